Context: an optimization exercise on an open-source flow, tuned for small area. The choices shown serve that exercise and are no tape-out recipe. The RTL was checked by simulation tests, not by an equivalence proof against the original design. The runs stand in the order in which they began. Some may have run side by side, so a run need not build on the results above it, and the first need not be the original design. Some runs may be left out. An edit can pass the tests and still lose a function that they never use. Power and IR drop assume default switching activity.

<file path="flow/run.sh">
#!/bin/bash
# synth_recipe.tcl (not shown) runs the flow's synth.tcl, then flattens the netlist and writes it again
# the make line also repeats each setting of config.mk as NAME=value (left out here)
make -C /OpenROAD-flow-scripts/flow DESIGN_CONFIG=/design/flow/config.mk WORK_HOME=/design/flow/orfs CLKGATE_MAP_FILE= SYNTH_SCRIPT=/design/flow/synth_recipe.tcl finish
</file>
<file path="flow/config.mk">
export PLATFORM = sky130hd
export DESIGN_NAME = wb_regfile
export DESIGN_NICKNAME = wb_regfile
export VERILOG_FILES = /design/flow/design.v
export SDC_FILE = /design/flow/constraint.sdc
export NUM_CORES = 4
export LEC_CHECK = 0
export CAP_MARGIN = 20
export CORE_MARGIN = 2
export CORE_UTILIZATION = 40
export SLEW_MARGIN = 20
</file>
<file path="flow/constraint.sdc">
create_clock -name core_clock -period 10.0 [get_ports {clk}]
set_input_delay 2.0000 -clock core_clock [delete_from_list [all_inputs] [get_ports {clk}]]
set_output_delay 2.0000 -clock core_clock [all_outputs]
set_load 0.01 [all_outputs]
</file>
<file path="flow/design.v">
package mips_pkg;
  localparam int DATA_W   = 32;
  localparam int ADDR_W   = 5;
  localparam int REG_ZERO = 0;
endpackage
module wb_sel
#(
  parameter int DW = mips_pkg::DATA_W
) (
  input  logic          wm2reg,
  input  logic [DW-1:0] walu,
  input  logic [DW-1:0] wmo,
  output logic [DW-1:0] wdi
);
  always_comb begin
    wdi = walu;
    if (wm2reg) begin
      wdi = wmo;
    end else begin
      wdi = walu;
    end
  end
endmodule
module wb_regfile #(
  parameter int DATA_W = mips_pkg::DATA_W,
  parameter int ADDR_W = mips_pkg::ADDR_W,
  parameter int CNT_W  = 16
) (
  input  logic              clk,
  input  logic              rst,
  input  logic              wwreg,
  input  logic              wm2reg,
  input  logic [DATA_W-1:0] walu,
  input  logic [DATA_W-1:0] wmo,
  input  logic [ADDR_W-1:0] wrn,
  input  logic [ADDR_W-1:0] rna,
  input  logic [ADDR_W-1:0] rnb,
  output logic [DATA_W-1:0] qa,
  output logic [DATA_W-1:0] qb,
  output logic [DATA_W-1:0] wdi,
  output logic [CNT_W-1:0]  commit_cnt,
  output logic              commit_ovf
);
  localparam int NREG = 1 << ADDR_W;
  localparam logic [ADDR_W-1:0] ZERO_IDX = ADDR_W'(mips_pkg::REG_ZERO);
  logic [DATA_W-1:0] wdi_s;
  logic              commit_s;
  logic [DATA_W-1:0] regs_r [0:NREG-1];
  logic [CNT_W-1:0]  cnt_r;
  logic              ovf_r;
  wb_sel #(
    .DW(DATA_W)
  ) u_wb_sel (
    .wm2reg(wm2reg),
    .walu  (walu),
    .wmo   (wmo),
    .wdi   (wdi_s)
  );
  assign wdi = wdi_s;
  assign commit_s = wwreg && (wrn != ZERO_IDX);
  always_ff @(posedge clk or posedge rst) begin
    if (rst) begin
      for (int i = 0; i < NREG; i++) begin
        regs_r[i] <= {DATA_W{1'b0}};
      end
    end else if (commit_s) begin
      regs_r[wrn] <= wdi_s;
    end
  end
  always_ff @(posedge clk or posedge rst) begin
    if (rst) begin
      cnt_r <= {CNT_W{1'b0}};
      ovf_r <= 1'b0;
    end else if (commit_s) begin
      cnt_r <= cnt_r + CNT_W'(1);
      if (cnt_r == {CNT_W{1'b1}}) begin
        ovf_r <= 1'b1;
      end
    end
  end
  assign commit_cnt = cnt_r;
  assign commit_ovf = ovf_r;
  always_comb begin
    qa = {DATA_W{1'b0}};
    if (rst || (rna == ZERO_IDX)) begin
      qa = {DATA_W{1'b0}};
    end else if (commit_s && (rna == wrn)) begin
      qa = wdi_s;
    end else begin
      qa = regs_r[rna];
    end
  end
  always_comb begin
    qb = {DATA_W{1'b0}};
    if (rst || (rnb == ZERO_IDX)) begin
      qb = {DATA_W{1'b0}};
    end else if (commit_s && (rnb == wrn)) begin
      qb = wdi_s;
    end else begin
      qb = regs_r[rnb];
    end
  end
endmodule
</file>
==> run_summary.xml, run 1 <==
<?xml version="1.0" encoding="UTF-8"?>
<metrics>
  <group name="floorplan">
    <metric name="overall_die_height" unit="um">356</metric>
    <metric name="die_w" unit="um">356</metric>
    <metric name="core_area" unit="um2">123000</metric>
    <metric name="ios" unit="">196</metric>
    <metric name="die-area" unit="um2">127000</metric>
    <metric name="std_cell_rows" unit="">129</metric>
    <metric name="start_util" unit="%">40.2</metric>
  </group>
  <group name="sta">
    <metric name="worst_slack" unit="ps">1090</metric>
    <metric name="fin_worst_skew" unit="ps">5.75</metric>
    <metric name="maxSlewViolCount" unit="">0</metric>
    <metric name="timing.final.setup_violations" unit="">0</metric>
    <metric name="max_freq" unit="MHz">112</metric>
    <metric name="rsz_0062_raised_after_global_routing" unit="">false</metric>
    <metric name="finalHoldViolations" unit="">0</metric>
    <metric name="timing_worst_slew_pin_value" unit="ps">1380</metric>
    <metric name="worst_slew_margin_rel" unit="%">7.82</metric>
    <metric name="crit_path_time_final" unit="ps">8910</metric>
    <metric name="layout_worst_path_cycle_share" unit="%">89.1</metric>
    <metric name="fin_tns_setup" unit="ps">0</metric>
    <metric name="timing.hold.ws" unit="ps">474</metric>
  </group>
  <group name="routing">
    <metric name="vias" unit="">52800</metric>
    <metric name="firstDrtPassIters" unit="">20</metric>
    <metric name="ant_nets" unit="">0</metric>
    <metric name="wl" unit="um">284000</metric>
    <metric name="detail_route.vias_per_cell" unit="">7.28</metric>
    <metric name="drc" unit="">0</metric>
    <metric name="drt-wirelength-per-cell" unit="um">39.2</metric>
    <metric name="drt_iter0_markers" unit="">12100</metric>
  </group>
  <group name="placement">
    <metric name="finalWeightedCongestion" unit="">1.07</metric>
    <metric name="place_inst" unit="">7022</metric>
    <metric name="dp_worst_setup_slack" unit="ps">1540</metric>
    <metric name="place.port_buffers" unit="">195</metric>
    <metric name="detailed_place.area" unit="um2">54200</metric>
    <metric name="dp.final_hpwl" unit="um">173000</metric>
  </group>
  <group name="final_layout">
    <metric name="finalCoreUtilization" unit="%">47.1</metric>
    <metric name="layout-area-overhead-vs-synth" unit="%">17.3</metric>
    <metric name="finalNetCount" unit="">5588</metric>
    <metric name="drive_above_1_share" unit="%">10.4</metric>
    <metric name="post_layout_nonfiller_instances" unit="">7247</metric>
    <metric name="design_area" unit="um2">58100</metric>
  </group>
  <group name="logic_synthesis">
    <metric name="syn-mean-instance-area" unit="um2">9.00</metric>
    <metric name="largest_area_contributor_in_the_netlist" unit="">sky130_fd_sc_hd__dfrtp_1</metric>
    <metric name="synth_common_cells" unit="">1009 x sky130_fd_sc_hd__dfrtp_1, 737 x sky130_fd_sc_hd__nor2_1, 681 x sky130_fd_sc_hd__a21oi_1</metric>
    <metric name="yosys.cell_types.count" unit="">68</metric>
    <metric name="synthTopCellsByArea" unit="">sky130_fd_sc_hd__dfrtp_1 51%, sky130_fd_sc_hd__a22oi_1 8.6%, sky130_fd_sc_hd__a21oi_1 6.9%</metric>
    <metric name="yosys.cell_count.top_type" unit="">sky130_fd_sc_hd__dfrtp_1</metric>
    <metric name="asyncSetResetFlopFracSynth" unit="%">100</metric>
    <metric name="synth_enable_flop_cells" unit="">0</metric>
    <metric name="synth_cells" unit="">5504</metric>
    <metric name="ys.warnings.count" unit="">3</metric>
    <metric name="yosys_most_used_dff" unit="">sky130_fd_sc_hd__dfrtp_1</metric>
    <metric name="ys_ff_latch" unit="">1009</metric>
    <metric name="synth_area" unit="um2">49500</metric>
    <metric name="synth.top_cell.area_share" unit="%">51.0</metric>
    <metric name="synth-seq-area-share" unit="%">51.0</metric>
    <metric name="synth_nets" unit="">5588</metric>
  </group>
  <group name="pwr">
    <metric name="switching_share" unit="%">33.5</metric>
    <metric name="report.power.total" unit="mW">12.4</metric>
    <metric name="peakVddDrop" unit="V">0.000136</metric>
    <metric name="p_per_area" unit="nW/um2">213</metric>
    <metric name="static_leak" unit="nW">24.0</metric>
    <metric name="power.share.clock" unit="%">34.2</metric>
    <metric name="power.sequential.fraction" unit="%">49.3</metric>
    <metric name="internal_power" unit="mW">8.22</metric>
    <metric name="power.net_switching" unit="mW">4.15</metric>
    <metric name="p_comb_share" unit="%">16.6</metric>
  </group>
  <group name="global_route">
    <metric name="grt_busiest_layer" unit="">met2</metric>
    <metric name="track_usage" unit="%">43.7</metric>
    <metric name="grt_max_degree" unit="">172</metric>
    <metric name="grt_first_pass_wirelength" unit="um">388000</metric>
    <metric name="grt_pass1_vias" unit="">48300</metric>
    <metric name="grtUsageMet2" unit="%">57.9</metric>
    <metric name="initial_antenna_violation_count" unit="">29</metric>
    <metric name="grt.met3_usage" unit="%">22.1</metric>
    <metric name="gr-total-overflow" unit="">0</metric>
    <metric name="grt_util_met1" unit="%">54.1</metric>
  </group>
  <group name="clock_tree">
    <metric name="cts-buffers-inserted" unit="">110</metric>
    <metric name="clock_pin_slew_on_the_worst_setup_and_hold_paths" unit="ps">60</metric>
    <metric name="post_cts_resized" unit="">0</metric>
    <metric name="clock_path_buffers" unit="">3</metric>
    <metric name="master_cell_of_the_clock_root_buffer" unit="">sky130_fd_sc_hd__clkbuf_16</metric>
    <metric name="postCtsSetupBuffers" unit="">0</metric>
    <metric name="hold_bufs_at_cts" unit="">0</metric>
    <metric name="h-tree-depth" unit="">3</metric>
    <metric name="tritoncts_num_sinks" unit="">1009</metric>
    <metric name="clk-insertion-delay-late" unit="ps">740</metric>
    <metric name="cts_tree" unit="">built</metric>
  </group>
  <group name="worst_setup_path">
    <metric name="timing_worst_setup_path_type" unit="">input port to output pin</metric>
    <metric name="worst_r2r_endpoint" unit="">cnt_r[8]</metric>
    <metric name="timing.critical_path.from_type" unit="">input port</metric>
    <metric name="r2r_slack" unit="ps">8490</metric>
    <metric name="crit_path_end" unit="">qa[11]</metric>
    <metric name="cp_data_required_time" unit="ps">8000</metric>
    <metric name="timing.critical_path.fanout_max" unit="">26</metric>
    <metric name="critPathLaunch" unit="">rna[4]</metric>
    <metric name="worst-endpoint-arrival" unit="ps">6910</metric>
    <metric name="reg2regPathDepth" unit="">5</metric>
    <metric name="critical_path.endpoint_type" unit="">output pin</metric>
    <metric name="r2r-start" unit="">cnt_r[0]</metric>
  </group>
  <group name="status">
    <metric name="outcome" unit="">finished clean</metric>
  </group>
  <group name="hold_path">
    <metric name="worstHoldPathType" unit="">flip-flop to flip-flop</metric>
  </group>
  <group name="run">
    <metric name="drv_cap" unit="">0</metric>
  </group>
</metrics>
[flip-flops by register name (all words and copies together), names as in the netlist]
signal / cells
regs_r: 992
cnt_r: 16
ovf_r: 1
[worst min-delay path by stage]
stage | start | end | slack (ps) | cells after the start
detailed placement | ovf_r | ovf_r | 460 | 1
CTS | ovf_r | ovf_r | 480 | 1
global placement | ovf_r | ovf_r | 460 | 1
floorplan | regs_r[16][19] | regs_r[16][19] | 460 | 2
global route | ovf_r | ovf_r | 510 | 1
finish | ovf_r | ovf_r | 470 | 1
[area by class of cell]
type	count	area, um2
repair buffers	424	3980
fillers	11900	65200
clock inverters	34	357
flip-flops and latches	1009	25200
multi-input cells	3917	23000
inverters	42	161
well taps	1637	2050
clock buffers	169	3290
diodes	15	37.5
[power by group through the flow]
stage	Combinational, mW	Clock [mW]	Sequential, mW
global route	2.24	4.38	6.11
floorplan	1.30	0	5.63
finish	2.05	4.22	6.09
detailed placement	1.97	0	6.05
CTS	1.97	4.20	5.99
global placement	1.91	0	6.05
[routing by layer]
metal  up-vias  wire length (um)
met2      5629            108000
met5         -               506
met3      1959             48900
met4        45             28300
li1      20100                 -
met1     25000             98200
[cell usage in the layout (no fill, tap or decap), types with 22 or more instances in the layout]
cell                              netlist  routed
sky130_fd_sc_hd__dfrtp_1             1009    1009
sky130_fd_sc_hd__clkdlybuf4s50_1        0     184
sky130_fd_sc_hd__nand3_1               71      70
sky130_fd_sc_hd__clkbuf_8               0      23
sky130_fd_sc_hd__buf_4                  1     203
sky130_fd_sc_hd__mux2i_1               78      46
sky130_fd_sc_hd__inv_1                 42      41
sky130_fd_sc_hd__nor2_4                 1      78
sky130_fd_sc_hd__a22o_1               138     138
sky130_fd_sc_hd__a211oi_1              45      45
sky130_fd_sc_hd__mux2_2                22      22
sky130_fd_sc_hd__a22oi_1              569     569
sky130_fd_sc_hd__nor3_1                80      78
sky130_fd_sc_hd__o21ai_0              405     405
sky130_fd_sc_hd__nor4_1                37      36
sky130_fd_sc_hd__a221oi_1             142     142
sky130_fd_sc_hd__nor2_1               737     668
sky130_fd_sc_hd__a21oi_1              681     680
sky130_fd_sc_hd__nand2_1              540     528
sky130_fd_sc_hd__nand4_1              129     129
sky130_fd_sc_hd__clkbuf_16              0     114
sky130_fd_sc_hd__clkbuf_1             417      32
[cell families (layout without fill, tap and decap cells)]
family	Yosys count	in the layout	share of synthesized area, %
compound gates	2070	2070	26.7
simple gates	1721	1721	15.1
flops	1009	1009	51.0
buf+inv	578	669	4.61
mux	100	100	2.08
xor+xnor	25	25	0.442
fa+ha+maj	1	1	0.0253
other cells	0	15	0
[critical path, stage by stage]
cell and delay, ps:
sky130_fd_sc_hd__buf_2 620, sky130_fd_sc_hd__nand2b_1 820, sky130_fd_sc_hd__nor2_4 1170, sky130_fd_sc_hd__buf_4 510, sky130_fd_sc_hd__a22oi_1 160, sky130_fd_sc_hd__nand4_1 110, sky130_fd_sc_hd__nor3_1 70, sky130_fd_sc_hd__a211oi_1 690
sky130_fd_sc_hd__clkdlybuf4s50_1 690
==> run 2: changes to the inputs <==
==> flow/design.v (replaced) <==
package mips_pkg;
  localparam int DATA_W   = 32;
  localparam int ADDR_W   = 5;
  localparam int REG_ZERO = 0;
endpackage
module wb_sel
#(
  parameter int DW = mips_pkg::DATA_W
) (
  input  logic          wm2reg,
  input  logic [DW-1:0] walu,
  input  logic [DW-1:0] wmo,
  output logic [DW-1:0] wdi
);
  always_comb begin
    wdi = walu;
    if (wm2reg) begin
      wdi = wmo;
    end else begin
      wdi = walu;
    end
  end
endmodule
module wb_regfile #(
  parameter int DATA_W = mips_pkg::DATA_W,
  parameter int ADDR_W = mips_pkg::ADDR_W,
  parameter int CNT_W  = 16
) (
  input  logic              clk,
  input  logic              rst,
  input  logic              wwreg,
  input  logic              wm2reg,
  input  logic [DATA_W-1:0] walu,
  input  logic [DATA_W-1:0] wmo,
  input  logic [ADDR_W-1:0] wrn,
  input  logic [ADDR_W-1:0] rna,
  input  logic [ADDR_W-1:0] rnb,
  output logic [DATA_W-1:0] qa,
  output logic [DATA_W-1:0] qb,
  output logic [DATA_W-1:0] wdi,
  output logic [CNT_W-1:0]  commit_cnt,
  output logic              commit_ovf
);
  localparam int NREG = 1 << ADDR_W;
  logic [DATA_W-1:0] wdi_s;
  logic              commit_s;
  logic [NREG-1:1]   wen;
  logic [NREG-1:1]   vld_r;
  logic [(NREG-1)*DATA_W-1:0] regs;   
  logic [CNT_W-1:0]  cnt_r;
  logic              ovf_r;
  wb_sel #(
    .DW(DATA_W)
  ) u_wb_sel (
    .wm2reg(wm2reg),
    .walu  (walu),
    .wmo   (wmo),
    .wdi   (wdi_s)
  );
  assign wdi = wdi_s;
  assign commit_s = wwreg && (wrn != '0);
  for (genvar i = 1; i < NREG; i++) begin : g_row
    assign wen[i] = wwreg && (wrn == ADDR_W'(i));
    rf_row #(
      .DW(DATA_W)
    ) u_row (
      .clk(clk),
      .en (wen[i]),
      .enb(~wen[i]),
      .w  (wdi_s),
      .q  (regs[(i-1)*DATA_W +: DATA_W])
    );
  end
  always_ff @(posedge clk or posedge rst) begin
    if (rst) begin
      vld_r <= '0;
    end else begin
      vld_r <= vld_r | wen;
    end
  end
  logic [CNT_W:0] cnt_inc;
  assign cnt_inc = {1'b0, cnt_r} + (CNT_W+1)'(commit_s);
  always_ff @(posedge clk or posedge rst) begin
    if (rst) begin
      cnt_r <= '0;
      ovf_r <= 1'b0;
    end else begin
      cnt_r <= cnt_inc[CNT_W-1:0];
      ovf_r <= ovf_r | cnt_inc[CNT_W];
    end
  end
  assign commit_cnt = cnt_r;
  assign commit_ovf = ovf_r;
  rf_rdport #(
    .DW(DATA_W), .AW(ADDR_W)
  ) u_rda (
    .rst(rst), .commit(commit_s), .wrn(wrn), .rn(rna), .vld(vld_r),
    .wdi(wdi_s), .regs(regs), .q(qa)
  );
  rf_rdport #(
    .DW(DATA_W), .AW(ADDR_W)
  ) u_rdb (
    .rst(rst), .commit(commit_s), .wrn(wrn), .rn(rnb), .vld(vld_r),
    .wdi(wdi_s), .regs(regs), .q(qb)
  );
endmodule
module rf_row #(
  parameter int DW = 32
) (
  input  logic          clk,
  input  logic          en,
  input  logic          enb,
  input  logic [DW-1:0] w,
  output logic [DW-1:0] q
);
  for (genvar b = 0; b < DW; b++) begin : g_bit
    rf_bit u_bit (.clk(clk), .en(en), .enb(enb), .w(w[b]), .q(q[b]));
  end
endmodule
module rf_bit (
  input  logic clk,
  input  logic en,
  input  logic enb,
  input  logic w,
  output logic q
);
  always_ff @(posedge clk) begin
    q <= (q & enb) | (w & en);
  end
endmodule
module rf_rdport #(
  parameter int DW = 32,
  parameter int AW = 5
) (
  input  logic            rst,
  input  logic            commit,
  input  logic [AW-1:0]   wrn,
  input  logic [AW-1:0]   rn,
  input  logic [(1<<AW)-1:1] vld,
  input  logic [DW-1:0]   wdi,
  input  logic [((1<<AW)-1)*DW-1:0] regs,
  output logic [DW-1:0]   q
);
  localparam int N = 1 << AW;
  logic          hit;
  logic [N-1:0]  sel;
  assign hit    = commit && (wrn == rn);
  assign sel[0] = hit && !rst;
  for (genvar i = 1; i < N; i++) begin : g_sel
    assign sel[i] = (rn == AW'(i)) && vld[i] && !hit && !rst;
  end
  for (genvar b = 0; b < DW; b++) begin : g_bit
    logic [N-1:0] d;
    assign d[0] = wdi[b];
    for (genvar i = 1; i < N; i++) begin : g_in
      assign d[i] = regs[(i-1)*DW + b];
    end
    rf_aomux32 u_mux (.s(sel), .d(d), .y(q[b]));
  end
endmodule
module rf_aomux32 (
  input  logic [31:0] s,
  input  logic [31:0] d,
  output logic        y
);
  logic [10:0] g;
  for (genvar k = 0; k < 10; k++) begin : g_aoi
    rf_aoi222 u_aoi (
      .s0(s[3*k]), .d0(d[3*k]), .s1(s[3*k+1]), .d1(d[3*k+1]),
      .s2(s[3*k+2]), .d2(d[3*k+2]), .y(g[k])
    );
  end
  rf_aoi22 u_aoi_last (.s0(s[30]), .d0(d[30]), .s1(s[31]), .d1(d[31]), .y(g[10]));
  rf_nand11 u_nand (.a(g), .y(y));
endmodule
module rf_aoi222 (
  input  logic s0, d0, s1, d1, s2, d2,
  output logic y
);
  assign y = ~((s0 & d0) | (s1 & d1) | (s2 & d2));
endmodule
module rf_aoi22 (
  input  logic s0, d0, s1, d1,
  output logic y
);
  assign y = ~((s0 & d0) | (s1 & d1));
endmodule
module rf_nand11 (
  input  logic [10:0] a,
  output logic        y
);
  assign y = ~&a;
endmodule
==> flow/flow/run.sh (new file) <==
#!/bin/bash
# Own layout flow: the standard ORFS layout with three changes.
#  1. After floorplan, combinational cells that synthesis sized up are swapped
#     back to their smallest variant (flow/downsize.tcl); placement's
#     repair_design re-sizes or buffers wherever a net needs it.
#  2. Port buffers use buf_1 instead of the placer's default pick.
#  3. CTS clusters up to 30 sinks per leaf buffer and inserts no dummy loads.
# Each step's full output goes to its own log in the work folder.
set -euo pipefail
RES=orfs/results/${FLOW_PLATFORM}/wb_regfile/base

bash standard.sh synth > 1_synth_std.log 2>&1
bash standard.sh floorplan > 2_floorplan_std.log 2>&1
ODB=$RES/2_floorplan.odb openroad -no_init -exit flow/downsize.tcl > 2_downsize.log 2>&1
bash standard.sh \
  "BUFFER_PORTS_ARGS=-buffer_cell sky130_fd_sc_hd__buf_1" \
  "CTS_ARGS=-sink_clustering_enable -repair_clock_nets -sink_clustering_size 30 -sink_clustering_max_diameter 60 -dont_use_dummy_load" \
  finish > 3_finish_std.log 2>&1
==> flow/flow/downsize.tcl (new file) <==
# Area recovery before placement: swap each combinational cell that synthesis
# sized up for the smallest cell of the same function. Placement's
# repair_design sizes or buffers again where a net needs it.
set odb $::env(ODB)
read_db $odb
set db [ord::get_db]
set block [ord::get_db_block]
set libs [$db getLibs]
# smallest-area variant for each base name
array set best {}
foreach lib $libs { foreach m [$lib getMasters] {
  set n [$m getName]
  if {[regexp {^(sky130_fd_sc_hd__[a-z0-9]+)_([0-9]+)$} $n -> base sz]} {
    set a [expr {[$m getWidth] * [$m getHeight]}]
    if {![info exists best($base)] || $a < [lindex $best($base) 1]} { set best($base) [list $m $a] }
  }
} }
set cnt 0
foreach inst [$block getInsts] {
  set m [$inst getMaster]
  set n [$m getName]
  if {[regexp {^(sky130_fd_sc_hd__[a-z0-9]+)_([0-9]+)$} $n -> base sz]} {
    if {[regexp {tap|fill|decap|dly|clkbuf|df|dl|sdf|edf|conb} $base]} continue
    if {[info exists best($base)]} {
      set bm [lindex $best($base) 0]
      if {[$bm getName] ne $n && [lindex $best($base) 1] < [expr {[$m getWidth]*[$m getHeight]}]} {
        $inst swapMaster $bm
        incr cnt
      }
    }
  }
}
puts "downsized $cnt"
write_db $odb
==> flow/standard.sh (new file) <==
#!/bin/bash
# synth_recipe.tcl (not shown) runs the flow's synth.tcl, then flattens the netlist and writes it again
# the make line also repeats each setting of config.mk as NAME=value (left out here)
make -C /OpenROAD-flow-scripts/flow DESIGN_CONFIG=/design/flow/config.mk WORK_HOME=/design/flow/orfs CLKGATE_MAP_FILE= SYNTH_SCRIPT=/design/flow/synth_recipe.tcl "${@:-finish}"
--- a/flow/config.mk
+++ b/flow/config.mk
@@ -7,5 +7,7 @@
 export LEC_CHECK = 0
 export CAP_MARGIN = 20
 export CORE_MARGIN = 2
-export CORE_UTILIZATION = 40
+export CORE_UTILIZATION = 60
 export SLEW_MARGIN = 20
+export SYNTH_HIERARCHICAL = 1
+export SYNTH_MINIMUM_KEEP_SIZE = 0
removed: flow/run.sh
==> run 2 against run 1 <==
Still clean on timing, DRC and antenna. First-iteration DRC count fell by 11%. Wire length fell by 35%. Sequential power fell by 5.6%. Synthesized cell count fell by 39%. Total power fell by 21%. Count of clock-buffer cells in the layout fell by 103. Maximum frequency rose by 10%. Critical path type unchanged. Critical endpoint is now qa[16]. Largest cell class unchanged.
==> run_summary.xml, run 2 <==
<?xml version="1.0" encoding="UTF-8"?>
<metrics>
  <group name="clock_tree">
    <metric name="postCtsSetupBuffers" unit="">0</metric>
    <metric name="clock_pin_slew_on_the_worst_setup_and_hold_paths" unit="ps">70</metric>
    <metric name="cts_tree" unit="">built</metric>
    <metric name="cts-buffers-inserted" unit="">66</metric>
    <metric name="clk-insertion-delay-late" unit="ps">620</metric>
    <metric name="tritoncts_num_sinks" unit="">1040</metric>
    <metric name="hold_bufs_at_cts" unit="">0</metric>
    <metric name="h-tree-depth" unit="">3</metric>
    <metric name="post_cts_resized" unit="">0</metric>
    <metric name="clock_path_buffers" unit="">3</metric>
    <metric name="master_cell_of_the_clock_root_buffer" unit="">sky130_fd_sc_hd__clkbuf_16</metric>
  </group>
  <group name="worst_setup_path">
    <metric name="critical_path.endpoint_type" unit="">output pin</metric>
    <metric name="worst-path-buf-inv" unit="">3</metric>
    <metric name="critical_path.top_delay_family" unit="">simple AND/OR/NAND/NOR gates</metric>
    <metric name="cp_common_cell" unit="">sky130_fd_sc_hd__buf_1</metric>
    <metric name="max_stage_delay" unit="ps">810</metric>
    <metric name="worst-endpoint-arrival" unit="ps">6070</metric>
    <metric name="cp_data_required_time" unit="ps">8000</metric>
    <metric name="crit_chain" unit="">buf_1 &gt; or2_2 &gt; o41a_1 &gt; and2_4 &gt; a21oi_4 &gt; buf_16 &gt; a222oi_1 &gt; nand4_1 &gt; or3_1 &gt; buf_1</metric>
    <metric name="timing.critical_path.fanout_max" unit="">32</metric>
    <metric name="cp.depth" unit="">10</metric>
    <metric name="reg2regPathDepth" unit="">5</metric>
    <metric name="timing_worst_setup_path_type" unit="">input port to output pin</metric>
    <metric name="timing.critical_path.from_type" unit="">input port</metric>
    <metric name="cp_slowest_cell" unit="">sky130_fd_sc_hd__and2_4</metric>
  </group>
  <group name="logic_synthesis">
    <metric name="synth.top_cell.area_share" unit="%">48.2</metric>
    <metric name="largest_area_contributor_in_the_netlist" unit="">sky130_fd_sc_hd__dfxtp_1</metric>
    <metric name="yosys_most_used_dff" unit="">sky130_fd_sc_hd__dfxtp_1</metric>
    <metric name="ys.warnings.count" unit="">9</metric>
    <metric name="synth-seq-area-share" unit="%">51.1</metric>
    <metric name="synth_area" unit="um2">41200</metric>
    <metric name="syn-mean-instance-area" unit="um2">12.2</metric>
    <metric name="synth_common_cells" unit="">992 x sky130_fd_sc_hd__a22o_1, 992 x sky130_fd_sc_hd__dfxtp_1, 640 x sky130_fd_sc_hd__a222oi_1</metric>
    <metric name="synthTopCellsByArea" unit="">sky130_fd_sc_hd__dfxtp_1 48%, sky130_fd_sc_hd__a22o_1 21%, sky130_fd_sc_hd__a222oi_1 16%</metric>
    <metric name="yosys.cell_types.count" unit="">43</metric>
    <metric name="ys_ff_latch" unit="">1040</metric>
    <metric name="asyncSetResetFlopFracSynth" unit="%">4.62</metric>
    <metric name="synth_cells" unit="">3381</metric>
    <metric name="synth_nets" unit="">3467</metric>
    <metric name="synth_enable_flop_cells" unit="">0</metric>
  </group>
  <group name="sta">
    <metric name="worst_slew_margin_rel" unit="%">21.6</metric>
    <metric name="fin_tns_setup" unit="ps">0</metric>
    <metric name="timing.final.setup_violations" unit="">0</metric>
    <metric name="crit_path_time_final" unit="ps">8070</metric>
    <metric name="finalHoldViolations" unit="">0</metric>
    <metric name="maxSlewViolCount" unit="">0</metric>
    <metric name="fin_worst_skew" unit="ps">17.4</metric>
    <metric name="timing_worst_slew_pin_value" unit="ps">1170</metric>
    <metric name="max_freq" unit="MHz">124</metric>
    <metric name="rsz_0062_raised_after_global_routing" unit="">false</metric>
    <metric name="layout_worst_path_cycle_share" unit="%">80.7</metric>
  </group>
  <group name="status">
    <metric name="outcome" unit="">finished clean</metric>
  </group>
  <group name="placement">
    <metric name="place.port_buffers" unit="">195</metric>
    <metric name="finalWeightedCongestion" unit="">0.991</metric>
    <metric name="detailed_place.area" unit="um2">44400</metric>
    <metric name="dp.final_hpwl" unit="um">105000</metric>
  </group>
  <group name="global_route">
    <metric name="initial_antenna_violation_count" unit="">7</metric>
    <metric name="grt_max_degree" unit="">49</metric>
    <metric name="grt_first_pass_wirelength" unit="um">265000</metric>
    <metric name="grt_pass1_vias" unit="">40100</metric>
    <metric name="gr-total-overflow" unit="">0</metric>
    <metric name="track_usage" unit="%">49.9</metric>
  </group>
  <group name="pwr">
    <metric name="power.net_switching" unit="mW">2.73</metric>
    <metric name="switching_share" unit="%">28.0</metric>
    <metric name="internal_power" unit="mW">7.01</metric>
    <metric name="static_leak" unit="nW">17.1</metric>
    <metric name="power.sequential.fraction" unit="%">59.0</metric>
    <metric name="power.share.clock" unit="%">26.4</metric>
    <metric name="peakVddDrop" unit="V">0.000175</metric>
    <metric name="p_per_area" unit="nW/um2">211</metric>
    <metric name="p_comb_share" unit="%">14.6</metric>
  </group>
  <group name="routing">
    <metric name="drt_iter0_markers" unit="">10800</metric>
    <metric name="drt-wirelength-per-cell" unit="um">39.9</metric>
    <metric name="wl" unit="um">186000</metric>
    <metric name="ant_nets" unit="">0</metric>
    <metric name="detail_route.vias_per_cell" unit="">9.10</metric>
    <metric name="vias" unit="">42400</metric>
    <metric name="firstDrtPassIters" unit="">15</metric>
    <metric name="drc" unit="">0</metric>
  </group>
  <group name="floorplan">
    <metric name="core_area" unit="um2">68300</metric>
    <metric name="die-area" unit="um2">70800</metric>
    <metric name="ios" unit="">196</metric>
    <metric name="start_util" unit="%">60.3</metric>
    <metric name="std_cell_rows" unit="">96</metric>
    <metric name="die_w" unit="um">266</metric>
    <metric name="overall_die_height" unit="um">266</metric>
  </group>
  <group name="final_layout">
    <metric name="top_register" unit="">g_row.u_row.g_bit.u_bit.q</metric>
    <metric name="number_of_flip_flops_in_the_largest_register" unit="">992</metric>
    <metric name="layout_common_cells" unit="">992 x sky130_fd_sc_hd__a22o_1, 992 x sky130_fd_sc_hd__dfxtp_1, 640 x sky130_fd_sc_hd__a222oi_1, 194 x sky130_fd_sc_hd__buf_1, 156 x sky130_fd_sc_hd__nand4_1</metric>
    <metric name="finalNetCount" unit="">3860</metric>
    <metric name="design_area" unit="um2">46100</metric>
    <metric name="top_regs" unit="">g_row.u_row.g_bit.u_bit.q: 992 flops, vld_r: 31 flops, cnt_r: 16 flops</metric>
    <metric name="drive_above_1_share" unit="%">8.85</metric>
    <metric name="layout-area-overhead-vs-synth" unit="%">11.7</metric>
  </group>
  <group name="hold_path">
    <metric name="worstHoldPathType" unit="">flip-flop to flip-flop</metric>
    <metric name="min_path_cells" unit="">1</metric>
  </group>
  <group name="run">
    <metric name="drv_cap" unit="">0</metric>
  </group>
</metrics>
## run 2: kinds of logic after synthesis
family / synth area share, %
muxes: 1.15
DFF: 51.1
AOI/OAI and AO/OA: 39.4
and+or+nand+nor: 6.78
buffers and inverters: 0.926
xor gates and xnor gates: 0.546
adders and majority gates: 0.0911
## run 2: final cells by class
class                           instances  area [um2]
Antenna cell                            2        5.00
Clock buffer                           66        1650
Fill cell                            5154       22300
Inverter                               34         129
Multi-Input combinational cell       2275       20000
Sequential cell                      1040       21100
Tap cell                              882        1100
Timing Repair Buffer                  357        2090
## run 2: per-layer routing
layer	wire [um]	GRT usage (%)	vias to the layer above	part of all wire, %
met1	62200	63.0	20300	34
met5	164	1.52	-	0.088
met2	74700	69.6	4703	40
met3	31500	17.0	1088	17
li1	-	-	16300	-
met4	17100	38.4	14	9.2
## run 2: final timing paths
| path | slack, ps | endpoint | from |
|---|---|---|---|
| min | 490 | cnt_r[10] | cnt_r[10] |
| max reg2reg | 8420 | cnt_r[14] | cnt_r[0] |
| max | 1930 | qa[16] | wrn[4] |
| min reg2reg | 490 | cnt_r[10] | cnt_r[10] |
| max in group asynchronous | 7610 | vld_r[2] | rst |
| min in group asynchronous | 1820 | vld_r[14] | rst |
## run 2: Yosys stat by module, one instance, submodules excluded, excerpt
| module | copies in the design | cells inside | flops+latches | area [um2] |
|---|---|---|---|---|
| rf_nand11 | 64 | 4 | 0 | 23.8 |
| rf_aoi22 | 64 | 1 | 0 | 12.5 |
| rf_aoi222 | 640 | 1 | 0 | 10.0 |
| rf_bit | 992 | 2 | 1 | 28.8 |
| wb_regfile | 1 | 209 | 48 | 2150 |
## run 2: metrics by stage
| step | utilization (%) | power [mW] | worst slack (ps) | hold slack [ps] | std cells |
|---|---|---|---|---|---|
| floorplan | - | 6.67 | 2180 | 455 | 3381 |
| global placement | 64.7 | 7.03 | 2280 | 452 | 4580 |
| detailed placement | 64.9 | 7.17 | 2140 | 474 | 4587 |
| CTS | 67.3 | 9.64 | 2130 | 491 | 4653 |
| global route | 67.4 | 10.0 | 1900 | 501 | 4654 |
| finish | 67.4 | 9.74 | 1930 | 491 | 4656 |
## run 2: power by group through the flow
stage | clock [mW] | combinational (mW) | sequential (mW)
2_1_floorplan | 0 | 1.06 | 5.61
3_3_place_gp | 0 | 1.32 | 5.71
3_5_place_dp | 0 | 1.39 | 5.79
4_1_cts | 2.55 | 1.39 | 5.70
5_1_grt | 2.69 | 1.50 | 5.83
6_report | 2.57 | 1.42 | 5.75
==> run 3: changes to the inputs <==
--- a/flow/config.mk
+++ b/flow/config.mk
@@ -7,7 +7,7 @@
 export LEC_CHECK = 0
 export CAP_MARGIN = 20
 export CORE_MARGIN = 2
-export CORE_UTILIZATION = 60
+export CORE_UTILIZATION = 45
 export SLEW_MARGIN = 20
 export SYNTH_HIERARCHICAL = 1
 export SYNTH_MINIMUM_KEEP_SIZE = 0
==> run 3 against run 2 <==
Worst setup slack gained 40 ps. Final cell count up 6.7%. Total power grew 2.3%. Highest routed layer unchanged. Final area grew 1.3%. Non-clock buffer count unchanged. Largest cell class unchanged. Global-route usage fell by 12 points. Still clean. Synthesized area stayed put. Count of clock-buffer cells in the layout rose by 11. Core utilization is 16 points lower. Largest power group unchanged. Synthesized cell count unchanged. Clock power rose by 9.7%.
==> run_summary.xml, run 3 <==
<?xml version="1.0" encoding="UTF-8"?>
<metrics>
  <group name="global_route">
    <metric name="grt_pass1_vias" unit="">37100</metric>
    <metric name="track_usage" unit="%">38.3</metric>
    <metric name="gr-total-overflow" unit="">0</metric>
    <metric name="grt_first_pass_wirelength" unit="um">268000</metric>
    <metric name="grt_max_degree" unit="">49</metric>
    <metric name="initial_antenna_violation_count" unit="">3</metric>
  </group>
  <group name="pwr">
    <metric name="peakVddDrop" unit="V">0.000124</metric>
    <metric name="p_comb_share" unit="%">14.1</metric>
    <metric name="switching_share" unit="%">27.8</metric>
    <metric name="internal_power" unit="mW">7.19</metric>
    <metric name="report.power.total" unit="mW">9.97</metric>
    <metric name="static_leak" unit="nW">17.3</metric>
    <metric name="power.net_switching" unit="mW">2.77</metric>
    <metric name="p_per_area" unit="nW/um2">214</metric>
    <metric name="power.share.clock" unit="%">28.3</metric>
    <metric name="power.sequential.fraction" unit="%">57.5</metric>
  </group>
  <group name="worst_setup_path">
    <metric name="timing.critical_path.fanout_max" unit="">32</metric>
    <metric name="worst_r2r_endpoint" unit="">cnt_r[14]</metric>
    <metric name="worst-path-buf-inv" unit="">3</metric>
    <metric name="cp_data_required_time" unit="ps">8000</metric>
    <metric name="critical_path.endpoint_type" unit="">output pin</metric>
    <metric name="cp_common_cell" unit="">sky130_fd_sc_hd__buf_1</metric>
    <metric name="max_stage_delay" unit="ps">1080</metric>
    <metric name="r2r-start" unit="">cnt_r[0]</metric>
    <metric name="reg2regPathDepth" unit="">5</metric>
    <metric name="timing.critical_path.from_type" unit="">input port</metric>
    <metric name="critical_path.top_delay_family" unit="">simple AND/OR/NAND/NOR gates</metric>
    <metric name="r2r_slack" unit="ps">8460</metric>
    <metric name="cp_slowest_cell" unit="">sky130_fd_sc_hd__and3b_2</metric>
    <metric name="worst-endpoint-arrival" unit="ps">6030</metric>
    <metric name="crit_chain" unit="">buf_1 &gt; or2_2 &gt; o41a_1 &gt; and2_4 &gt; buf_4 &gt; and3b_2 &gt; a222oi_1 &gt; nand4_1 &gt; or3_1 &gt; buf_1</metric>
    <metric name="timing_worst_setup_path_type" unit="">input port to output pin</metric>
  </group>
  <group name="placement">
    <metric name="place_inst" unit="">4892</metric>
    <metric name="dp.final_hpwl" unit="um">109000</metric>
    <metric name="place.port_buffers" unit="">195</metric>
    <metric name="detailed_place.area" unit="um2">44700</metric>
    <metric name="dp_worst_setup_slack" unit="ps">2230</metric>
    <metric name="finalWeightedCongestion" unit="">0.924</metric>
  </group>
  <group name="hold_path">
    <metric name="worstHoldPathType" unit="">flip-flop to flip-flop</metric>
    <metric name="hold_end" unit="">ovf_r</metric>
    <metric name="min_path_cells" unit="">1</metric>
    <metric name="holdCritStartpoint" unit="">ovf_r</metric>
  </group>
  <group name="final_layout">
    <metric name="multi_input_area" unit="um2">20100</metric>
    <metric name="area.sequential" unit="um2">21100</metric>
    <metric name="design_area" unit="um2">46700</metric>
    <metric name="top_regs" unit="">g_row.u_row.g_bit.u_bit.q: 992 flops, vld_r: 31 flops, cnt_r: 16 flops</metric>
    <metric name="number_of_flip_flops_in_the_largest_register" unit="">992</metric>
    <metric name="finalCoreUtilization" unit="%">51.1</metric>
    <metric name="drive_above_1_share" unit="%">9.46</metric>
    <metric name="finalNetCount" unit="">3871</metric>
    <metric name="top_register" unit="">g_row.u_row.g_bit.u_bit.q</metric>
    <metric name="fillerInstances" unit="">8041</metric>
    <metric name="layout-area-overhead-vs-synth" unit="%">13.2</metric>
    <metric name="layout_common_cells" unit="">992 x sky130_fd_sc_hd__a22o_1, 992 x sky130_fd_sc_hd__dfxtp_1, 640 x sky130_fd_sc_hd__a222oi_1, 194 x sky130_fd_sc_hd__buf_1, 160 x sky130_fd_sc_hd__buf_4</metric>
    <metric name="post_layout_nonfiller_instances" unit="">4970</metric>
  </group>
  <group name="sta">
    <metric name="crit_path_time_final" unit="ps">8030</metric>
    <metric name="timing_worst_slew_pin_value" unit="ps">1250</metric>
    <metric name="timing.final.setup_violations" unit="">0</metric>
    <metric name="rsz_0062_raised_after_global_routing" unit="">false</metric>
    <metric name="worst_slack" unit="ps">1970</metric>
    <metric name="layout_worst_path_cycle_share" unit="%">80.3</metric>
    <metric name="max_freq" unit="MHz">124</metric>
    <metric name="finalHoldViolations" unit="">0</metric>
    <metric name="fin_worst_skew" unit="ps">33.0</metric>
    <metric name="fin_tns_setup" unit="ps">0</metric>
    <metric name="worst_slew_margin_rel" unit="%">16.2</metric>
    <metric name="timing.hold.ws" unit="ps">465</metric>
    <metric name="maxSlewViolCount" unit="">0</metric>
  </group>
  <group name="clock_tree">
    <metric name="clock_pin_slew_on_the_worst_setup_and_hold_paths" unit="ps">70</metric>
    <metric name="cts-buffers-inserted" unit="">77</metric>
    <metric name="cts_tree" unit="">built</metric>
    <metric name="clock_path_buffers" unit="">3</metric>
    <metric name="postCtsSetupBuffers" unit="">0</metric>
    <metric name="h-tree-depth" unit="">3</metric>
    <metric name="hold_bufs_at_cts" unit="">0</metric>
    <metric name="master_cell_of_the_clock_root_buffer" unit="">sky130_fd_sc_hd__clkbuf_16</metric>
    <metric name="tritoncts_num_sinks" unit="">1040</metric>
    <metric name="clk-insertion-delay-late" unit="ps">630</metric>
    <metric name="post_cts_resized" unit="">0</metric>
  </group>
  <group name="floorplan">
    <metric name="core_area" unit="um2">91200</metric>
    <metric name="start_util" unit="%">45.2</metric>
    <metric name="overall_die_height" unit="um">307</metric>
    <metric name="std_cell_rows" unit="">111</metric>
    <metric name="ios" unit="">196</metric>
    <metric name="die-area" unit="um2">94000</metric>
    <metric name="die_w" unit="um">307</metric>
  </group>
  <group name="logic_synthesis">
    <metric name="largest_area_contributor_in_the_netlist" unit="">sky130_fd_sc_hd__dfxtp_1</metric>
    <metric name="synthTopCellsByArea" unit="">sky130_fd_sc_hd__dfxtp_1 48%, sky130_fd_sc_hd__a22o_1 21%, sky130_fd_sc_hd__a222oi_1 16%</metric>
    <metric name="synth_common_cells" unit="">992 x sky130_fd_sc_hd__a22o_1, 992 x sky130_fd_sc_hd__dfxtp_1, 640 x sky130_fd_sc_hd__a222oi_1</metric>
    <metric name="yosys_most_used_dff" unit="">sky130_fd_sc_hd__dfxtp_1</metric>
    <metric name="asyncSetResetFlopFracSynth" unit="%">4.62</metric>
    <metric name="syn-mean-instance-area" unit="um2">12.2</metric>
    <metric name="synth_cells" unit="">3381</metric>
    <metric name="synth_enable_flop_cells" unit="">0</metric>
    <metric name="synth_area" unit="um2">41200</metric>
    <metric name="yosys.cell_types.count" unit="">43</metric>
    <metric name="ys.warnings.count" unit="">9</metric>
    <metric name="synth_nets" unit="">3467</metric>
    <metric name="synth.top_cell.area_share" unit="%">48.2</metric>
    <metric name="synth-seq-area-share" unit="%">51.1</metric>
    <metric name="ys_ff_latch" unit="">1040</metric>
  </group>
  <group name="routing">
    <metric name="drt_iter0_markers" unit="">9681</metric>
    <metric name="detail_route.vias_per_cell" unit="">8.15</metric>
    <metric name="drc" unit="">0</metric>
    <metric name="ant_nets" unit="">0</metric>
    <metric name="vias" unit="">40500</metric>
    <metric name="drt-wirelength-per-cell" unit="um">38.2</metric>
    <metric name="wl" unit="um">190000</metric>
    <metric name="firstDrtPassIters" unit="">14</metric>
  </group>
  <group name="run">
    <metric name="drv_cap" unit="">0</metric>
  </group>
  <group name="status">
    <metric name="outcome" unit="">finished clean</metric>
  </group>
</metrics>
-- run 3: final cells by class --
cell class                      count  share of cell area (%)
Sequential cell                  1040                    45.1
Multi-Input combinational cell   2275                    43.0
Timing Repair Buffer              357                    4.26
Clock buffer                       77                    4.13
Tap cell                         1186                    3.18
Inverter                           34                   0.276
Antenna cell                        1                 0.00536
-- run 3: kinds of logic after synthesis --
family / after synthesis / share of synthesized area (%)
AOI/OAI and AO/OA: 1759 / 39.4
DFF: 1040 / 51.1
and+or+nand+nor: 457 / 6.78
buffers and inverters: 66 / 0.926
muxes: 32 / 1.15
xor gates and xnor gates: 24 / 0.546
adders and majority gates: 3 / 0.0911
-- run 3: worst max-delay path by stage --
stage	from	endpoint	cells past startpoint
after floorplan	wrn[3]	qa[0]	9
after global placement	wrn[3]	qb[28]	10
after detailed placement	wrn[4]	qa[22]	10
after CTS	wrn[4]	qa[22]	10
after global routing	wrn[4]	qb[11]	10
final	wrn[4]	qb[5]	10
-- run 3: modules after synthesis, one instance, submodules excluded, excerpt --
module,flip-flops and latches,cells inside,area [um2],times used
wb_regfile,48,209,2150,1
rf_bit,1,2,28.8,992
rf_nand11,0,4,23.8,64
rf_aoi22,0,1,12.5,64
rf_aoi222,0,1,10.0,640
-- run 3: power groups by stage --
| stage | Sequential [mW] | Clock, mW | Combinational (mW) |
|---|---|---|---|
| 4_1_cts | 5.69 | 2.84 | 1.39 |
| 5_1_grt | 5.83 | 2.98 | 1.50 |
| 6_report | 5.73 | 2.82 | 1.41 |
| 3_5_place_dp | 5.77 | 0 | 1.39 |
| 2_1_floorplan | 5.61 | 0 | 1.06 |
| 3_3_place_gp | 5.76 | 0 | 1.35 |
-- run 3: routing by layer --
layer,wire (um),share of wire (%),up-vias,GRT usage (%)
met4,13000,6.8,2,22.4
li1,-,-,16300,-
met2,74700,39,3768,52.9
met5,13,0.0068,-,0.310
met3,28800,15,596,11.1
met1,73400,39,19900,52.8
==> run 4: changes to the inputs <==
--- a/flow/design.v
+++ b/flow/design.v
@@ -59,14 +59,24 @@
   );
   assign wdi = wdi_s;
   assign commit_s = wwreg && (wrn != '0);
+  logic [3:0] wlo;
+  logic [7:0] whi;
+  logic [NREG-1:1] wenb;
+  for (genvar k = 0; k < 4; k++) begin : g_wlo
+    assign wlo[k] = (wrn[1:0] == 2'(k));
+  end
+  for (genvar j = 0; j < 8; j++) begin : g_whi
+    assign whi[j] = wwreg && (wrn[4:2] == 3'(j));
+  end
   for (genvar i = 1; i < NREG; i++) begin : g_row
-    assign wen[i] = wwreg && (wrn == ADDR_W'(i));
+    rf_and2  u_en  (.a(wlo[i % 4]), .b(whi[i / 4]), .y(wen[i]));
+    rf_nand2 u_enb (.a(wlo[i % 4]), .b(whi[i / 4]), .y(wenb[i]));
     rf_row #(
       .DW(DATA_W)
     ) u_row (
       .clk(clk),
       .en (wen[i]),
-      .enb(~wen[i]),
+      .enb(wenb[i]),
       .w  (wdi_s),
       .q  (regs[(i-1)*DATA_W +: DATA_W])
     );
@@ -143,11 +153,21 @@
 );
   localparam int N = 1 << AW;
   logic          hit;
+  logic          ok;
+  logic [3:0]    lo;
+  logic [7:0]    hi;
   logic [N-1:0]  sel;
-  assign hit    = commit && (wrn == rn);
-  assign sel[0] = hit && !rst;
+  assign hit = commit && (wrn == rn);
+  assign ok  = !hit && !rst;
+  for (genvar k = 0; k < 4; k++) begin : g_lo
+    assign lo[k] = (rn[1:0] == 2'(k));
+  end
+  for (genvar j = 0; j < 8; j++) begin : g_hi
+    assign hi[j] = ok && (rn[4:2] == 3'(j));
+  end
+  rf_and2 u_sel0 (.a(hit), .b(!rst), .y(sel[0]));
   for (genvar i = 1; i < N; i++) begin : g_sel
-    assign sel[i] = (rn == AW'(i)) && vld[i] && !hit && !rst;
+    rf_and3 u_sel (.a(lo[i % 4]), .b(hi[i / 4]), .c(vld[i]), .y(sel[i]));
   end
   for (genvar b = 0; b < DW; b++) begin : g_bit
     logic [N-1:0] d;
@@ -191,3 +211,21 @@
 );
   assign y = ~&a;
 endmodule
+module rf_and2 (
+  input  logic a, b,
+  output logic y
+);
+  assign y = a & b;
+endmodule
+module rf_nand2 (
+  input  logic a, b,
+  output logic y
+);
+  assign y = ~(a & b);
+endmodule
+module rf_and3 (
+  input  logic a, b, c,
+  output logic y
+);
+  assign y = a & b & c;
+endmodule
==> flow/flow/run.sh (replaced) <==
#!/bin/bash
# Own layout flow: the standard ORFS layout with three changes.
#  1. After floorplan, combinational cells that synthesis sized up are swapped
#     back to their smallest variant (flow/downsize.tcl); placement's
#     repair_design re-sizes or buffers wherever a net needs it.
#  2. Port buffers use buf_1 instead of the placer's default pick.
#  3. CTS builds the tree from clkbuf_4, clusters up to 8 sinks per leaf
#     buffer and inserts no dummy loads.
# Each step's full output goes to its own log in the work folder.
set -euo pipefail
RES=orfs/results/${FLOW_PLATFORM}/wb_regfile/base

bash standard.sh synth > 1_synth_std.log 2>&1
bash standard.sh floorplan > 2_floorplan_std.log 2>&1
ODB=$RES/2_floorplan.odb openroad -no_init -exit flow/downsize.tcl > 2_downsize.log 2>&1
bash standard.sh \
  "BUFFER_PORTS_ARGS=-buffer_cell sky130_fd_sc_hd__buf_1" \
  "CTS_ARGS=-sink_clustering_enable -repair_clock_nets -buf_list sky130_fd_sc_hd__clkbuf_4 -sink_clustering_size 8 -sink_clustering_max_diameter 40 -dont_use_dummy_load" \
  finish > 3_finish_std.log 2>&1
==> flow/config.mk (replaced) <==
export PLATFORM = sky130hd
export DESIGN_NAME = wb_regfile
export DESIGN_NICKNAME = wb_regfile
export VERILOG_FILES = /design/flow/design.v
export SDC_FILE = /design/flow/constraint.sdc
export NUM_CORES = 4
export LEC_CHECK = 0
export CAP_MARGIN = 5
export CORE_MARGIN = 2
export CORE_UTILIZATION = 50
export SLEW_MARGIN = 5
export SYNTH_HIERARCHICAL = 1
export SYNTH_MINIMUM_KEEP_SIZE = 0
==> run 4 against run 3 <==
The layout now fails its checks (max-capacitance violations, max-slew violations). Die area shrank 11%. Wire length up 5.7%. Global-route usage up 7.6 points. Largest cell class unchanged. Worst setup slack worse by 250 ps. Combinational power hardly changed. Worst hold slack improved by 21 ps. Maximum frequency fell by 3.0%. Critical endpoint is now qa[7]. Clock power down 22%. Sequential power about the same.
==> run_summary.xml, run 4 <==
<?xml version="1.0" encoding="UTF-8"?>
<metrics>
  <group name="logic_synthesis">
    <metric name="ys_ff_latch" unit="">1040</metric>
    <metric name="yosys_most_used_dff" unit="">sky130_fd_sc_hd__dfxtp_1</metric>
    <metric name="synthTopCellsByArea" unit="">sky130_fd_sc_hd__dfxtp_1 49%, sky130_fd_sc_hd__a22o_1 21%, sky130_fd_sc_hd__a222oi_1 16%</metric>
    <metric name="syn-mean-instance-area" unit="um2">12.3</metric>
    <metric name="synth_nets" unit="">3395</metric>
    <metric name="synth_area" unit="um2">40800</metric>
    <metric name="asyncSetResetFlopFracSynth" unit="%">4.62</metric>
    <metric name="yosys.cell_types.count" unit="">38</metric>
    <metric name="synth_common_cells" unit="">992 x sky130_fd_sc_hd__a22o_1, 992 x sky130_fd_sc_hd__dfxtp_1, 640 x sky130_fd_sc_hd__a222oi_1</metric>
    <metric name="synth-seq-area-share" unit="%">51.6</metric>
    <metric name="synth.top_cell.area_share" unit="%">48.7</metric>
    <metric name="ys.warnings.count" unit="">9</metric>
    <metric name="synth_enable_flop_cells" unit="">0</metric>
    <metric name="largest_area_contributor_in_the_netlist" unit="">sky130_fd_sc_hd__dfxtp_1</metric>
    <metric name="synth_cells" unit="">3310</metric>
  </group>
  <group name="final_layout">
    <metric name="number_of_flip_flops_in_the_largest_register" unit="">992</metric>
    <metric name="post_layout_nonfiller_instances" unit="">4866</metric>
    <metric name="design_area" unit="um2">44600</metric>
    <metric name="drive_above_1_share" unit="%">10.1</metric>
    <metric name="top_register" unit="">g_row.u_row.g_bit.u_bit.q</metric>
    <metric name="top_regs" unit="">g_row.u_row.g_bit.u_bit.q: 992 flops, vld_r: 31 flops, cnt_r: 16 flops</metric>
    <metric name="layout_common_cells" unit="">992 x sky130_fd_sc_hd__a22o_1, 992 x sky130_fd_sc_hd__dfxtp_1, 640 x sky130_fd_sc_hd__a222oi_1, 194 x sky130_fd_sc_hd__buf_1, 160 x sky130_fd_sc_hd__clkbuf_4</metric>
    <metric name="layout-area-overhead-vs-synth" unit="%">9.31</metric>
    <metric name="finalNetCount" unit="">3885</metric>
  </group>
  <group name="sta">
    <metric name="timing.final.setup_violations" unit="">0</metric>
    <metric name="timing_worst_slew_pin_value" unit="ps">1590</metric>
    <metric name="crit_path_time_final" unit="ps">8290</metric>
    <metric name="worst_slew_margin_rel" unit="%">-5.83</metric>
    <metric name="finalHoldViolations" unit="">0</metric>
    <metric name="fin_tns_setup" unit="ps">0</metric>
    <metric name="maxSlewViolCount" unit="">18</metric>
    <metric name="rsz_0062_raised_after_global_routing" unit="">false</metric>
    <metric name="fin_worst_skew" unit="ps">78.9</metric>
    <metric name="worst_slack" unit="ps">1710</metric>
    <metric name="max_freq" unit="MHz">121</metric>
    <metric name="layout_worst_path_cycle_share" unit="%">82.9</metric>
  </group>
  <group name="global_route">
    <metric name="gr-total-overflow" unit="">0</metric>
    <metric name="grt_pass1_vias" unit="">39600</metric>
    <metric name="track_usage" unit="%">45.9</metric>
    <metric name="grt_max_degree" unit="">49</metric>
    <metric name="initial_antenna_violation_count" unit="">14</metric>
    <metric name="grt_first_pass_wirelength" unit="um">280000</metric>
  </group>
  <group name="worst_setup_path">
    <metric name="worst-path-buf-inv" unit="">4</metric>
    <metric name="timing.critical_path.fanout_max" unit="">17</metric>
    <metric name="worst-endpoint-arrival" unit="ps">6290</metric>
    <metric name="crit_chain" unit="">buf_1 &gt; nor2_1 &gt; buf_4 &gt; nand2_1 &gt; o21a_1 &gt; and2_1 &gt; a21oi_1 &gt; and3_1 &gt; buf_4 &gt; a222oi_1 &gt; nand4_1 &gt; or3_1 &gt; buf_1</metric>
    <metric name="critical_path.top_delay_family" unit="">simple AND/OR/NAND/NOR gates</metric>
    <metric name="timing_worst_setup_path_type" unit="">input port to output pin</metric>
    <metric name="cp_slowest_cell" unit="">sky130_fd_sc_hd__and3_1</metric>
    <metric name="cp_data_required_time" unit="ps">8000</metric>
    <metric name="timing.critical_path.from_type" unit="">input port</metric>
    <metric name="critical_path.endpoint_type" unit="">output pin</metric>
    <metric name="max_stage_delay" unit="ps">1340</metric>
  </group>
  <group name="routing">
    <metric name="wl" unit="um">201000</metric>
    <metric name="vias" unit="">41800</metric>
    <metric name="ant_nets" unit="">0</metric>
    <metric name="drt-wirelength-per-cell" unit="um">41.2</metric>
    <metric name="firstDrtPassIters" unit="">15</metric>
    <metric name="drc" unit="">0</metric>
    <metric name="drt_iter0_markers" unit="">8985</metric>
    <metric name="detail_route.vias_per_cell" unit="">8.58</metric>
  </group>
  <group name="pwr">
    <metric name="p_per_area" unit="nW/um2">209</metric>
    <metric name="static_leak" unit="nW">17.0</metric>
    <metric name="report.power.total" unit="mW">9.31</metric>
    <metric name="peakVddDrop" unit="V">0.000107</metric>
  </group>
  <group name="floorplan">
    <metric name="die-area" unit="um2">83900</metric>
    <metric name="overall_die_height" unit="um">290</metric>
    <metric name="std_cell_rows" unit="">104</metric>
    <metric name="core_area" unit="um2">80700</metric>
    <metric name="ios" unit="">196</metric>
    <metric name="start_util" unit="%">50.5</metric>
    <metric name="die_w" unit="um">290</metric>
  </group>
  <group name="placement">
    <metric name="finalWeightedCongestion" unit="">0.984</metric>
    <metric name="dp.final_hpwl" unit="um">117000</metric>
    <metric name="place.port_buffers" unit="">195</metric>
    <metric name="place_inst" unit="">4698</metric>
    <metric name="detailed_place.area" unit="um2">43400</metric>
    <metric name="dp_worst_setup_slack" unit="ps">2240</metric>
  </group>
  <group name="clock_tree">
    <metric name="postCtsSetupBuffers" unit="">0</metric>
    <metric name="cts_tree" unit="">built</metric>
    <metric name="clock_path_buffers" unit="">3</metric>
    <metric name="clock_pin_slew_on_the_worst_setup_and_hold_paths" unit="ps">70</metric>
    <metric name="h-tree-depth" unit="">4</metric>
    <metric name="tritoncts_num_sinks" unit="">1040</metric>
    <metric name="hold_bufs_at_cts" unit="">0</metric>
    <metric name="master_cell_of_the_clock_root_buffer" unit="">sky130_fd_sc_hd__clkbuf_4</metric>
    <metric name="clk-insertion-delay-late" unit="ps">1060</metric>
    <metric name="cts-buffers-inserted" unit="">160</metric>
    <metric name="post_cts_resized" unit="">0</metric>
  </group>
  <group name="status">
    <metric name="check.faults" unit="">max-capacitance violations, max-slew violations</metric>
    <metric name="outcome" unit="">complete, but fails checks</metric>
  </group>
  <group name="run">
    <metric name="drv_cap" unit="">1</metric>
  </group>
  <group name="hold_path">
    <metric name="worstHoldPathType" unit="">flip-flop to flip-flop</metric>
  </group>
</metrics>
[run 4: cell types whose count changed in the layout (fill, tap and decap cells not counted), moves of 31 or more]
cell	before	now
sky130_fd_sc_hd__clkbuf_4	0	160
sky130_fd_sc_hd__clkbuf_16	77	0
sky130_fd_sc_hd__a21oi_4	62	0
sky130_fd_sc_hd__and3_1	0	50
sky130_fd_sc_hd__nand3_1	111	69
sky130_fd_sc_hd__nand2_1	5	44
sky130_fd_sc_hd__and2_2	0	31
[run 4: metal layers]
metal,track usage [%],part of all wire (%),vias up
met2,66.0,41,4157
met4,37.5,9.8,8
met3,16.3,15,1062
met1,55.2,34,20300
met5,0.114,0.034,-
li1,-,-,16300
[run 4: worst paths after layout]
kind	from	end	slack, ps	cells past startpoint
max in group asynchronous	rst	vld_r[19]	7840	2
max reg2reg	cnt_r[0]	cnt_r[13]	8380	5
max	wrn[0]	qa[7]	1710	13
min reg2reg	vld_r[28]	vld_r[28]	490	1
min	vld_r[28]	vld_r[28]	490	1
min in group asynchronous	rst	vld_r[10]	1350	2
[run 4: power by group]
part	internal [mW]	total, mW	switching (mW)
combinational	0.807	1.40	0.597
sequential	5.02	5.72	0.707
clock	0.732	2.19	1.45
total	6.56	9.31	2.76
[run 4: Yosys stat by module, one instance, submodules excluded, excerpt]
module / area, um2 / times used / flops+latches
rf_nand2: 3.75 / 31 / 0
wb_regfile: 1790 / 1 / 48
rf_and3: 6.26 / 62 / 0
rf_aoi22: 12.5 / 64 / 0
rf_aoi222: 10.0 / 640 / 0
rf_nand11: 23.8 / 64 / 0
[run 4: cells by family (layout without fill, tap and decap cells)]
family | count (synthesis) | count (layout) | synth area share [%]
buffers and inverters | 14 | 502 | 0.310
other | 0 | 8 | 0
AND/OR/NAND/NOR | 484 | 484 | 7.00
AO/OA/AOI/OAI | 1714 | 1714 | 39.3
flip-flops | 1040 | 1040 | 51.6
multiplexers | 32 | 32 | 1.16
adder cells (fa/ha/maj) | 2 | 2 | 0.0614
XOR/XNOR | 24 | 24 | 0.552
[run 4: cell type report]
| cell class | instances | area [um2] |
|---|---|---|
| fill | 7003 | 36100 |
| sequential | 1040 | 21100 |
| multi-input combinational | 2256 | 19100 |
| timing repair buffer | 336 | 1790 |
| tap | 1060 | 1330 |
| clock buffer | 160 | 1200 |
| inverter | 6 | 22.5 |
| antenna | 8 | 20.0 |
[run 4: per-stage QoR]
stage / utilization [%] / hold slack (ps)
after floorplan: - / 445
after global placement: 53.7 / 457
after detailed placement: 53.7 / 465
after CTS: 55.2 / 479
after global routing: 55.2 / 497
final: 55.2 / 486
==> run 5: changes to the inputs <==
--- a/flow/config.mk
+++ b/flow/config.mk
@@ -5,9 +5,9 @@
 export SDC_FILE = /design/flow/constraint.sdc
 export NUM_CORES = 4
 export LEC_CHECK = 0
-export CAP_MARGIN = 5
+export CAP_MARGIN = 20
 export CORE_MARGIN = 2
 export CORE_UTILIZATION = 50
-export SLEW_MARGIN = 5
+export SLEW_MARGIN = 20
 export SYNTH_HIERARCHICAL = 1
 export SYNTH_MINIMUM_KEEP_SIZE = 0
==> run 5 against run 4 <==
Now clean on timing, DRC and antenna. Critical path type unchanged. Clock skew is 1.9 ps lower. Synthesized cell count is the same. Non-clock buffer count grew 1.
==> run_summary.xml, run 5 <==
<?xml version="1.0" encoding="UTF-8"?>
<metrics>
  <group name="clock_tree">
    <metric name="h-tree-depth" unit="">4</metric>
    <metric name="tritoncts_num_sinks" unit="">1040</metric>
    <metric name="cts_tree" unit="">built</metric>
    <metric name="post_cts_resized" unit="">0</metric>
    <metric name="master_cell_of_the_clock_root_buffer" unit="">sky130_fd_sc_hd__clkbuf_4</metric>
    <metric name="clk-insertion-delay-late" unit="ps">1060</metric>
    <metric name="clock_path_buffers" unit="">3</metric>
    <metric name="postCtsSetupBuffers" unit="">0</metric>
    <metric name="cts-buffers-inserted" unit="">160</metric>
    <metric name="hold_bufs_at_cts" unit="">0</metric>
    <metric name="clock_pin_slew_on_the_worst_setup_and_hold_paths" unit="ps">50</metric>
  </group>
  <group name="hold_path">
    <metric name="holdCritStartpoint" unit="">vld_r[17]</metric>
    <metric name="min_path_cells" unit="">1</metric>
    <metric name="hold_end" unit="">vld_r[17]</metric>
    <metric name="worstHoldPathType" unit="">flip-flop to flip-flop</metric>
  </group>
  <group name="worst_setup_path">
    <metric name="timing.critical_path.fanout_max" unit="">32</metric>
    <metric name="r2r-start" unit="">cnt_r[0]</metric>
    <metric name="worst_r2r_endpoint" unit="">cnt_r[13]</metric>
    <metric name="worst-path-buf-inv" unit="">4</metric>
    <metric name="cp_slowest_cell" unit="">sky130_fd_sc_hd__nand4_1</metric>
    <metric name="critical_path.top_delay_family" unit="">simple AND/OR/NAND/NOR gates</metric>
    <metric name="max_stage_delay" unit="ps">770</metric>
    <metric name="reg2regPathDepth" unit="">5</metric>
    <metric name="timing_worst_setup_path_type" unit="">input port to output pin</metric>
    <metric name="timing.critical_path.from_type" unit="">input port</metric>
    <metric name="cp_data_required_time" unit="ps">8000</metric>
    <metric name="r2r_slack" unit="ps">8380</metric>
    <metric name="critical_path.endpoint_type" unit="">output pin</metric>
    <metric name="worst-endpoint-arrival" unit="ps">5990</metric>
    <metric name="cp.depth" unit="">13</metric>
    <metric name="crit_chain" unit="">buf_1 &gt; nor2_1 &gt; buf_4 &gt; nand2_1 &gt; o21a_1 &gt; and2_1 &gt; a21oi_1 &gt; and3_1 &gt; buf_4 &gt; a222oi_1 &gt; nand4_1 &gt; or3_1 &gt; buf_1</metric>
  </group>
  <group name="logic_synthesis">
    <metric name="synth_area" unit="um2">40800</metric>
    <metric name="synth_common_cells" unit="">992 x sky130_fd_sc_hd__a22o_1, 992 x sky130_fd_sc_hd__dfxtp_1, 640 x sky130_fd_sc_hd__a222oi_1</metric>
    <metric name="yosys.cell_types.count" unit="">38</metric>
    <metric name="synth-adder-area-share" unit="%">0.0614</metric>
    <metric name="synthXorXnorAreaFrac" unit="%">0.552</metric>
    <metric name="largest_area_contributor_in_the_netlist" unit="">sky130_fd_sc_hd__dfxtp_1</metric>
    <metric name="synth_comb_area_leader" unit="">compound AO/OA/AOI/OAI gates</metric>
    <metric name="asyncSetResetFlopFracSynth" unit="%">4.62</metric>
    <metric name="synthTopCellsByArea" unit="">sky130_fd_sc_hd__dfxtp_1 49%, sky130_fd_sc_hd__a22o_1 21%, sky130_fd_sc_hd__a222oi_1 16%</metric>
    <metric name="synth_cells" unit="">3310</metric>
    <metric name="synth_enable_flop_cells" unit="">0</metric>
    <metric name="ys_ff_latch" unit="">1040</metric>
    <metric name="syn-mean-instance-area" unit="um2">12.3</metric>
    <metric name="synth.top_cell.area_share" unit="%">48.7</metric>
    <metric name="post_synth_and_or_nand_nor_area_fraction" unit="%">7.00</metric>
    <metric name="synth_nets" unit="">3395</metric>
    <metric name="synth_mux_area_share" unit="%">1.16</metric>
    <metric name="yosys_most_used_dff" unit="">sky130_fd_sc_hd__dfxtp_1</metric>
    <metric name="synth-seq-area-share" unit="%">51.6</metric>
    <metric name="ys.warnings.count" unit="">9</metric>
    <metric name="synth-compound-area-share" unit="%">39.3</metric>
  </group>
  <group name="final_layout">
    <metric name="drive_above_1_share" unit="%">10.2</metric>
    <metric name="top_regs" unit="">g_row.u_row.g_bit.u_bit.q: 992 flops, vld_r: 31 flops, cnt_r: 16 flops</metric>
    <metric name="multi_input_area" unit="um2">19200</metric>
    <metric name="area.sequential" unit="um2">21100</metric>
    <metric name="finalNetCount" unit="">3886</metric>
    <metric name="number_of_flip_flops_in_the_largest_register" unit="">992</metric>
    <metric name="fillerInstances" unit="">7003</metric>
    <metric name="top_register" unit="">g_row.u_row.g_bit.u_bit.q</metric>
    <metric name="layout_common_cells" unit="">992 x sky130_fd_sc_hd__a22o_1, 992 x sky130_fd_sc_hd__dfxtp_1, 640 x sky130_fd_sc_hd__a222oi_1, 194 x sky130_fd_sc_hd__buf_1, 160 x sky130_fd_sc_hd__clkbuf_4</metric>
    <metric name="finalCoreUtilization" unit="%">55.3</metric>
    <metric name="layout-area-overhead-vs-synth" unit="%">9.36</metric>
  </group>
  <group name="sta">
    <metric name="finalHoldViolations" unit="">0</metric>
    <metric name="fin_tns_setup" unit="ps">0</metric>
    <metric name="timing.hold.ws" unit="ps">482</metric>
    <metric name="crit_path_time_final" unit="ps">7990</metric>
    <metric name="layout_worst_path_cycle_share" unit="%">79.9</metric>
    <metric name="worst_slew_margin_rel" unit="%">15.9</metric>
    <metric name="max_freq" unit="MHz">125</metric>
    <metric name="maxSlewViolCount" unit="">0</metric>
    <metric name="timing.final.setup_violations" unit="">0</metric>
    <metric name="timing_worst_slew_pin_value" unit="ps">1260</metric>
    <metric name="fin_worst_skew" unit="ps">77.0</metric>
    <metric name="rsz_0062_raised_after_global_routing" unit="">false</metric>
  </group>
  <group name="pwr">
    <metric name="power.net_switching" unit="mW">2.76</metric>
    <metric name="switching_share" unit="%">29.6</metric>
    <metric name="power.sequential.fraction" unit="%">61.5</metric>
    <metric name="power.share.clock" unit="%">23.4</metric>
    <metric name="peakVddDrop" unit="V">0.000108</metric>
    <metric name="internal_power" unit="mW">6.56</metric>
    <metric name="p_comb_share" unit="%">15.1</metric>
    <metric name="static_leak" unit="nW">17.0</metric>
    <metric name="p_per_area" unit="nW/um2">209</metric>
    <metric name="report.power.total" unit="mW">9.31</metric>
  </group>
  <group name="placement">
    <metric name="finalWeightedCongestion" unit="">0.984</metric>
    <metric name="place.port_buffers" unit="">195</metric>
    <metric name="dp.final_hpwl" unit="um">117000</metric>
  </group>
  <group name="floorplan">
    <metric name="overall_die_height" unit="um">290</metric>
    <metric name="die_w" unit="um">290</metric>
    <metric name="ios" unit="">196</metric>
    <metric name="core_area" unit="um2">80700</metric>
    <metric name="start_util" unit="%">50.5</metric>
    <metric name="std_cell_rows" unit="">104</metric>
    <metric name="die-area" unit="um2">83900</metric>
  </group>
  <group name="global_route">
    <metric name="track_usage" unit="%">45.9</metric>
    <metric name="initial_antenna_violation_count" unit="">14</metric>
    <metric name="grt_pass1_vias" unit="">39600</metric>
    <metric name="grt_first_pass_wirelength" unit="um">280000</metric>
    <metric name="gr-total-overflow" unit="">0</metric>
    <metric name="grt_max_degree" unit="">49</metric>
  </group>
  <group name="run">
    <metric name="drv_cap" unit="">0</metric>
  </group>
  <group name="routing">
    <metric name="firstDrtPassIters" unit="">14</metric>
    <metric name="ant_nets" unit="">0</metric>
    <metric name="drc" unit="">0</metric>
    <metric name="vias" unit="">41700</metric>
    <metric name="drt-wirelength-per-cell" unit="um">41.2</metric>
    <metric name="detail_route.vias_per_cell" unit="">8.57</metric>
    <metric name="wl" unit="um">201000</metric>
    <metric name="drt_iter0_markers" unit="">9337</metric>
  </group>
  <group name="status">
    <metric name="outcome" unit="">finished clean</metric>
  </group>
</metrics>
run 5: cell counts after synthesis:
No cell type changed its count.
run 5: worst max path at each step:
| stage | startpoint | end | slack [ps] |
|---|---|---|---|
| 2_1_floorplan | wrn[0] | qa[0] | 3110 |
| 3_3_place_gp | wrn[0] | qa[7] | 2340 |
| 3_5_place_dp | wrn[0] | qa[7] | 2240 |
| 4_1_cts | wrn[0] | qa[7] | 2240 |
| 5_1_grt | wrn[0] | qa[13] | 1880 |
| 6_report | wrn[0] | qa[13] | 2010 |
run 5: stage by stage:
| stage | std cells | instance area [um2] | worst slack [ps] |
|---|---|---|---|
| 2_1_floorplan | 3310 | 40800 | 3110 |
| 3_3_place_gp | 4698 | 43400 | 2340 |
| 3_5_place_dp | 4698 | 43400 | 2240 |
| 4_1_cts | 4858 | 44600 | 2240 |
| 5_1_grt | 4864 | 44600 | 1880 |
| 6_report | 4865 | 44600 | 2010 |
run 5: power by group through the flow:
stage | clock (mW) | combinational, mW | sequential [mW]
final | 2.18 | 1.40 | 5.72
after global routing | 2.36 | 1.48 | 5.81
after CTS | 2.19 | 1.37 | 5.68
after detailed placement | 0 | 1.37 | 5.77
after global placement | 0 | 1.32 | 5.70
after floorplan | 0 | 1.04 | 5.60
run 5: cell families after synthesis:
family / count (synthesis)
adder cells (fa/ha/maj): 2
flip-flops: 1040
multiplexers: 32
buffers and inverters: 14
XOR/XNOR: 24
AO/OA/AOI/OAI: 1714
AND/OR/NAND/NOR: 484
run 5: per-module statistics from Yosys (local to each module, per instance), excerpt:
| module | times used | cell area (um2) | flip-flops and latches | cells inside |
|---|---|---|---|---|
| rf_nand2 | 31 | 3.75 | 0 | 1 |
| rf_nand11 | 64 | 23.8 | 0 | 4 |
| rf_aoi22 | 64 | 12.5 | 0 | 1 |
| rf_and2 | 33 | 6.26 | 0 | 1 |
| rf_and3 | 62 | 6.26 | 0 | 1 |
| rf_aoi222 | 640 | 10.0 | 0 | 1 |
| wb_regfile | 1 | 1790 | 48 | 142 |
| rf_bit | 992 | 28.8 | 1 | 2 |
run 5: layout make-up:
class	instances	share of cell area, %
multi-input combinational	2256	43.0
sequential	1040	47.2
tap	1060	2.97
antenna	6	0.0337
inverter	6	0.0533
clock buffer	160	2.69
timing repair buffer	337	4.06
run 5: routing by layer:
metal,track usage [%],wire [um]
met1,55.2,68700
met2,66.0,83200
met3,16.3,29500
met4,37.5,19100
met5,0.114,69
==> run 6: changes to the inputs <==
--- a/flow/config.mk
+++ b/flow/config.mk
@@ -5,9 +5,9 @@
 export SDC_FILE = /design/flow/constraint.sdc
 export NUM_CORES = 4
 export LEC_CHECK = 0
-export CAP_MARGIN = 20
+export CAP_MARGIN = 12
 export CORE_MARGIN = 2
 export CORE_UTILIZATION = 50
-export SLEW_MARGIN = 20
+export SLEW_MARGIN = 12
 export SYNTH_HIERARCHICAL = 1
 export SYNTH_MINIMUM_KEEP_SIZE = 0
==> run 6 against run 5 <==
Worst setup slack improved by 9.2 ps. First-iteration DRC count shrank 1.3%. Worst hold slack better by 2.3 ps. Final cell count is essentially flat. Wire length hardly changed. Non-clock buffer count did not move. Core utilization about the same. Combinational power is essentially flat. Count of clock-buffer cells in the layout is the same. Critical endpoint unchanged. Largest power group unchanged.
==> run_summary.xml, run 6 <==
<?xml version="1.0" encoding="UTF-8"?>
<metrics>
  <group name="placement">
    <metric name="place.port_buffers" unit="">195</metric>
    <metric name="dp_worst_setup_slack" unit="ps">2240</metric>
    <metric name="dp.final_hpwl" unit="um">117000</metric>
    <metric name="finalWeightedCongestion" unit="">0.984</metric>
    <metric name="place_inst" unit="">4698</metric>
  </group>
  <group name="pwr">
    <metric name="static_leak" unit="nW">17.0</metric>
    <metric name="p_per_area" unit="nW/um2">209</metric>
    <metric name="peakVddDrop" unit="V">0.000108</metric>
  </group>
  <group name="global_route">
    <metric name="gr-total-overflow" unit="">0</metric>
    <metric name="grt_pass1_vias" unit="">39600</metric>
    <metric name="initial_antenna_violation_count" unit="">14</metric>
    <metric name="grt_first_pass_wirelength" unit="um">280000</metric>
    <metric name="grt_max_degree" unit="">49</metric>
    <metric name="track_usage" unit="%">45.9</metric>
  </group>
  <group name="routing">
    <metric name="vias" unit="">41700</metric>
    <metric name="detail_route.vias_per_cell" unit="">8.57</metric>
    <metric name="drt_iter0_markers" unit="">9218</metric>
    <metric name="wl" unit="um">200000</metric>
    <metric name="drt-wirelength-per-cell" unit="um">41.2</metric>
    <metric name="drc" unit="">0</metric>
    <metric name="ant_nets" unit="">0</metric>
    <metric name="firstDrtPassIters" unit="">14</metric>
  </group>
  <group name="worst_setup_path">
    <metric name="cp_slowest_cell" unit="">sky130_fd_sc_hd__nand4_1</metric>
    <metric name="r2r-start" unit="">cnt_r[0]</metric>
    <metric name="timing.critical_path.fanout_max" unit="">32</metric>
    <metric name="worst-endpoint-arrival" unit="ps">5980</metric>
    <metric name="worst-path-buf-inv" unit="">4</metric>
    <metric name="max_stage_delay" unit="ps">770</metric>
    <metric name="critical_path.top_delay_family" unit="">simple AND/OR/NAND/NOR gates</metric>
    <metric name="critPathLaunch" unit="">wrn[0]</metric>
    <metric name="cp.depth" unit="">13</metric>
    <metric name="reg2regPathDepth" unit="">5</metric>
    <metric name="timing_worst_setup_path_type" unit="">input port to output pin</metric>
    <metric name="timing.critical_path.from_type" unit="">input port</metric>
    <metric name="cp_data_required_time" unit="ps">8000</metric>
    <metric name="crit_chain" unit="">buf_1 &gt; nor2_1 &gt; buf_4 &gt; nand2_1 &gt; o21a_1 &gt; and2_1 &gt; a21oi_1 &gt; and3_1 &gt; buf_4 &gt; a222oi_1 &gt; nand4_1 &gt; or3_1 &gt; buf_1</metric>
    <metric name="critical_path.endpoint_type" unit="">output pin</metric>
  </group>
  <group name="logic_synthesis">
    <metric name="syn-mean-instance-area" unit="um2">12.3</metric>
    <metric name="synth-compound-area-share" unit="%">39.3</metric>
    <metric name="yosys.cell_types.count" unit="">38</metric>
    <metric name="synth_area" unit="um2">40800</metric>
    <metric name="ys.warnings.count" unit="">9</metric>
    <metric name="post_synth_and_or_nand_nor_area_fraction" unit="%">7.00</metric>
    <metric name="ys_ff_latch" unit="">1040</metric>
    <metric name="yosys_most_used_dff" unit="">sky130_fd_sc_hd__dfxtp_1</metric>
    <metric name="synthXorXnorAreaFrac" unit="%">0.552</metric>
    <metric name="synth-seq-area-share" unit="%">51.6</metric>
    <metric name="synthTopCellsByArea" unit="">sky130_fd_sc_hd__dfxtp_1 49%, sky130_fd_sc_hd__a22o_1 21%, sky130_fd_sc_hd__a222oi_1 16%</metric>
    <metric name="synth_enable_flop_cells" unit="">0</metric>
    <metric name="asyncSetResetFlopFracSynth" unit="%">4.62</metric>
    <metric name="synth_comb_area_leader" unit="">compound AO/OA/AOI/OAI gates</metric>
    <metric name="synth_cells" unit="">3310</metric>
    <metric name="synth_mux_area_share" unit="%">1.16</metric>
    <metric name="synth_nets" unit="">3395</metric>
    <metric name="synth_common_cells" unit="">992 x sky130_fd_sc_hd__a22o_1, 992 x sky130_fd_sc_hd__dfxtp_1, 640 x sky130_fd_sc_hd__a222oi_1</metric>
    <metric name="synth-adder-area-share" unit="%">0.0614</metric>
    <metric name="largest_area_contributor_in_the_netlist" unit="">sky130_fd_sc_hd__dfxtp_1</metric>
    <metric name="synth.top_cell.area_share" unit="%">48.7</metric>
  </group>
  <group name="clock_tree">
    <metric name="h-tree-depth" unit="">4</metric>
    <metric name="clk-insertion-delay-late" unit="ps">1060</metric>
    <metric name="postCtsSetupBuffers" unit="">0</metric>
    <metric name="post_cts_resized" unit="">0</metric>
    <metric name="hold_bufs_at_cts" unit="">0</metric>
    <metric name="cts-buffers-inserted" unit="">160</metric>
    <metric name="clock_path_buffers" unit="">3</metric>
    <metric name="clock_pin_slew_on_the_worst_setup_and_hold_paths" unit="ps">50</metric>
    <metric name="tritoncts_num_sinks" unit="">1040</metric>
    <metric name="master_cell_of_the_clock_root_buffer" unit="">sky130_fd_sc_hd__clkbuf_4</metric>
    <metric name="cts_tree" unit="">built</metric>
  </group>
  <group name="floorplan">
    <metric name="die-area" unit="um2">83900</metric>
    <metric name="die_w" unit="um">290</metric>
    <metric name="core_area" unit="um2">80700</metric>
    <metric name="ios" unit="">196</metric>
    <metric name="std_cell_rows" unit="">104</metric>
    <metric name="start_util" unit="%">50.5</metric>
    <metric name="overall_die_height" unit="um">290</metric>
  </group>
  <group name="final_layout">
    <metric name="fillerInstances" unit="">7002</metric>
    <metric name="finalNetCount" unit="">3886</metric>
    <metric name="layout_common_cells" unit="">992 x sky130_fd_sc_hd__a22o_1, 992 x sky130_fd_sc_hd__dfxtp_1, 640 x sky130_fd_sc_hd__a222oi_1, 194 x sky130_fd_sc_hd__buf_1, 160 x sky130_fd_sc_hd__clkbuf_4</metric>
    <metric name="drive_above_1_share" unit="%">10.2</metric>
    <metric name="finalCoreUtilization" unit="%">55.3</metric>
    <metric name="number_of_flip_flops_in_the_largest_register" unit="">992</metric>
    <metric name="multi_input_area" unit="um2">19200</metric>
    <metric name="area.sequential" unit="um2">21100</metric>
    <metric name="top_register" unit="">g_row.u_row.g_bit.u_bit.q</metric>
    <metric name="post_layout_nonfiller_instances" unit="">4864</metric>
    <metric name="top_regs" unit="">g_row.u_row.g_bit.u_bit.q: 992 flops, vld_r: 31 flops, cnt_r: 16 flops</metric>
    <metric name="layout-area-overhead-vs-synth" unit="%">9.35</metric>
  </group>
  <group name="sta">
    <metric name="timing.final.setup_violations" unit="">0</metric>
    <metric name="timing_worst_slew_pin_value" unit="ps">1340</metric>
    <metric name="fin_worst_skew" unit="ps">70.8</metric>
    <metric name="maxSlewViolCount" unit="">0</metric>
    <metric name="layout_worst_path_cycle_share" unit="%">79.8</metric>
    <metric name="worst_slew_margin_rel" unit="%">10.8</metric>
    <metric name="finalHoldViolations" unit="">0</metric>
    <metric name="crit_path_time_final" unit="ps">7980</metric>
    <metric name="fin_tns_setup" unit="ps">0</metric>
    <metric name="max_freq" unit="MHz">125</metric>
    <metric name="worst_slack" unit="ps">2020</metric>
    <metric name="rsz_0062_raised_after_global_routing" unit="">false</metric>
  </group>
  <group name="hold_path">
    <metric name="worstHoldPathType" unit="">flip-flop to flip-flop</metric>
    <metric name="holdCritStartpoint" unit="">vld_r[7]</metric>
    <metric name="min_path_cells" unit="">1</metric>
  </group>
  <group name="run">
    <metric name="drv_cap" unit="">0</metric>
  </group>
  <group name="status">
    <metric name="outcome" unit="">finished clean</metric>
  </group>
</metrics>
## run 6: layout make-up
type | instances | share of cell area [%]
sequential | 1040 | 47.2
multi-input combinational | 2256 | 43.0
timing repair buffer | 337 | 4.06
tap | 1060 | 2.97
clock buffer | 160 | 2.69
inverter | 6 | 0.0505
antenna | 5 | 0.0281
## run 6: worst reg2reg max path: stages (launching register included)
cell	delay [ps]
sky130_fd_sc_hd__dfrtp_1	350
sky130_fd_sc_hd__ha_1	230
sky130_fd_sc_hd__nand4_1	130
sky130_fd_sc_hd__nor3_1	530
sky130_fd_sc_hd__nand4_1	190
sky130_fd_sc_hd__xnor2_1	160
## run 6: cells by family after synthesis
group,after synthesis
AOI/OAI and AO/OA,1714
xor gates and xnor gates,24
adders and majority gates,2
buffers and inverters,14
DFF,1040
muxes,32
and+or+nand+nor,484
## run 6: modules after synthesis (local to each module, per instance), excerpt
module / cells / copies in the design / area (um2) / flip-flops and latches
rf_and2: 1 / 33 / 6.26 / 0
rf_bit: 2 / 992 / 28.8 / 1
rf_aoi22: 1 / 64 / 12.5 / 0
rf_nand2: 1 / 31 / 3.75 / 0
wb_regfile: 142 / 1 / 1790 / 48
rf_nand11: 4 / 64 / 23.8 / 0
rf_and3: 1 / 62 / 6.26 / 0
rf_aoi222: 1 / 640 / 10.0 / 0
## run 6: routing by layer
metal / part of all wire (%) / global-route usage (%) / up-vias / wire length [um]
met2: 41 / 66.0 / 4070 / 82500
met4: 9.8 / 37.5 / 10 / 19600
met1: 34 / 55.2 / 20300 / 68600
met3: 15 / 16.3 / 1044 / 29700
met5: 0.035 / 0.114 / - / 71
li1: - / - / 16200 / -
## run 6: worst paths after layout
kind / to / slack, ps
hold / removal: vld_r[7] / 480
max in group asynchronous: vld_r[19] / 8330
setup / recovery: qa[13] / 2020
min in group asynchronous: vld_r[10] / 1040
hold reg to reg: vld_r[7] / 480
setup reg to reg: cnt_r[13] / 8380
## run 6: power breakdown
group	internal (mW)	total, mW	switching (mW)	leakage [nW]
sequential	5.02	5.72	0.708	8.84
combinational	0.807	1.41	0.599	7.40
clock	0.732	2.19	1.46	0.736
total	6.56	9.32	2.76	17.0
## run 6: stage by stage
| step | hold WS [ps] | total power, mW | area, um2 |
|---|---|---|---|
| finish | 484 | 9.32 | 44600 |
| global route | 497 | 9.66 | 44600 |
| CTS | 479 | 9.24 | 44600 |
| detailed placement | 465 | 7.14 | 43400 |
| global placement | 457 | 7.03 | 43400 |
| floorplan | 445 | 6.64 | 40800 |

[separate check: timing with driven ports]
Ports are ideal in the flow. The routed layouts listed here were re-timed in OpenROAD.
Step 1 (the two cells are an assumption about what drives the block):
set clk [get_ports {clk}]
set_driving_cell -lib_cell sky130_fd_sc_hd__clkbuf_16 $clk
set_driving_cell -lib_cell sky130_fd_sc_hd__buf_2 [delete_from_list [all_inputs] $clk]
Step 2 also shifts input and output timing later by t, the mid clock arrival at the registers, as if the neighbouring blocks saw the same clock.
Slacks: ideal / step 1 / step 2; pairs: ideal / step 1.
run	t, ns	slack for setup (ns)	worst setup path at the end	worst data-port slew with drivers (ns)
run 1	0.824	1.093 / 1.069 / 1.069	input to output	0.17
run 2	0.696	1.925 / 1.899 / 1.899	input to output	0.05
run 3	0.708	1.966 / 1.942 / 1.942	input to output	0.04
run 4	1.100	1.715 / 1.695 / 1.695	input to output	0.07
run 5	1.109	2.006 / 1.985 / 1.985	input to output	0.07
run 6	1.108	2.015 / 1.994 / 1.994	input to output	0.06
For run 2, which loses most, drivers alone change the setup slack by -0.026 ns; drivers and shift together by -0.026 ns.
